Source: an optimization exercise on an open RTL-to-GDS flow (aim: small area and a short achievable clock period). Production flows keep margins and buffers that such runs may drop.
Function was checked by simulation only, so behaviour that the tests miss may differ from the original.
The runs stand in the order in which they began. Some may have run side by side, so a run need not build on the results above it, and the first need not be the original design.
Some runs may be left out. An edit can pass the tests and still lose a function that they never use.
Power figures rest on the tool's default switching activity, not on a simulated workload.

[design.v]
package common;
    localparam int unsigned XLEN_DEFAULT       = 32;
    localparam int unsigned REGISTER_FILE_SIZE = 32;
    localparam int unsigned REG_AW             = $clog2(REGISTER_FILE_SIZE);
    typedef logic [REG_AW-1:0]       reg_idx_t;
    typedef logic [XLEN_DEFAULT-1:0] xword_t;
    typedef enum logic [1:0] {
        HZ_NONE,
        HZ_RAW,
        HZ_WAW,
        HZ_FLUSH
    } hazard_e;
endpackage
module id_scoreboard #(
    parameter  int unsigned NUM_REGS = common::REGISTER_FILE_SIZE,
    parameter  int unsigned NUM_RD   = 2,
    parameter  int unsigned CNT_W    = 16,
    localparam int unsigned AW       = $clog2(NUM_REGS)
) (
    input  logic                 clk,
    input  logic                 reset,
    input  logic [NUM_RD*AW-1:0] rd_id,
    input  logic                 wb_en,
    input  logic [AW-1:0]        wb_id,
    input  logic                 issue_valid,
    input  logic                 issue_has_rd,
    input  logic [AW-1:0]        issue_rd,
    input  logic                 flush,
    output logic                 issue_ready,
    output logic [NUM_REGS-1:0]  busy,
    output logic [CNT_W-1:0]     stall_cnt
);
    logic [NUM_REGS-1:0] busy_q, busy_d;
    logic [CNT_W-1:0]    stall_cnt_q, stall_cnt_d;
    logic [AW-1:0]       src;
    logic                raw_hit;
    logic                waw_hit;
    logic                issue_fire;
    common::hazard_e             hz_cause;
    always_comb begin
        raw_hit = 1'b0;
        src     = '0;
        for (int unsigned p = 0; p < NUM_RD; p++) begin
            src = rd_id[p*AW +: AW];
            if (busy_q[src] && !(wb_en && wb_id == src)) begin
                raw_hit = 1'b1;
            end
        end
        waw_hit = issue_has_rd && busy_q[issue_rd] && !(wb_en && wb_id == issue_rd);
        if (flush) begin
            hz_cause = common::HZ_FLUSH;
        end else if (raw_hit) begin
            hz_cause = common::HZ_RAW;
        end else if (waw_hit) begin
            hz_cause = common::HZ_WAW;
        end else begin
            hz_cause = common::HZ_NONE;
        end
    end
    assign issue_ready = (hz_cause == common::HZ_NONE);
    assign issue_fire  = issue_valid && issue_ready;
    always_comb begin
        busy_d = busy_q;
        if (wb_en) begin
            busy_d[wb_id] = 1'b0;
        end
        if (issue_fire && issue_has_rd && issue_rd != '0) begin
            busy_d[issue_rd] = 1'b1;
        end
        if (flush) begin
            busy_d = '0;
        end
        busy_d[0] = 1'b0;
    end
    always_comb begin
        stall_cnt_d = stall_cnt_q;
        if (issue_valid && !issue_ready && stall_cnt_q != '1) begin
            stall_cnt_d = stall_cnt_q + 1'b1;
        end
    end
    always_ff @(posedge clk or posedge reset) begin
        if (reset) begin
            busy_q      <= '0;
            stall_cnt_q <= '0;
        end else begin
            busy_q      <= busy_d;
            stall_cnt_q <= stall_cnt_d;
        end
    end
    assign busy      = busy_q;
    assign stall_cnt = stall_cnt_q;
endmodule
module id_regfile_sb #(
    parameter  int unsigned XLEN     = common::XLEN_DEFAULT,
    parameter  int unsigned NUM_REGS = common::REGISTER_FILE_SIZE,
    parameter  int unsigned NUM_RD   = 2,
    parameter  int unsigned CNT_W    = 16,
    localparam int unsigned AW       = $clog2(NUM_REGS)
) (
    input  logic                     clk,
    input  logic                     reset,
    input  logic [NUM_RD*AW-1:0]     rd_id,
    output logic [NUM_RD*XLEN-1:0]   rd_data,
    input  logic                     wb_en,
    input  logic [AW-1:0]            wb_id,
    input  logic [XLEN-1:0]          wb_data,
    input  logic                     issue_valid,
    input  logic                     issue_has_rd,
    input  logic [AW-1:0]            issue_rd,
    output logic                     issue_ready,
    input  logic                     flush,
    output logic [NUM_REGS-1:0]      busy,
    output logic [CNT_W-1:0]         stall_cnt,
    output logic [NUM_REGS*XLEN-1:0] debug_reg
);
    logic [XLEN-1:0] regs_q [NUM_REGS];
    logic [XLEN-1:0] regs_d [NUM_REGS];
    logic [AW-1:0]   rd_src;
    always_comb begin
        for (int unsigned i = 0; i < NUM_REGS; i++) begin
            regs_d[i] = regs_q[i];
        end
        if (wb_en && wb_id != '0) begin
            regs_d[wb_id] = wb_data;
        end
        regs_d[0] = '0;
    end
    always_ff @(posedge clk or posedge reset) begin
        if (reset) begin
            for (int unsigned i = 0; i < NUM_REGS; i++) begin
                regs_q[i] <= '0;
            end
        end else begin
            for (int unsigned i = 0; i < NUM_REGS; i++) begin
                regs_q[i] <= regs_d[i];
            end
        end
    end
    always_comb begin
        rd_data = '0;
        rd_src  = '0;
        for (int unsigned p = 0; p < NUM_RD; p++) begin
            rd_src = rd_id[p*AW +: AW];
            if (wb_en && wb_id == rd_src && rd_src != '0) begin
                rd_data[p*XLEN +: XLEN] = wb_data;
            end else begin
                rd_data[p*XLEN +: XLEN] = regs_q[rd_src];
            end
        end
    end
    always_comb begin
        debug_reg = '0;
        for (int unsigned i = 0; i < NUM_REGS; i++) begin
            debug_reg[i*XLEN +: XLEN] = regs_q[i];
        end
    end
    id_scoreboard #(
        .NUM_REGS (NUM_REGS),
        .NUM_RD   (NUM_RD),
        .CNT_W    (CNT_W)
    ) u_scoreboard (
        .clk          (clk),
        .reset        (reset),
        .rd_id        (rd_id),
        .wb_en        (wb_en),
        .wb_id        (wb_id),
        .issue_valid  (issue_valid),
        .issue_has_rd (issue_has_rd),
        .issue_rd     (issue_rd),
        .flush        (flush),
        .issue_ready  (issue_ready),
        .busy         (busy),
        .stall_cnt    (stall_cnt)
    );
endmodule
[config.mk]
export PLATFORM = sky130hd
export DESIGN_NAME = id_regfile_sb
export DESIGN_NICKNAME = id_regfile_sb
export VERILOG_FILES = /design/flow/design.v
export SDC_FILE = /design/flow/constraint.sdc
export NUM_CORES = 4
export LEC_CHECK = 0
export CAP_MARGIN = 20
export CORE_MARGIN = 2
export CORE_UTILIZATION = 30
export SLEW_MARGIN = 20
[run.sh]
#!/bin/bash
# synth_recipe.tcl (not shown) runs the flow's synth.tcl, then flattens the netlist and writes it again
# the make line also repeats each setting of config.mk as NAME=value (left out here)
make -C /OpenROAD-flow-scripts/flow DESIGN_CONFIG=/design/flow/config.mk WORK_HOME=/design/flow/orfs CLKGATE_MAP_FILE= SYNTH_SCRIPT=/design/flow/synth_recipe.tcl finish
[constraint.sdc]
create_clock -name core_clock -period 10.0 [get_ports {clk}]
set_input_delay 2.0000 -clock core_clock [delete_from_list [all_inputs] [get_ports {clk}]]
set_output_delay 2.0000 -clock core_clock [all_outputs]
set_load 0.01 [all_outputs]
==> impl_metrics.json, run 1 <==
{
  "reg2reg_slack_ns": 6.61,
  "clockRootBuffer": "clkbuf_16",
  "io-pin-count": 1195,
  "fmax_ghz": 0.1150,
  "slowest_delay_ns": 1.05,
  "syn-cell-area_um2": 53050,
  "power_switching_mw": 7.173,
  "fin_skew_ns": 0.01173,
  "clk_pin_slew_ns": 0.06,
  "synth_mux_area_share_pct": 22.30,
  "die_w_um": 424.5,
  "area.sequential_um2": 26000,
  "worstHoldPathCells": 1,
  "fin_cells": 8041,
  "drt_wl_total_mm": 405.1,
  "setup_viol": 0,
  "path_max_fanout": 15,
  "vias": 55722,
  "cts.path.max_buffers": 3,
  "crit_top_cell": "clkdlybuf4s50_1",
  "r2r-end": "u_scoreboard.busy_q[21]",
  "dp.final_hpwl_mm": 279.1,
  "final_util_pct": 41.24,
  "synth_comb_area_leader": "multiplexers",
  "fp.dieH_um": 424.5,
  "synthToLayoutAreaGrowth_pct": 36.76,
  "grt_antenna_before_repair": 26,
  "rr_startpoint": "u_scoreboard.busy_q[12]",
  "port_buffers": 1161,
  "synth_seq_cells": 1039,
  "r2r_cells": 8,
  "min-delay-start": "u_scoreboard.stall_cnt_q[15]",
  "required_ns": 8.00,
  "synth_edf_count": 0,
  "worstMarginPinSlew_ns": 1.276,
  "status": "finished clean",
  "grt_pass1_vias": 52441,
  "power_frac_comb_pct": 31.6,
  "min_to": "u_scoreboard.stall_cnt_q[15]",
  "rows": 154,
  "p_total_mw": 18.23,
  "syn_avg_cell_area_um2": 11.72,
  "synth_compound_gate_area_share_pct": 16.70,
  "critPathBufInv": 2,
  "grt.total_usage_pct": 43.21,
  "cts-resized-gates": 0,
  "yosysUniqueCellTypes": 59,
  "cts_sinks": 1039,
  "multi_input_comb_area_um2": 25520,
  "synth_seq_area_share_pct": 49.01,
  "endpoint_kind": "output pin",
  "core_area_um2": 175900,
  "ant_nets": 0,
  "post-cts-setup-buffers": 0,
  "async_reset_ff_share_pct": 100.0,
  "yosys.area_share.simple_pct": 6.880,
  "place_congestion": 1.016,
  "critPathSlowestCell": "clkdlybuf4s50_1",
  "drv_cap": 0,
  "post-route-period-util_pct": 86.92,
  "p_leak_nw": 28.71,
  "synth_ff_type": "dfrtp_1",
  "die-area_um2": 180200,
  "period_minus_slack_ns": 8.692,
  "stdcell_area_um2": 72550,
  "internal-power_mw": 11.06,
  "netlist_instances": 4528,
  "viasPerCell": 6.930,
  "start_util_pct": 30.15,
  "clkPwrFrac_pct": 26.3,
  "placedInstanceArea_um2": 68210,
  "num-nets-final": 5655,
  "hp-class": "reg2reg",
  "powerDensity_nw_per_um2": 251.3,
  "max_slew_margin_pct": 14.73,
  "crit_arrival_ns": 6.69,
  "dp.cells": 7803,
  "seqPwrFrac_pct": 42.1,
  "grt_max_degree": 168,
  "drive_above_1_share_pct": 27.42,
  "synth_adder_area_share_pct": 0.2830,
  "grt_pass1_wl_mm": 523.2,
  "dr.first_iter.drc_count": 10940,
  "switching_share_pct": 39.34,
  "peakVddDrop_v": 0.0001577,
  "ys_warn_count": 4,
  "crit_family": "simple AND/OR/NAND/NOR gates",
  "drc": 0,
  "wl_per_cell_um": 50.38,
  "hold_buffers": 0,
  "firstDrtPassIters": 13,
  "hold_viol": 0,
  "rsz0062_at_grt": "no",
  "critical_path_class": "in2out",
  "report.final.slew_viol_count": 0,
  "worstPathCellList": "clkdlybuf4s50_1 -> nand2_1 -> nor2_4 -> a22oi_1 -> nand3_1 -> nor4_1 -> o21ai_0 -> clkdlybuf4s50_1",
  "htree_levels": 3,
  "grt_overflow": 0,
  "fillers": 16815,
  "clk_latency_ns": 0.77,
  "cts_tree": "built",
  "synth-xor-area-share_pct": 0.6439,
  "cts_made_buffers": 118,
  "start_kind": "input port"
}
-- cells in the mapped netlist, types with 6 or more instances --
| cell | n | area share [%] |
|---|---|---|
| mux4_2 | 22 | 0.93 |
| a22oi_1 | 695 | 9.8 |
| buf_2 | 86 | 0.81 |
| nand2_1 | 197 | 1.4 |
| nand4_1 | 49 | 0.58 |
| o21ai_0 | 111 | 1.0 |
| xor2_1 | 19 | 0.31 |
| inv_1 | 16 | 0.11 |
| ha_1 | 12 | 0.28 |
| clkbuf_1 | 349 | 2.5 |
| buf_1 | 22 | 0.16 |
| a22o_1 | 118 | 1.9 |
| nor3b_1 | 9 | 0.13 |
| nor4_1 | 56 | 0.66 |
| a21oi_1 | 29 | 0.27 |
| and3_1 | 22 | 0.26 |
| and2_1 | 30 | 0.35 |
| a222oi_1 | 64 | 1.2 |
| nand3_1 | 180 | 1.7 |
| a221oi_1 | 102 | 1.7 |
| mux2_2 | 985 | 21 |
| a21o_1 | 8 | 0.11 |
| a31oi_1 | 6 | 0.071 |
| nand2b_1 | 9 | 0.11 |
| dfrtp_1 | 1039 | 49 |
| nor2_1 | 63 | 0.45 |
| buf_4 | 37 | 0.52 |
| nand3b_1 | 8 | 0.11 |
| xnor2_1 | 20 | 0.33 |
| mux2i_1 | 13 | 0.25 |
| mux2_1 | 10 | 0.21 |
| nor3_1 | 54 | 0.51 |
| nor2b_1 | 42 | 0.50 |
-- routing by layer --
metal	up-vias	wire length, µm	track usage, %
met5	-	92	0.3704
met4	14	39700	33.13
met3	1966	51230	16.45
met2	5744	171300	63.63
met1	28423	142800	50.68
li1	19575	-	-
-- power groups by stage --
stage / clock [mW] / sequential (mW) / combinational, mW
3_5_place_dp: 0 / 7.52 / 5.66
6_report: 4.80 / 7.67 / 5.76
2_1_floorplan: 0 / 6.75 / 1.68
3_3_place_gp: 0 / 7.55 / 5.61
5_1_grt: 4.99 / 7.55 / 5.91
4_1_cts: 4.82 / 7.46 / 5.68
-- cells by family (layout without fill, tap and decap cells) --
family          after synthesis  in the layout
flops                      1039           1039
mux                        1030           1030
xor+xnor                     39             39
fa+ha+maj                    12             12
compound gates             1164           1164
buf+inv                     515           1640
simple gates                728            728
other cells                   1             49
-- sequential cells by signal, summed over array words and instances, names as in the netlist --
signal / cells
u_scoreboard.busy_q: 31
regs_q: 992
u_scoreboard.stall_cnt_q: 16
-- through the flow --
step                       TNS, ns  worst slack (ns)  hold WS (ns)
after CTS                        0             1.671        0.5168
after global placement           0             1.758        0.4999
after detailed placement         0             1.676        0.5085
final                            0             1.308        0.5127
after global routing             0             1.369        0.5374
after floorplan           -6570.37            -6.324        0.5159
-- area by class of cell --
| class | count | area share (%) |
|---|---|---|
| Antenna cell | 16 | 0.05519 |
| Timing Repair Buffer | 1404 | 18.95 |
| Clock buffer | 163 | 4.719 |
| Clock inverter | 57 | 1.135 |
| Inverter | 16 | 0.08796 |
| Tap cell | 2340 | 4.036 |
| Sequential cell | 1039 | 35.84 |
| Multi-Input combinational cell | 3006 | 35.18 |
-- layout by cell type, fill, tap and decap left out, drive strengths merged, types with 33 or more instances in the layout --
cell type      synthesis  final
a221oi               102    102
a222oi                64     64
a22o                 118    118
a22oi                695    695
buf                  149    244
clkbuf               350    163
clkdlybuf4s50          0   1160
conb                   1     33
dfrtp               1039   1039
mux2                 995    995
nand2                197    197
nand3                180    180
nand4                 49     49
nor2                  63     63
nor2b                 42     42
nor3                  54     54
nor4                  56     56
o21ai                117    117
-- worst max-delay path by stage --
stage                  start       endpoint  slack, ns  depth (start not counted)
floorplan              reset  regs_q[10][0]      -6.32                          1
global placement    rd_id[0]    rd_data[28]       1.76                          9
detailed placement  rd_id[0]    rd_data[28]       1.68                          9
CTS                 rd_id[0]    rd_data[28]       1.67                          9
global route        rd_id[8]    rd_data[35]       1.37                          9
finish              rd_id[9]    rd_data[35]       1.31                          8
==> run 2, diff against run 1 <==
==> design.v (replaced) <==
package common;
    localparam int unsigned XLEN_DEFAULT       = 32;
    localparam int unsigned REGISTER_FILE_SIZE = 32;
    localparam int unsigned REG_AW             = $clog2(REGISTER_FILE_SIZE);
    typedef logic [REG_AW-1:0]       reg_idx_t;
    typedef logic [XLEN_DEFAULT-1:0] xword_t;
    typedef enum logic [1:0] {
        HZ_NONE,
        HZ_RAW,
        HZ_WAW,
        HZ_FLUSH
    } hazard_e;
endpackage
module id_scoreboard #(
    parameter  int unsigned NUM_REGS = common::REGISTER_FILE_SIZE,
    parameter  int unsigned NUM_RD   = 2,
    parameter  int unsigned CNT_W    = 16
) (
    input  logic                       clk,
    input  logic                       reset,
    input  logic [NUM_RD*NUM_REGS-1:0] rd_dec,    
    input  logic [NUM_REGS-1:0]        wb_dec,    
    input  logic [NUM_REGS-1:0]        iss_dec,   
    input  logic                       issue_valid,
    input  logic                       issue_has_rd,
    input  logic                       flush,
    output logic                       issue_ready,
    output logic [NUM_REGS-1:0]        busy,
    output logic [CNT_W-1:0]           stall_cnt
);
    logic [NUM_REGS-1:0] busy_q, busy_d;
    logic [NUM_REGS-1:0] look;
    logic [CNT_W-1:0]    stall_cnt_q;
    logic                hazard;
    logic                fire_rd;
    always_comb begin
        look = {NUM_REGS{issue_has_rd}} & iss_dec;
        for (int unsigned p = 0; p < NUM_RD; p++) begin
            look = look | rd_dec[p*NUM_REGS +: NUM_REGS];
        end
    end
    assign hazard      = |(look & busy_q & ~wb_dec);
    assign issue_ready = !hazard && !flush;
    assign fire_rd     = issue_valid && issue_ready && issue_has_rd;
    always_comb begin
        busy_d    = ({NUM_REGS{!flush}} & busy_q & ~wb_dec) | ({NUM_REGS{fire_rd}} & iss_dec);
        busy_d[0] = 1'b0;
    end
    always_ff @(posedge clk or posedge reset) begin
        if (reset) begin
            busy_q      <= '0;
            stall_cnt_q <= '0;
        end else begin
            busy_q <= busy_d;
            if (issue_valid && hazard | flush && stall_cnt_q != '1) begin
                stall_cnt_q <= stall_cnt_q + 1'b1;
            end
        end
    end
    assign busy      = busy_q;
    assign stall_cnt = stall_cnt_q;
endmodule
module id_regfile_sb #(
    parameter  int unsigned XLEN     = common::XLEN_DEFAULT,
    parameter  int unsigned NUM_REGS = common::REGISTER_FILE_SIZE,
    parameter  int unsigned NUM_RD   = 2,
    parameter  int unsigned CNT_W    = 16,
    localparam int unsigned AW       = $clog2(NUM_REGS)
) (
    input  logic                     clk,
    input  logic                     reset,
    input  logic [NUM_RD*AW-1:0]     rd_id,
    output logic [NUM_RD*XLEN-1:0]   rd_data,
    input  logic                     wb_en,
    input  logic [AW-1:0]            wb_id,
    input  logic [XLEN-1:0]          wb_data,
    input  logic                     issue_valid,
    input  logic                     issue_has_rd,
    input  logic [AW-1:0]            issue_rd,
    output logic                     issue_ready,
    input  logic                     flush,
    output logic [NUM_REGS-1:0]      busy,
    output logic [CNT_W-1:0]         stall_cnt,
    output logic [NUM_REGS*XLEN-1:0] debug_reg
);
    logic [NUM_REGS-1:0]        wb_dec;
    logic [NUM_REGS-1:0]        iss_dec;
    logic [NUM_RD*NUM_REGS-1:0] rd_dec;
    logic [XLEN-1:0]            wb_data_n;
    logic [XLEN-1:0]            regs_n [NUM_REGS];    
    logic [NUM_REGS-1:0]        valid_q;
    always_comb begin
        for (int unsigned i = 0; i < NUM_REGS; i++) begin
            wb_dec[i]  = wb_en && wb_id == AW'(i);
            iss_dec[i] = issue_rd == AW'(i);
        end
    end
    assign wb_data_n = ~wb_data;
    always_ff @(posedge clk or posedge reset) begin
        if (reset) begin
            valid_q <= '0;
        end else begin
            valid_q <= valid_q | wb_dec;
        end
    end
    assign regs_n[0] = '1;
    assign debug_reg[XLEN-1:0] = '0;
    for (genvar i = 1; i < NUM_REGS; i++) begin : g_reg
        id_rf_row #(.XLEN(XLEN)) u_row (
            .clk  (clk),
            .we   (wb_dec[i]),
            .we_n (!wb_dec[i]),
            .d_n  (wb_data_n),
            .q_n  (regs_n[i])
        );
        id_rf_gate #(.XLEN(XLEN)) u_gate (
            .clr_n (!valid_q[i]),
            .q_n   (regs_n[i]),
            .y     (debug_reg[i*XLEN +: XLEN])
        );
    end
    for (genvar p = 0; p < NUM_RD; p++) begin : g_rd
        logic [AW-1:0]       a, a_n, x;
        logic [3:0]          lo, mid;
        logic [1:0]          top;
        logic                eq_lo, eq_hi, nz, byp, byp_n;
        logic [NUM_REGS-1:0] sel_n;
        assign a = rd_id[p*AW +: AW];
        for (genvar j = 0; j < AW; j++) begin : g_bit
            id_g_inv  u_inv (.a(a[j]), .y(a_n[j]));
            id_g_xor2 u_x   (.a(a[j]), .b(wb_id[j]), .y(x[j]));
        end
        for (genvar k = 0; k < 4; k++) begin : g_pre
            id_g_nor2 u_lo (
                .a (k[0] ? a_n[0] : a[0]),
                .b (k[1] ? a_n[1] : a[1]),
                .y (lo[k])
            );
            id_g_nor2 u_mid (
                .a (k[0] ? a_n[2] : a[2]),
                .b (k[1] ? a_n[3] : a[3]),
                .y (mid[k])
            );
        end
        assign top = {a[4], a_n[4]};
        assign sel_n[0] = 1'b1;
        for (genvar i = 1; i < NUM_REGS; i++) begin : g_sel
            id_g_nand4 u_g (
                .a (lo[i % 4]),
                .b (mid[(i / 4) % 4]),
                .c (top[i / 16]),
                .d (valid_q[i]),
                .y (sel_n[i])
            );
        end
        id_g_nor2  u_eq_lo (.a(x[0]), .b(x[1]), .y(eq_lo));
        id_g_nor3  u_eq_hi (.a(x[2]), .b(x[3]), .c(x[4]), .y(eq_hi));
        id_g_nand3 u_nz    (.a(lo[0]), .b(mid[0]), .c(top[0]), .y(nz));
        id_g_nand4 u_byp_n (.a(eq_lo), .b(eq_hi), .c(wb_en), .d(nz), .y(byp_n));
        id_g_inv   u_byp   (.a(byp_n), .y(byp));
        for (genvar i = 0; i < NUM_REGS; i++) begin : g_dec
            assign rd_dec[p*NUM_REGS + i] = lo[i % 4] & mid[(i / 4) % 4] & top[i / 16];
        end
        for (genvar b = 0; b < XLEN; b++) begin : g_bit_mux
            logic [NUM_REGS-1:0] col_n;
            always_comb begin
                col_n[0] = 1'b1;
                for (int unsigned i = 1; i < NUM_REGS; i++) begin
                    col_n[i] = regs_n[i][b];
                end
            end
            id_rf_mux32 u_mux (
                .sel_n (sel_n),
                .d_n   (col_n),
                .byp   (byp),
                .byp_n (byp_n),
                .wb_n  (wb_data_n[b]),
                .y     (rd_data[p*XLEN + b])
            );
        end
    end
    id_scoreboard #(
        .NUM_REGS (NUM_REGS),
        .NUM_RD   (NUM_RD),
        .CNT_W    (CNT_W)
    ) u_scoreboard (
        .clk          (clk),
        .reset        (reset),
        .rd_dec       (rd_dec),
        .wb_dec       (wb_dec),
        .iss_dec      (iss_dec),
        .issue_valid  (issue_valid),
        .issue_has_rd (issue_has_rd),
        .flush        (flush),
        .issue_ready  (issue_ready),
        .busy         (busy),
        .stall_cnt    (stall_cnt)
    );
endmodule
module id_rf_row #(
    parameter int unsigned XLEN = 32
) (
    input  logic            clk,
    input  logic            we,
    input  logic            we_n,
    input  logic [XLEN-1:0] d_n,
    output logic [XLEN-1:0] q_n
);
    always_ff @(posedge clk) begin
        q_n <= ({XLEN{we}} & d_n) | ({XLEN{we_n}} & q_n);
    end
endmodule
module id_rf_gate #(
    parameter int unsigned XLEN = 32
) (
    input  logic            clr_n,
    input  logic [XLEN-1:0] q_n,
    output logic [XLEN-1:0] y
);
    assign y = ~(q_n | {XLEN{clr_n}});
endmodule
module id_rf_mux32 (
    input  logic [31:0] sel_n,
    input  logic [31:0] d_n,
    input  logic        byp,
    input  logic        byp_n,
    input  logic        wb_n,
    output logic        y
);
    logic [15:0] l1;     
    logic [7:0]  l2_n;   
    logic [3:0]  l3;     
    logic [1:0]  l4_n;   
    id_g_nor2 u_l1_0 (.a(sel_n[1]), .b(d_n[1]), .y(l1[0]));
    for (genvar k = 1; k < 16; k++) begin : g_l1
        id_g_o22ai u_g (
            .a1 (sel_n[2*k]),   .a2 (d_n[2*k]),
            .b1 (sel_n[2*k+1]), .b2 (d_n[2*k+1]),
            .y  (l1[k])
        );
    end
    for (genvar k = 0; k < 8; k++) begin : g_l2
        id_g_nor2 u_g (.a(l1[2*k]), .b(l1[2*k+1]), .y(l2_n[k]));
    end
    for (genvar k = 0; k < 4; k++) begin : g_l3
        id_g_nand2 u_g (.a(l2_n[2*k]), .b(l2_n[2*k+1]), .y(l3[k]));
    end
    for (genvar k = 0; k < 2; k++) begin : g_l4
        id_g_nor2 u_g (.a(l3[2*k]), .b(l3[2*k+1]), .y(l4_n[k]));
    end
    id_g_a32oi u_l5 (
        .a1 (l4_n[0]), .a2 (l4_n[1]), .a3 (byp_n),
        .b1 (byp),     .b2 (wb_n),
        .y  (y)
    );
endmodule
module id_g_inv (input logic a, output logic y);
    assign y = !a;
endmodule
module id_g_nand2 (input logic a, b, output logic y);
    assign y = !(a & b);
endmodule
module id_g_nand3 (input logic a, b, c, output logic y);
    assign y = !(a & b & c);
endmodule
module id_g_nand4 (input logic a, b, c, d, output logic y);
    assign y = !(a & b & c & d);
endmodule
module id_g_nor2 (input logic a, b, output logic y);
    assign y = !(a | b);
endmodule
module id_g_nor3 (input logic a, b, c, output logic y);
    assign y = !(a | b | c);
endmodule
module id_g_xor2 (input logic a, b, output logic y);
    assign y = a ^ b;
endmodule
module id_g_o22ai (input logic a1, a2, b1, b2, output logic y);
    assign y = !((a1 | a2) & (b1 | b2));
endmodule
module id_g_a32oi (input logic a1, a2, a3, b1, b2, output logic y);
    assign y = !((a1 & a2 & a3) | (b1 & b2));
endmodule
==> flow/run.sh (new file) <==
#!/bin/bash
# The standard layout, with the smallest port buffers, ABC's buffers removed before placement
# and a clock tree without dummy loads.
set -euo pipefail
bash standard.sh \
  REMOVE_ABC_BUFFERS=1 \
  BUFFER_PORTS_ARGS="-buffer_cell sky130_fd_sc_hd__buf_1" \
  CTS_ARGS="-sink_clustering_enable -repair_clock_nets -dont_use_dummy_load -buf_list {sky130_fd_sc_hd__clkbuf_4 sky130_fd_sc_hd__clkbuf_8}" \
  finish > make_finish.log 2>&1
==> standard.sh (new file) <==
#!/bin/bash
# synth_recipe.tcl (not shown) runs the flow's synth.tcl, then flattens the netlist and writes it again
# the make line also repeats each setting of config.mk as NAME=value (left out here)
make -C /OpenROAD-flow-scripts/flow DESIGN_CONFIG=/design/flow/config.mk WORK_HOME=/design/flow/orfs CLKGATE_MAP_FILE= SYNTH_SCRIPT=/design/flow/synth_recipe.tcl "${@:-finish}"
--- a/config.mk
+++ b/config.mk
@@ -9,3 +9,5 @@
 export CORE_MARGIN = 2
-export CORE_UTILIZATION = 30
+export CORE_UTILIZATION = 40
+export SETUP_SLACK_MARGIN = 3.7
 export SLEW_MARGIN = 20
+export SYNTH_HIERARCHICAL = 1
removed: run.sh
==> run 2 against run 1 <==
Utilization up 7.2 points. Still clean. Highest routed layer unchanged. Critical endpoint is now rd_data[58]. Non-clock buffer count increased by 32. Sequential power shrank 19%.
==> impl_metrics.json, run 2 <==
{
  "die-area_um2": 131200,
  "vias": 63344,
  "final_common_cell": "nor2_1",
  "top_register": "g.u_row.q_n",
  "viasPerCell": 7.072,
  "final_cell_mix": "1,652 x nor2_1, 1,131 x buf_1, 992 x dfxtp_1",
  "largest_register_ffs": 992,
  "rr_startpoint": "u_scoreboard.busy_q[10]",
  "syn-cell-area_um2": 51320,
  "crit_family": "simple AND/OR/NAND/NOR gates",
  "hold_buffers": 0,
  "worstPathCellList": "clkbuf_4 -> buf_12 -> buf_4 -> nand4_1 -> buf_8 -> o22ai_1 -> nor2_1 -> nand2_1 -> nor2_4 -> a32oi_1 -> buf_1",
  "worstMarginPinSlew_ns": 1.202,
  "p_leak_nw": 25.40,
  "drv_cap": 0,
  "drt_wl_total_mm": 364.2,
  "drive_above_1_share_pct": 12.42,
  "ant_nets": 0,
  "fin_skew_ns": 0.04416,
  "critical_path_class": "in2out",
  "grt_max_degree": 36,
  "dp.final_hpwl_mm": 247.7,
  "post-route-period-util_pct": 64.29,
  "cts_sinks": 1070,
  "top_regs": "g.u_row.q_n x992, u_scoreboard.busy_q x31, valid_q x31",
  "setup.worst_path.start": "rd_id[9]",
  "p_total_mw": 13.43,
  "clk_latency_ns": 0.95,
  "hold_ws_ns": 0.5001,
  "clk_pin_slew_ns": 0.06,
  "drc": 0,
  "rows": 131,
  "path_max_fanout": 32,
  "slowest_delay_ns": 0.33,
  "port_buffers": 1161,
  "required_ns": 8.00,
  "critPathSlowestCell": "nand2_1",
  "ys_warn_count": 11,
  "place_congestion": 1.068,
  "core_area_um2": 127500,
  "htree_levels": 4,
  "hold_viol": 0,
  "wl_per_cell_um": 40.66,
  "fmax_ghz": 0.1555,
  "cts_made_buffers": 186,
  "rsz0062_at_grt": "yes",
  "grt_overflow": 0,
  "min-delay-start": "u_scoreboard.stall_cnt_q[10]",
  "dr.first_iter.drc_count": 11761,
  "period_minus_slack_ns": 6.429,
  "syn_avg_cell_area_um2": 8.606,
  "grt.total_usage_pct": 51.92,
  "setup_viol": 0,
  "num-nets-final": 7332,
  "cts.path.max_buffers": 3,
  "cts_tree": "built",
  "clockRootBuffer": "clkbuf_8",
  "crit_arrival_ns": 4.43,
  "firstDrtPassIters": 13,
  "powerDensity_nw_per_um2": 217.5,
  "hp-class": "reg2reg",
  "grt_pass1_vias": 56356,
  "fin_setup_tns_ns": 0,
  "report.final.slew_viol_count": 0,
  "endpoint_kind": "output pin",
  "netlist_instances": 5963,
  "die_w_um": 362.2,
  "status": "finished clean",
  "grt_antenna_before_repair": 50,
  "start_util_pct": 40.24,
  "io-pin-count": 1195,
  "grt_pass1_wl_mm": 477.8,
  "max_slew_margin_pct": 19.83,
  "synthToLayoutAreaGrowth_pct": 20.36,
  "peakVddDrop_v": 0.0001470,
  "fp.dieH_um": 362.2,
  "start_kind": "input port",
  "critPathBufInv": 5
}
## run 2: power breakdown
group	switching (mW)	internal [mW]	leakage (nW)
clock network	1.79	1.63	1.34
logic	2.52	1.26	14.9
registers	1.16	5.08	9.17
total	5.47	7.96	25.4
## run 2: stage by stage
step / area [µm²] / setup slack, ns / std cells / utilization (%)
after floorplan: 47900 / 3.148 / 5648 / -
after detailed placement: 55950 / 2.148 / 8666 / 43.87
after global placement: 55930 / 2.062 / 8665 / 43.86
final: 61770 / 3.571 / 8957 / 48.44
after CTS: 60180 / 3.584 / 8884 / 47.19
after global routing: 61750 / 3.670 / 8949 / 48.42
## run 2: what timing repair did
item / in CTS / in global routing
setup buffers: 30 / 34
gates resized for setup: 319 / 269
pin swaps: 24 / 38
gates cloned: 2 / 15
setup endpoints to repair: 65 / 65
## run 2: path summary, 6_finish.rpt
path,end,slack [ns],cells after the start
setup / recovery,rd_data[58],3.57,11
hold / removal,u_scoreboard.stall_cnt_q[10],0.50,1
setup reg to reg,u_scoreboard.busy_q[17],7.31,9
hold reg to reg,u_scoreboard.stall_cnt_q[10],0.50,1
max in group asynchronous,u_scoreboard.busy_q[19],8.30,3
min in group asynchronous,u_scoreboard.stall_cnt_q[5],1.09,2
## run 2: worst register-to-register path: stages (launching register included)
cell	delay [ns]
dfrtp_1	0.48
nand2b_1	0.15
o22ai_1	0.14
nor4_4	0.46
nand4_4	0.22
buf_4	0.19
buf_4	0.19
nor2_2	0.12
buf_4	0.37
o2bb2ai_1	0.25
## run 2: metal layers
layer / GRT usage, % / routed length, µm / vias up
met3: 24.17 / 60850 / 1487
met1: 62.35 / 125200 / 30546
li1: - / - / 24897
met2: 70.71 / 140800 / 6364
met4: 40.67 / 36520 / 50
met5: 1.776 / 738 / -
## run 2: area by class of cell
| cell class | instances | area, µm² |
|---|---|---|
| sequential | 1070 | 21810 |
| tap | 1662 | 2079 |
| fill | 12848 | 65750 |
| timing repair buffer | 1436 | 7370 |
| timing repair inverter | 1 | 7.507 |
| clock buffer | 186 | 2560 |
| multi-input combinational | 4500 | 27570 |
| antenna | 24 | 60.06 |
| inverter | 78 | 304.0 |
==> run 3, diff against run 2 <==
--- a/design.v
+++ b/design.v
@@ -15,31 +15,19 @@
     parameter  int unsigned NUM_REGS = common::REGISTER_FILE_SIZE,
-    parameter  int unsigned NUM_RD   = 2,
     parameter  int unsigned CNT_W    = 16
 ) (
-    input  logic                       clk,
-    input  logic                       reset,
-    input  logic [NUM_RD*NUM_REGS-1:0] rd_dec,    
-    input  logic [NUM_REGS-1:0]        wb_dec,    
-    input  logic [NUM_REGS-1:0]        iss_dec,   
-    input  logic                       issue_valid,
-    input  logic                       issue_has_rd,
-    input  logic                       flush,
-    output logic                       issue_ready,
-    output logic [NUM_REGS-1:0]        busy,
-    output logic [CNT_W-1:0]           stall_cnt
+    input  logic                clk,
+    input  logic                reset,
+    input  logic [NUM_REGS-1:0] wb_dec,    
+    input  logic [NUM_REGS-1:0] iss_dec,   
+    input  logic                issue_valid,
+    input  logic                issue_has_rd,
+    input  logic                issue_ready,
+    input  logic                flush,
+    output logic [NUM_REGS-1:0] busy,
+    output logic [CNT_W-1:0]    stall_cnt
 );
     logic [NUM_REGS-1:0] busy_q, busy_d;
-    logic [NUM_REGS-1:0] look;
     logic [CNT_W-1:0]    stall_cnt_q;
-    logic                hazard;
     logic                fire_rd;
-    always_comb begin
-        look = {NUM_REGS{issue_has_rd}} & iss_dec;
-        for (int unsigned p = 0; p < NUM_RD; p++) begin
-            look = look | rd_dec[p*NUM_REGS +: NUM_REGS];
-        end
-    end
-    assign hazard      = |(look & busy_q & ~wb_dec);
-    assign issue_ready = !hazard && !flush;
-    assign fire_rd     = issue_valid && issue_ready && issue_has_rd;
+    assign fire_rd = issue_valid && issue_ready && issue_has_rd;
     always_comb begin
@@ -54,3 +42,3 @@
             busy_q <= busy_d;
-            if (issue_valid && hazard | flush && stall_cnt_q != '1) begin
+            if (issue_valid && !issue_ready && stall_cnt_q != '1) begin
                 stall_cnt_q <= stall_cnt_q + 1'b1;
@@ -62,2 +50,39 @@
 endmodule
+module id_sb_lookup (
+    input  logic [3:0]  lo,
+    input  logic [3:0]  mid,
+    input  logic [1:0]  top,
+    input  logic [31:0] busy,
+    output logic        hit
+);
+    logic [31:0] s_n;
+    logic [7:0]  g;      
+    logic [1:0]  h_n;    
+    assign s_n[0] = 1'b1;
+    for (genvar i = 1; i < 32; i++) begin : g_s
+        id_g_nand4 u_g (.a(lo[i % 4]), .b(mid[(i / 4) % 4]), .c(top[i / 16]), .d(busy[i]), .y(s_n[i]));
+    end
+    id_g_nand3 u_g0 (.a(s_n[1]), .b(s_n[2]), .c(s_n[3]), .y(g[0]));
+    for (genvar k = 1; k < 8; k++) begin : g_g
+        id_g_nand4 u_g (.a(s_n[4*k]), .b(s_n[4*k+1]), .c(s_n[4*k+2]), .d(s_n[4*k+3]), .y(g[k]));
+    end
+    for (genvar k = 0; k < 2; k++) begin : g_h
+        id_g_nor4 u_g (.a(g[4*k]), .b(g[4*k+1]), .c(g[4*k+2]), .d(g[4*k+3]), .y(h_n[k]));
+    end
+    id_g_nand2 u_hit (.a(h_n[0]), .b(h_n[1]), .y(hit));
+endmodule
+module id_sb_ready (
+    input  logic [1:0] rd_busy,
+    input  logic [1:0] rd_wbok_n,
+    input  logic       iss_busy,
+    input  logic       iss_wbok_n,
+    input  logic       issue_has_rd,
+    input  logic       flush,
+    output logic       issue_ready
+);
+    assign issue_ready = !flush
+                      && !(rd_busy[0] && rd_wbok_n[0])
+                      && !(rd_busy[1] && rd_wbok_n[1])
+                      && !(issue_has_rd && iss_busy && iss_wbok_n);
+endmodule
 module id_regfile_sb #(
@@ -87,3 +112,2 @@
     logic [NUM_REGS-1:0]        iss_dec;
-    logic [NUM_RD*NUM_REGS-1:0] rd_dec;
     logic [XLEN-1:0]            wb_data_n;
@@ -121,26 +145,58 @@
     end
+    logic [3:0] iss_lo, iss_mid;
+    logic [1:0] iss_top;
+    logic [1:0] rd_busy, rd_wbok_n;
+    logic       iss_busy, iss_wbok_n;
+    logic [NUM_REGS-1:0] busy_q;
+    id_rf_idx u_iss_idx (
+        .a      (issue_rd),
+        .wb_id  (wb_id),
+        .wb_en  (wb_en),
+        .lo     (iss_lo),
+        .mid    (iss_mid),
+        .top    (iss_top),
+        .wbok_n (iss_wbok_n),
+        .byp    (),
+        .byp_n  ()
+    );
+    id_sb_lookup u_iss_look (
+        .lo   (iss_lo),
+        .mid  (iss_mid),
+        .top  (iss_top),
+        .busy (busy_q),
+        .hit  (iss_busy)
+    );
+    id_sb_ready u_ready (
+        .rd_busy      (rd_busy),
+        .rd_wbok_n    (rd_wbok_n),
+        .iss_busy     (iss_busy),
+        .iss_wbok_n   (iss_wbok_n),
+        .issue_has_rd (issue_has_rd),
+        .flush        (flush),
+        .issue_ready  (issue_ready)
+    );
+    assign busy = busy_q;
     for (genvar p = 0; p < NUM_RD; p++) begin : g_rd
-        logic [AW-1:0]       a, a_n, x;
         logic [3:0]          lo, mid;
         logic [1:0]          top;
-        logic                eq_lo, eq_hi, nz, byp, byp_n;
+        logic                byp, byp_n;
         logic [NUM_REGS-1:0] sel_n;
-        assign a = rd_id[p*AW +: AW];
-        for (genvar j = 0; j < AW; j++) begin : g_bit
-            id_g_inv  u_inv (.a(a[j]), .y(a_n[j]));
-            id_g_xor2 u_x   (.a(a[j]), .b(wb_id[j]), .y(x[j]));
-        end
-        for (genvar k = 0; k < 4; k++) begin : g_pre
-            id_g_nor2 u_lo (
-                .a (k[0] ? a_n[0] : a[0]),
-                .b (k[1] ? a_n[1] : a[1]),
-                .y (lo[k])
-            );
-            id_g_nor2 u_mid (
-                .a (k[0] ? a_n[2] : a[2]),
-                .b (k[1] ? a_n[3] : a[3]),
-                .y (mid[k])
-            );
-        end
-        assign top = {a[4], a_n[4]};
+        id_rf_idx u_idx (
+            .a      (rd_id[p*AW +: AW]),
+            .wb_id  (wb_id),
+            .wb_en  (wb_en),
+            .lo     (lo),
+            .mid    (mid),
+            .top    (top),
+            .wbok_n (rd_wbok_n[p]),
+            .byp    (byp),
+            .byp_n  (byp_n)
+        );
+        id_sb_lookup u_look (
+            .lo   (lo),
+            .mid  (mid),
+            .top  (top),
+            .busy (busy_q),
+            .hit  (rd_busy[p])
+        );
         assign sel_n[0] = 1'b1;
@@ -155,10 +211,2 @@
         end
-        id_g_nor2  u_eq_lo (.a(x[0]), .b(x[1]), .y(eq_lo));
-        id_g_nor3  u_eq_hi (.a(x[2]), .b(x[3]), .c(x[4]), .y(eq_hi));
-        id_g_nand3 u_nz    (.a(lo[0]), .b(mid[0]), .c(top[0]), .y(nz));
-        id_g_nand4 u_byp_n (.a(eq_lo), .b(eq_hi), .c(wb_en), .d(nz), .y(byp_n));
-        id_g_inv   u_byp   (.a(byp_n), .y(byp));
-        for (genvar i = 0; i < NUM_REGS; i++) begin : g_dec
-            assign rd_dec[p*NUM_REGS + i] = lo[i % 4] & mid[(i / 4) % 4] & top[i / 16];
-        end
         for (genvar b = 0; b < XLEN; b++) begin : g_bit_mux
@@ -176,3 +224,3 @@
                 .byp_n (byp_n),
-                .wb_n  (wb_data_n[b]),
+                .wb    (wb_data[b]),
                 .y     (rd_data[p*XLEN + b])
@@ -183,3 +231,2 @@
         .NUM_REGS (NUM_REGS),
-        .NUM_RD   (NUM_RD),
         .CNT_W    (CNT_W)
@@ -188,3 +235,2 @@
         .reset        (reset),
-        .rd_dec       (rd_dec),
         .wb_dec       (wb_dec),
@@ -193,5 +239,5 @@
         .issue_has_rd (issue_has_rd),
-        .flush        (flush),
         .issue_ready  (issue_ready),
-        .busy         (busy),
+        .flush        (flush),
+        .busy         (busy_q),
         .stall_cnt    (stall_cnt)
@@ -221,2 +267,40 @@
 endmodule
+module id_rf_idx (
+    input  logic [4:0] a,
+    input  logic [4:0] wb_id,
+    input  logic       wb_en,
+    output logic [3:0] lo,
+    output logic [3:0] mid,
+    output logic [1:0] top,
+    output logic       wbok_n,
+    output logic       byp,
+    output logic       byp_n
+);
+    logic [4:0] a_n, x;
+    logic       eq_lo, eq_hi, nz, z;
+    for (genvar j = 0; j < 5; j++) begin : g_bit
+        id_g_inv  u_inv (.a(a[j]), .y(a_n[j]));
+        id_g_xor2 u_x   (.a(a[j]), .b(wb_id[j]), .y(x[j]));
+    end
+    for (genvar k = 0; k < 4; k++) begin : g_pre
+        id_g_nor2 u_lo (
+            .a (k[0] ? a_n[0] : a[0]),
+            .b (k[1] ? a_n[1] : a[1]),
+            .y (lo[k])
+        );
+        id_g_nor2 u_mid (
+            .a (k[0] ? a_n[2] : a[2]),
+            .b (k[1] ? a_n[3] : a[3]),
+            .y (mid[k])
+        );
+    end
+    assign top = {a[4], a_n[4]};
+    id_g_nor2  u_eq_lo (.a(x[0]), .b(x[1]), .y(eq_lo));
+    id_g_nor3  u_eq_hi (.a(x[2]), .b(x[3]), .c(x[4]), .y(eq_hi));
+    id_g_nand3 u_nz    (.a(lo[0]), .b(mid[0]), .c(top[0]), .y(nz));
+    id_g_and3  u_z     (.a(lo[0]), .b(mid[0]), .c(top[0]), .y(z));
+    id_g_nand3 u_wbok  (.a(eq_lo), .b(eq_hi), .c(wb_en), .y(wbok_n));
+    id_g_nand4 u_byp_n (.a(eq_lo), .b(eq_hi), .c(wb_en), .d(nz), .y(byp_n));
+    id_g_nor2  u_byp   (.a(wbok_n), .b(z), .y(byp));
+endmodule
 module id_rf_mux32 (
@@ -226,3 +310,3 @@
     input  logic        byp_n,
-    input  logic        wb_n,
+    input  logic        wb,
     output logic        y
@@ -233,2 +317,3 @@
     logic [1:0]  l4_n;   
+    logic        wb_n;   
     id_g_nor2 u_l1_0 (.a(sel_n[1]), .b(d_n[1]), .y(l1[0]));
@@ -248,9 +333,6 @@
     for (genvar k = 0; k < 2; k++) begin : g_l4
-        id_g_nor2 u_g (.a(l3[2*k]), .b(l3[2*k+1]), .y(l4_n[k]));
+        id_g_o21ai u_g (.a1(l3[2*k]), .a2(l3[2*k+1]), .b1(byp_n), .y(l4_n[k]));
     end
-    id_g_a32oi u_l5 (
-        .a1 (l4_n[0]), .a2 (l4_n[1]), .a3 (byp_n),
-        .b1 (byp),     .b2 (wb_n),
-        .y  (y)
-    );
+    id_g_nand2 u_wb (.a(wb), .b(byp), .y(wb_n));
+    id_g_nand3 u_l5 (.a(l4_n[0]), .b(l4_n[1]), .c(wb_n), .y(y));
 endmodule
@@ -280,4 +362,10 @@
 endmodule
-module id_g_a32oi (input logic a1, a2, a3, b1, b2, output logic y);
-    assign y = !((a1 & a2 & a3) | (b1 & b2));
+module id_g_and3 (input logic a, b, c, output logic y);
+    assign y = a & b & c;
+endmodule
+module id_g_nor4 (input logic a, b, c, d, output logic y);
+    assign y = !(a | b | c | d);
+endmodule
+module id_g_o21ai (input logic a1, a2, b1, output logic y);
+    assign y = !((a1 | a2) & b1);
 endmodule
==> flow/run.sh (replaced) <==
#!/bin/bash
# The standard layout, with the smallest port buffers, ABC's buffers removed before placement
# and a clock tree of small buffers over clusters of up to 20 flip-flops, without dummy loads.
set -euo pipefail
bash standard.sh \
  REMOVE_ABC_BUFFERS=1 \
  BUFFER_PORTS_ARGS="-buffer_cell sky130_fd_sc_hd__buf_1" \
  CTS_ARGS="-sink_clustering_enable -repair_clock_nets -dont_use_dummy_load -sink_clustering_size 20 -sink_clustering_max_diameter 100 -buf_list {sky130_fd_sc_hd__clkbuf_8 sky130_fd_sc_hd__clkbuf_16}" \
  finish > make_finish.log 2>&1
--- a/config.mk
+++ b/config.mk
@@ -10,3 +10,3 @@
 export CORE_UTILIZATION = 40
-export SETUP_SLACK_MARGIN = 3.7
+export SETUP_SLACK_MARGIN = 4.0
 export SLEW_MARGIN = 20
==> run 3 against run 2 <==
Sequential share of layout area shrank 1.0 points. Final cell count grew 1.6%. Sequential cell count is the same. Area after synthesis grew 0.86%. Clock power shrank 23%. Die area grew 0.86%. Combinational power grew 5%. Maximum frequency grew 3.6%. Critical path depth grew 2. Global-route usage shrank 0.078 points. Critical path type unchanged. Largest cell class unchanged. Largest power group unchanged.
==> impl_metrics.json, run 3 <==
{
  "hold_viol": 0,
  "crit_family": "buffers and inverters",
  "min-delay-start": "u_scoreboard.stall_cnt_q[0]",
  "die_w_um": 363.7,
  "critPathBufInv": 7,
  "drc": 0,
  "reg2reg_slack_ns": 6.72,
  "netlist_instances": 6086,
  "clk_latency_ns": 0.74,
  "worst_slack_ns": 3.797,
  "hold_ws_ns": 0.5359,
  "ys_warn_count": 11,
  "rr_startpoint": "u_scoreboard.busy_q[20]",
  "fin_setup_tns_ns": 0,
  "grt.total_usage_pct": 51.85,
  "slowest_delay_ns": 0.26,
  "post-route-period-util_pct": 62.03,
  "syn_avg_cell_area_um2": 8.505,
  "critPathSlowestCell": "nand3_2",
  "place_congestion": 1.113,
  "dr.first_iter.drc_count": 12343,
  "firstDrtPassIters": 10,
  "cts_sinks": 1070,
  "dp.final_hpwl_mm": 242.7,
  "cts_made_buffers": 60,
  "min_to": "u_scoreboard.stall_cnt_q[0]",
  "wl_per_cell_um": 41.00,
  "fp.dieH_um": 363.7,
  "cts.path.max_buffers": 3,
  "htree_levels": 2,
  "clockRootBuffer": "clkbuf_16",
  "period_minus_slack_ns": 6.203,
  "largest_register_ffs": 992,
  "hold_buffers": 0,
  "syn-cell-area_um2": 51760,
  "grt_pass1_wl_mm": 481.2,
  "fmax_ghz": 0.1612,
  "start_util_pct": 40.43,
  "setup_viol": 0,
  "start_kind": "input port",
  "crit_arrival_ns": 4.20,
  "vias": 65037,
  "core_area_um2": 128000,
  "synthToLayoutAreaGrowth_pct": 22.94,
  "r2r-end": "u_scoreboard.stall_cnt_q[8]",
  "fin_cells": 9101,
  "cts_tree": "built",
  "worstMarginPinSlew_ns": 1.249,
  "clk_pin_slew_ns": 0.09,
  "status": "finished clean",
  "drive_above_1_share_pct": 14.56,
  "critical_path_class": "in2out",
  "place_ws_ns": 2.517,
  "io-pin-count": 1195,
  "peakVddDrop_v": 0.0001622,
  "final_cell_mix": "1,534 x nor2_1, 1,097 x buf_1, 992 x dfxtp_1",
  "top_register": "g.u_row.q_n",
  "grt_pass1_vias": 56796,
  "port_buffers": 1161,
  "fin_skew_ns": 0.01836,
  "drv_cap": 0,
  "r2r_cells": 10,
  "worstPathCellList": "buf_6 -> buf_12 -> inv_1 -> buf_12 -> nand4_1 -> buf_6 -> buf_16 -> o22ai_1 -> nor2_1 -> nand2_1 -> o21ai_1 -> nand3_2 -> buf_1",
  "rows": 131,
  "required_ns": 8.00,
  "hp-class": "reg2reg",
  "dp.cells": 8841,
  "final_common_cell": "nor2_1",
  "grt_overflow": 0,
  "powerDensity_nw_per_um2": 199.1,
  "rsz0062_at_grt": "yes",
  "viasPerCell": 7.146,
  "grt_antenna_before_repair": 46,
  "endpoint_kind": "output pin",
  "die-area_um2": 132300,
  "p_leak_nw": 26.25,
  "ant_nets": 0,
  "num-nets-final": 7402,
  "drt_wl_total_mm": 373.1,
  "worstHoldPathCells": 1,
  "top_regs": "g.u_row.q_n x992, u_scoreboard.busy_q x31, valid_q x31",
  "grt_max_degree": 34,
  "path_max_fanout": 32,
  "max_slew_margin_pct": 16.64,
  "report.final.slew_viol_count": 0
}
run 3: cell type report:
class | instances | area (µm²)
Fill cell | 12521 | 64380
Multi-Input combinational cell | 4618 | 28650
Sequential cell | 1070 | 21810
Timing Repair Buffer | 1509 | 9082
Tap cell | 1729 | 2163
Clock buffer | 60 | 1501
Inverter | 83 | 342.8
Antenna cell | 31 | 77.57
Timing Repair inverter | 1 | 7.507
run 3: what timing repair did:
item                                    CTS  global route
hold endpoints to repair                  0             0
pin swaps                               119           156
setup buffers                            45            73
gates resized for setup                 575           368
endpoints found under the setup margin   65            65
gates cloned                             15            36
run 3: how the worst max path moves through the flow:
stage                     slack, ns      from           to  cells after the start
after detailed placement       2.52  rd_id[0]  rd_data[16]                     12
after global routing           3.84  rd_id[9]  rd_data[56]                     13
final                          3.80  rd_id[9]  rd_data[56]                     13
after global placement         2.57  rd_id[0]  rd_data[16]                     12
after floorplan                3.79  rd_id[1]   rd_data[0]                      8
after CTS                      3.97  rd_id[3]  rd_data[24]                     14
run 3: report_power, final:
| group | switching (mW) | internal, mW | leakage, nW |
|---|---|---|---|
| clock network | 1.57 | 1.06 | 0.740 |
| registers | 1.01 | 5.07 | 9.15 |
| logic | 2.64 | 1.32 | 16.4 |
run 3: worst register-to-register path, stage by stage (launching register included):
cell	delay (ns)
dfrtp_1	0.47
nand4_1	0.13
nand4_1	0.14
nor4_4	0.37
nand2_1	0.11
a221o_1	0.38
a31oi_4	0.26
nand2b_1	0.55
or3_1	0.47
nor3_1	0.13
xnor2_1	0.15
run 3: routing by layer:
metal / vias to the layer above / part of all wire [%] / global-route usage [%]
met2: 6827 / 39 / 73.35
met4: 30 / 13 / 49.83
li1: 25219 / - / -
met1: 31025 / 32 / 59.02
met5: - / 0.11 / 1.888
met3: 1936 / 15 / 20.10
run 3: per-stage QoR:
stage	utilization, %	power (mW)	area [µm²]
detailed placement	44.03	9.563	56360
finish	49.71	12.67	63630
floorplan	-	7.538	48320
global placement	44.02	9.523	56360
CTS	47.56	12.22	60890
global route	49.68	12.91	63590
==> run 4, diff against run 3 <==
==> flow/run.sh (replaced) <==
#!/bin/bash
# The standard layout, with the smallest port buffers, ABC's buffers removed before placement
# and a clock tree of small buffers over clusters of up to 12 flip-flops, without dummy loads.
set -euo pipefail
bash standard.sh \
  REMOVE_ABC_BUFFERS=1 \
  BUFFER_PORTS_ARGS="-buffer_cell sky130_fd_sc_hd__buf_1" \
  CTS_ARGS="-sink_clustering_enable -repair_clock_nets -dont_use_dummy_load -sink_clustering_size 12 -sink_clustering_max_diameter 50 -buf_list {sky130_fd_sc_hd__clkbuf_4 sky130_fd_sc_hd__clkbuf_8}" \
  finish > make_finish.log 2>&1
==> run 4 against run 3 <==
Critical path type unchanged. Synthesized cell count is the same. Final area grew 0.85%. Sequential cell count stayed put.
==> impl_metrics.json, run 4 <==
{
  "fin_skew_ns": 0.06337,
  "area.sequential_um2": 21810,
  "top_regs": "g.u_row.q_n x992, u_scoreboard.busy_q x31, valid_q x31",
  "final_util_pct": 50.13,
  "critical_path_class": "in2out",
  "dp.final_hpwl_mm": 242.7,
  "place_ws_ns": 2.517,
  "cts_sinks": 1070,
  "setup_viol": 0,
  "drv_cap": 0,
  "rows": 131,
  "grt_pass1_wl_mm": 483.3,
  "syn-cell-area_um2": 51760,
  "die-area_um2": 132300,
  "worstMarginPinSlew_ns": 1.310,
  "clockRootBuffer": "clkbuf_8",
  "status": "finished clean",
  "clkPwrFrac_pct": 22.7,
  "cts.path.max_buffers": 3,
  "hp-class": "reg2reg",
  "fmax_ghz": 0.1627,
  "drive_above_1_share_pct": 15.11,
  "start_kind": "input port",
  "min-delay-start": "g_reg[29].u_row.q_n[0]",
  "htree_levels": 4,
  "grt_max_degree": 37,
  "r2r-end": "u_scoreboard.stall_cnt_q[8]",
  "grt_overflow": 0,
  "grt_pass1_vias": 57360,
  "p_leak_nw": 26.60,
  "grt_antenna_before_repair": 41,
  "peakVddDrop_v": 0.0001517,
  "final_cell_mix": "1,547 x nor2_1, 1,100 x buf_1, 992 x dfxtp_1",
  "wl_per_cell_um": 41.00,
  "switching_share_pct": 41.31,
  "rsz0062_at_grt": "yes",
  "dr.first_iter.drc_count": 13008,
  "io-pin-count": 1195,
  "core_area_um2": 128000,
  "die_w_um": 363.7,
  "clk_pin_slew_ns": 0.06,
  "top_register": "g.u_row.q_n",
  "min_to": "g_reg[29].u_row.q_n[0]",
  "fillers": 12521,
  "vias": 65706,
  "power_switching_mw": 5.372,
  "cts_tree": "built",
  "fp.dieH_um": 363.7,
  "report.final.slew_viol_count": 0,
  "max_slew_margin_pct": 12.57,
  "fin_setup_tns_ns": 0,
  "firstDrtPassIters": 10,
  "viasPerCell": 7.147,
  "crit_arrival_ns": 4.15,
  "start_util_pct": 40.43,
  "powerDensity_nw_per_um2": 202.6,
  "place_congestion": 1.113,
  "drc": 0,
  "reg2reg_slack_ns": 6.81,
  "largest_register_ffs": 992,
  "internal-power_mw": 7.632,
  "num-nets-final": 7498,
  "cts_made_buffers": 141,
  "grt.total_usage_pct": 52.28,
  "post-route-period-util_pct": 61.47,
  "netlist_instances": 6086,
  "hold_viol": 0,
  "period_minus_slack_ns": 6.147,
  "path_max_fanout": 32,
  "required_ns": 8.00,
  "worst_slack_ns": 3.853,
  "worstHoldPathCells": 1,
  "syn_avg_cell_area_um2": 8.505,
  "rr_startpoint": "u_scoreboard.busy_q[23]",
  "seqPwrFrac_pct": 46.8,
  "endpoint_kind": "output pin",
  "clk_latency_ns": 0.95,
  "drt_wl_total_mm": 376.9,
  "ys_warn_count": 11,
  "port_buffers": 1161,
  "power_frac_comb_pct": 30.5,
  "final_common_cell": "nor2_1",
  "ant_nets": 0,
  "synthToLayoutAreaGrowth_pct": 23.98,
  "r2r_cells": 10,
  "multi_input_comb_area_um2": 28480
}
## run 4: worst max-delay path by stage
stage,from,end,slack (ns),depth (start not counted)
floorplan,rd_id[1],rd_data[0],3.79,8
global placement,rd_id[0],rd_data[16],2.57,12
detailed placement,rd_id[0],rd_data[16],2.52,12
CTS,rd_id[6],rd_data[52],3.98,12
global route,rd_id[6],rd_data[56],3.92,13
finish,rd_id[9],rd_data[44],3.85,14
## run 4: cell type report
type	count	area share [%]
well taps	1729	3.371
flip-flops and latches	1070	33.99
repair inverters	1	0.01170
inverters	83	0.5498
repair buffers	1523	14.56
clock buffers	141	3.024
multi-input cells	4619	44.38
diodes	28	0.1092
## run 4: per-stage QoR
stage	instance area [µm²]	hold WS (ns)	instances	total power, mW
after floorplan	48320	0.4867	5771	7.538
after detailed placement	56360	0.5034	8841	9.563
final	64170	0.5256	9194	13.00
after global placement	56360	0.5025	8841	9.523
after CTS	61410	0.5236	9048	12.54
after global routing	64150	0.5353	9183	13.23
## run 4: worst max-delay path: stages
cell      delay [ns]
buf_6           0.13
buf_12          0.15
inv_1           0.07
buf_12          0.16
nand4_1         0.11
buf_6           0.13
buf_12          0.18
buf_12          0.15
o22ai_1         0.10
nor2_2          0.21
nand2_2         0.16
o21ai_4         0.30
nand3_2         0.12
clkbuf_2        0.14
## run 4: per-layer routing
metal  GRT usage (%)  vias up  wire [µm]
met5           1.888        -        781
met4           51.08       32      49950
met3           21.54     1971      59620
met2           73.49     6965     145800
met1           58.81    31373     120800
li1                -    25365          -
## run 4: power groups by stage
| stage | logic, mW | clock network [mW] | registers [mW] |
|---|---|---|---|
| 6_report | 3.97 | 2.96 | 6.08 |
| 5_1_grt | 4.01 | 3.05 | 6.17 |
| 4_1_cts | 3.63 | 2.90 | 6.01 |
| 3_5_place_dp | 3.46 | 0 | 6.10 |
| 3_3_place_gp | 3.45 | 0 | 6.08 |
| 2_1_floorplan | 1.76 | 0 | 5.78 |
## run 4: repair_timing
item | 4_1_cts | 5_1_grt
setup endpoints to repair | 65 | 65
setup buffers | 50 | 78
gates cloned | 16 | 40
resized for setup | 590 | 301
hold buffers | 0 | 0
pin swaps | 133 | 186
==> run 5, diff against run 4 <==
==> flow/run.sh (replaced) <==
#!/bin/bash
# The standard layout, with the smallest port buffers, ABC's buffers removed before placement and
# a clock tree of small buffers over clusters of up to 12 flip-flops, without dummy loads. Timing
# repair aims 4.0 ns above zero slack up to clock tree synthesis and 3.5 ns after global routing.
set -euo pipefail
args=(
  REMOVE_ABC_BUFFERS=1
  BUFFER_PORTS_ARGS="-buffer_cell sky130_fd_sc_hd__buf_1"
  CTS_ARGS="-sink_clustering_enable -repair_clock_nets -dont_use_dummy_load -sink_clustering_size 12 -sink_clustering_max_diameter 50 -buf_list {sky130_fd_sc_hd__clkbuf_4 sky130_fd_sc_hd__clkbuf_8}"
)
bash standard.sh "${args[@]}" SETUP_SLACK_MARGIN=4.0 cts > make_cts.log 2>&1
bash standard.sh "${args[@]}" SETUP_SLACK_MARGIN=3.5 finish > make_finish.log 2>&1
==> run 5 against run 4 <==
Final cell count shrank 1.3%. Routed wire length down 3.4%. First-iteration DRC count decreased by 8.5%. Critical endpoint is now rd_data[57]. Final area decreased by 4.2%. Largest cell class unchanged. Still clean on timing, DRC and antenna. Worst hold slack better by 0.0024 ns. Critical path type unchanged. Clock skew decreased by 0.00091 ns. Area after synthesis did not move.
==> impl_metrics.json, run 5 <==
{
  "critical_path_class": "in2out",
  "hold_ws_ns": 0.5279,
  "required_ns": 8.00,
  "rsz0062_at_grt": "no",
  "grt.total_usage_pct": 52.28,
  "fin_cells": 9079,
  "placedInstanceArea_um2": 56360,
  "hold_viol": 0,
  "p_total_mw": 12.86,
  "fmax_ghz": 0.1570,
  "grt_antenna_before_repair": 52,
  "final_util_pct": 48.03,
  "peakVddDrop_v": 0.0001467,
  "worstMarginPinSlew_ns": 1.293,
  "endpoint_kind": "output pin",
  "firstDrtPassIters": 10,
  "vias": 64099,
  "die-area_um2": 132300,
  "num-nets-final": 7380,
  "multi_input_comb_area_um2": 27770,
  "fillers": 12769,
  "port_buffers": 1161,
  "die_w_um": 363.7,
  "rows": 131,
  "p_leak_nw": 25.29,
  "viasPerCell": 7.060,
  "final_common_cell": "nor2_1",
  "fin_setup_tns_ns": 0,
  "cts_made_buffers": 141,
  "clk_pin_slew_ns": 0.08,
  "synthToLayoutAreaGrowth_pct": 18.79,
  "syn_avg_cell_area_um2": 8.505,
  "cts_sinks": 1070,
  "grt_pass1_vias": 57360,
  "drc": 0,
  "core_area_um2": 128000,
  "start_kind": "input port",
  "ant_nets": 0,
  "final_cell_mix": "1,594 x nor2_1, 1,133 x buf_1, 992 x dfxtp_1",
  "setup_viol": 0,
  "io-pin-count": 1195,
  "largest_register_ffs": 992,
  "powerDensity_nw_per_um2": 209.1,
  "drv_cap": 0,
  "stdcell_area_um2": 61490,
  "path_max_fanout": 32,
  "drt_wl_total_mm": 364.0,
  "dp.final_hpwl_mm": 242.7,
  "grt_max_degree": 37,
  "period_minus_slack_ns": 6.370,
  "max_slew_margin_pct": 13.73,
  "netlist_instances": 6086,
  "htree_levels": 4,
  "report.final.slew_viol_count": 0,
  "status": "finished clean",
  "hp-class": "reg2reg",
  "place_ws_ns": 2.517,
  "ys_warn_count": 11,
  "top_register": "g.u_row.q_n",
  "crit_arrival_ns": 4.37,
  "cts.path.max_buffers": 3,
  "start_util_pct": 40.43,
  "dr.first_iter.drc_count": 11900,
  "syn-cell-area_um2": 51760,
  "place_congestion": 1.113,
  "area.sequential_um2": 21810,
  "worst_slack_ns": 3.630,
  "drive_above_1_share_pct": 11.64,
  "cts_tree": "built",
  "clk_latency_ns": 0.94,
  "dp.cells": 8841,
  "fin_skew_ns": 0.06246,
  "top_regs": "g.u_row.q_n x992, u_scoreboard.busy_q x31, valid_q x31",
  "clockRootBuffer": "clkbuf_8",
  "grt_overflow": 0,
  "grt_pass1_wl_mm": 483.3,
  "fp.dieH_um": 363.7,
  "wl_per_cell_um": 40.09,
  "post-route-period-util_pct": 63.70
}
run 5: final cells by class:
type | count | area share, %
timing repair buffer | 1407 | 12.04
antenna | 31 | 0.1262
sequential | 1070 | 35.47
tap | 1729 | 3.518
clock buffer | 141 | 3.156
multi-input combinational | 4618 | 45.16
inverter | 83 | 0.5270
run 5: worst paths after layout:
kind / from / end / slack [ns] / cells after the start
max in group asynchronous: reset / u_scoreboard.busy_q[24] / 7.81 / 3
worst max-delay path: rd_id[6] / rd_data[57] / 3.63 / 12
worst max register to register: u_scoreboard.busy_q[27] / u_scoreboard.stall_cnt_q[8] / 6.77 / 10
worst min register to register: u_scoreboard.stall_cnt_q[15] / u_scoreboard.stall_cnt_q[15] / 0.53 / 1
worst min-delay path: u_scoreboard.stall_cnt_q[15] / u_scoreboard.stall_cnt_q[15] / 0.53 / 1
min in group asynchronous: reset / u_scoreboard.busy_q[10] / 1.22 / 2
run 5: per-layer routing:
metal / part of all wire (%) / GRT usage [%]
met1: 32 / 58.81
met2: 40 / 73.49
met3: 15 / 21.54
met4: 13 / 51.08
met5: 0.16 / 1.888
run 5: what timing repair did:
item,in CTS,in global routing
endpoints found under the hold margin,0,0
resized for setup,590,0
setup buffers,50,0
hold buffers,0,0
setup endpoints to repair,65,0
run 5: report_power, final:
part	total, mW	switching, mW	internal (mW)
Sequential	6.07	1.00	5.07
Clock	2.94	1.69	1.24
Combinational	3.85	2.60	1.25
Total	12.9	5.29	7.56
run 5: worst max-delay path: stages:
cell,delay (ns)
buf_2,0.14
inv_1,0.14
nor2_1,0.09
buf_4,0.18
nand4_1,0.19
buf_12,0.26
o22ai_1,0.10
nor2_1,0.21
nand2_2,0.34
o21ai_2,0.26
nand3_1,0.18
buf_2,0.20
==> run 6, diff against run 5 <==
--- a/flow/run.sh
+++ b/flow/run.sh
@@ -1,3 +1,4 @@
 #!/bin/bash
-# The standard layout, with the smallest port buffers, ABC's buffers removed before placement and
+# The standard layout, with the smallest port buffers, pins one routing track apart (so that the
+# 1,194 ports fit around a denser core), ABC's buffers removed before placement and
 # a clock tree of small buffers over clusters of up to 12 flip-flops, without dummy loads. Timing
@@ -8,2 +9,3 @@
   BUFFER_PORTS_ARGS="-buffer_cell sky130_fd_sc_hd__buf_1"
+  PLACE_PINS_ARGS="-min_distance 1 -min_distance_in_tracks"
   CTS_ARGS="-sink_clustering_enable -repair_clock_nets -dont_use_dummy_load -sink_clustering_size 12 -sink_clustering_max_diameter 50 -buf_list {sky130_fd_sc_hd__clkbuf_4 sky130_fd_sc_hd__clkbuf_8}"
--- a/config.mk
+++ b/config.mk
@@ -9,3 +9,3 @@
 export CORE_MARGIN = 2
-export CORE_UTILIZATION = 40
+export CORE_UTILIZATION = 50
 export SETUP_SLACK_MARGIN = 4.0
==> run 6 against run 5 <==
Utilization is 11 points higher. Worst hold slack worse by 0.013 ns. Register-to-register slack worse by 0.38 ns. Via count is 1.6% higher. Synthesized cell count stayed put. Critical path depth is 2 higher.
==> impl_metrics.json, run 6 <==
{
  "status": "finished clean",
  "io-pin-count": 1195,
  "worstMarginPinSlew_ns": 1.210,
  "port_buffers": 1161,
  "die-area_um2": 106100,
  "clk_latency_ns": 0.92,
  "crit_arrival_ns": 4.59,
  "drc": 0,
  "core_area_um2": 103100,
  "slowest_delay_ns": 0.46,
  "worstPathCellList": "buf_2 -> inv_1 -> nor2_2 -> buf_6 -> nand4_1 -> buf_6 -> buf_12 -> buf_16 -> o22ai_1 -> nor2_2 -> nand2_1 -> o21ai_4 -> nand3_1 -> buf_1",
  "syn-cell-area_um2": 51760,
  "final_cell_mix": "1,572 x nor2_1, 1,142 x buf_1, 992 x dfxtp_1",
  "cts.path.max_buffers": 3,
  "place_ws_ns": 2.276,
  "num-nets-final": 7385,
  "rows": 118,
  "endpoint_kind": "output pin",
  "dr.first_iter.drc_count": 13167,
  "largest_register_ffs": 992,
  "grt_pass1_vias": 57238,
  "syn_avg_cell_area_um2": 8.505,
  "ys_warn_count": 11,
  "synthToLayoutAreaGrowth_pct": 17.03,
  "clockRootBuffer": "clkbuf_8",
  "dp.cells": 8502,
  "worst_slack_ns": 3.406,
  "hold_viol": 0,
  "fin_cells": 8734,
  "fmax_ghz": 0.1517,
  "dp.final_hpwl_mm": 209.7,
  "hp-class": "reg2reg",
  "max_slew_margin_pct": 19.36,
  "wl_per_cell_um": 38.63,
  "p_leak_nw": 25.11,
  "grt_max_degree": 48,
  "drt_wl_total_mm": 337.4,
  "cts_tree": "built",
  "place_congestion": 1.095,
  "fin_skew_ns": 0.06765,
  "htree_levels": 4,
  "netlist_instances": 6086,
  "cts_made_buffers": 132,
  "viasPerCell": 7.454,
  "vias": 65104,
  "rsz0062_at_grt": "no",
  "powerDensity_nw_per_um2": 207.8,
  "critPathSlowestCell": "nor2_2",
  "grt_overflow": 0,
  "path_max_fanout": 16,
  "required_ns": 8.00,
  "top_register": "g.u_row.q_n",
  "die_w_um": 325.8,
  "start_kind": "input port",
  "p_total_mw": 12.59,
  "setup_viol": 0,
  "critical_path_class": "in2out",
  "grt_antenna_before_repair": 57,
  "fp.dieH_um": 325.8,
  "drv_cap": 0,
  "ant_nets": 0,
  "report.final.slew_viol_count": 0,
  "cts_sinks": 1070,
  "post-route-period-util_pct": 65.94,
  "grt_pass1_wl_mm": 457.0,
  "firstDrtPassIters": 15,
  "period_minus_slack_ns": 6.594,
  "grt.total_usage_pct": 60.33,
  "final_common_cell": "nor2_1",
  "peakVddDrop_v": 0.0001449,
  "start_util_pct": 50.23,
  "clk_pin_slew_ns": 0.05,
  "top_regs": "g.u_row.q_n x992, u_scoreboard.busy_q x31, valid_q x31",
  "fin_setup_tns_ns": 0,
  "drive_above_1_share_pct": 10.80
}
[run 6: changes by cell type in the layout (fill, tap and decap cells not counted), moves of 13 or more]
cell     previous run  this run
nand2_1           232       297
buf_4             149       172
nor2_1           1594      1572
nor2_2             61        80
nand2_4            28         5
nand2_2           129        87
o21ai_4            38        52
inv_2              19         6
[run 6: routing by layer]
metal	global-route usage, %	share of wire, %	routed length [µm]	up-vias
met5	5.945	0.34	1145	-
met3	35.81	19	63900	2064
met2	77.05	36	122500	7143
met4	53.53	12	41390	70
met1	69.28	32	108400	30717
li1	-	-	-	25110
[run 6: worst max-delay path, delay by kind of cell]
family,cells,cell delay (ns)
AND/OR/NAND/NOR,5,1.06
buffers and inverters,7,1.04
AO/OA/AOI/OAI,2,0.48
[run 6: report_power, final]
group	leakage (nW)	internal, mW	switching [mW]
clock network	0.949	1.17	1.64
registers	9.15	5.07	1.06
logic	15.0	1.23	2.42
total	25.1	7.47	5.12
[run 6: metrics by stage]
step	cell area (µm²)	utilization [%]	hold slack, ns
CTS	60460	58.67	0.5167
finish	60580	58.78	0.5151
detailed placement	56000	54.34	0.5062
global placement	55990	54.33	0.4990
global route	60540	58.74	0.5443
floorplan	48320	-	0.4867
[run 6: timing repair]
item / CTS / global route
setup buffers: 55 / 0
pin swaps: 105 / 0
resized for setup: 494 / 9
endpoints found under the setup margin: 65 / 9
cloned: 15 / 0
hold buffers: 0 / 0
[run 6: cell type report]
type	count	area, µm²
tap	1380	1727
clock buffer	132	1817
sequential	1070	21810
timing repair buffer	1415	7158
inverter	83	329.1
multi-input combinational	4622	27650
fill	9844	42480
antenna	30	75.07
timing repair inverter	2	15.01
[run 6: path summary, 6_finish.rpt]
kind | from | to | slack (ns) | depth (start not counted)
max | rd_id[0] | rd_data[2] | 3.41 | 14
min | u_scoreboard.stall_cnt_q[15] | u_scoreboard.stall_cnt_q[15] | 0.52 | 1
max reg2reg | u_scoreboard.busy_q[21] | u_scoreboard.stall_cnt_q[12] | 6.39 | 10
min reg2reg | u_scoreboard.stall_cnt_q[15] | u_scoreboard.stall_cnt_q[15] | 0.52 | 1
max in group asynchronous | reset | u_scoreboard.busy_q[19] | 7.85 | 3
min in group asynchronous | reset | valid_q[26] | 1.32 | 2

re-timing with driven ports:
How much do the figures lean on ideal ports? The routed layouts below were timed once more, with nothing changed but the port constraints.
Step 1 assumes that a clkbuf_16 drives the clock port and a buf_2 every other input.
Step 2 times the ports against the registers' clock, not the clock port: input delays grow and output delays shrink by t, the midpoint of the rising clock arrivals with the driver on.
Three values: no drivers, after step 1, after step 2; two values: the first two.
| run | t (ns) | slack for setup (ns) | hold WS [ns] |
|---|---|---|---|
| run 1 | 0.840 | 1.308 / 1.217 / 1.217 | 0.513 / 0.513 / 0.513 |
| run 2 | 1.011 | 3.571 / 3.309 / 3.309 | 0.500 / 0.500 / 0.500 |
| run 3 | 0.801 | 3.797 / 3.553 / 3.553 | 0.536 / 0.536 / 0.536 |
| run 4 | 1.010 | 3.853 / 3.641 / 3.641 | 0.526 / 0.526 / 0.526 |
| run 5 | 1.001 | 3.630 / 3.424 / 3.424 | 0.528 / 0.528 / 0.528 |
| run 6 | 0.969 | 3.406 / 3.151 / 3.151 | 0.515 / 0.515 / 0.515 |
After both steps setup and hold are still met in every run listed. The setup slack of run 2, which loses most, moves by -0.262 ns with the drivers and by -0.262 ns with both steps.
